What follows belongs to an exercise in optimizing a design on an open flow for small area, a short achievable clock period and few clock cycles; a production flow would make more cautious choices. Function was checked by simulation only, so behaviour that the tests miss may differ from the original. The runs stand in the order in which they began. Some may have run side by side, so a run need not build on the results above it, and the first need not be the original design. Some runs may be left out. An edit can pass the tests and still lose a function that they never use. Power is estimated from default activity; no workload was simulated.

### flow/config.mk
export PLATFORM = sky130hd
export DESIGN_NAME = lsu_top
export DESIGN_NICKNAME = lsu_top
export VERILOG_FILES = /design/flow/design.v
export SDC_FILE = /design/flow/constraint.sdc
export NUM_CORES = 4
export LEC_CHECK = 0
export CAP_MARGIN = 20
export CORE_MARGIN = 2
export CORE_UTILIZATION = 45
export PLACE_DENSITY = 0.6
export SLEW_MARGIN = 20
### flow/constraint.sdc
create_clock -name core_clock -period 5.0 [get_ports {clk}]
set_input_delay 1.0000 -clock core_clock [delete_from_list [all_inputs] [get_ports {clk}]]
set_output_delay 1.0000 -clock core_clock [all_outputs]
set_load 0.01 [all_outputs]
### flow/design.v
    localparam int MEM_BYTES   = 256;              
    localparam int MEM_LATENCY = 1;                
    localparam int MEM_WORDS   = MEM_BYTES / 4;
    localparam int WIDX_W      = $clog2(MEM_WORDS);
    typedef logic [31:0]       word_t;             
    typedef logic [31:0]       addr_t;             
    typedef logic [3:0]        strb_t;             
    typedef logic [WIDX_W-1:0] widx_t;             
    typedef logic [7:0]        lat_cnt_t;          
    typedef enum logic [2:0] {
        op_sw  = 3'b000,
        op_lb  = 3'b001,
        op_lbu = 3'b010,
        op_lh  = 3'b011,
        op_lhu = 3'b100,
        op_lw  = 3'b101,
        op_sb  = 3'b110,
        op_sh  = 3'b111
    } lsu_op_t;
    typedef struct packed {
        lsu_op_t op;
        addr_t   addr;
        word_t   wdata;    
    } lsu_req_t;
    typedef struct packed {
        word_t rdata;      
        logic  err;        
    } lsu_resp_t;
    typedef struct packed {
        addr_t addr;       
    } mem_rd_req_t;
    typedef struct packed {
        addr_t addr;       
        word_t data;       
        strb_t strb;
    } mem_wr_req_t;
    function automatic logic is_store(lsu_op_t op);
        is_store = (op == op_sb) || (op == op_sh) || (op == op_sw);
    endfunction
module lsu_align
(
    input  word_t      w,
    input  logic [1:0] off,
    input  logic [1:0] sz,      
    input  logic       sgn,
    input  logic       ld,
    output word_t      load_data
);
    logic [7:0]  b0;
    logic [7:0]  b1;
    logic        ext;
    word_t       r;
    always_comb begin
        case (off)
            2'd0:    b0 = w[7:0];
            2'd1:    b0 = w[15:8];
            2'd2:    b0 = w[23:16];
            default: b0 = w[31:24];
        endcase
        b1  = off[1] ? w[31:24] : w[15:8];
        ext = sgn && ((sz == 2'd0) ? b0[7] : b1[7]);
        r[7:0]   = b0;
        r[15:8]  = (sz == 2'd0) ? {8{ext}} : b1;
        r[31:16] = (sz == 2'd2) ? w[31:16] : {16{ext}};
        load_data = ld ? r : '0;
    end
endmodule
module lsu_ctrl
(
    input  logic        clk,
    input  logic        rst,
    input  logic        req_valid,
    input  lsu_req_t    req,
    output logic        req_ready,
    output logic [MEM_WORDS-1:0] sel_q,    
    output strb_t       be_q,              
    output word_t       wd_q,              
    output logic        v_q,               
    output logic        ld_q,              
    output logic        err_q,             
    output logic [1:0]  off_q,             
    output logic [1:0]  sz_q,              
    output logic        sgn_q              
);
    logic       accept;
    logic [1:0] off;
    logic       mis;
    logic       st;
    strb_t      mask;
    word_t      lanes;
    logic [1:0] sz;
    assign req_ready = 1'b1;
    assign accept    = req_valid;
    assign off       = req.addr[1:0];
    assign st        = is_store(req.op);
    always_comb begin
        case (req.op)
            op_lh, op_lhu, op_sh: mis = off[0];
            op_lw, op_sw:         mis = |off;
            default:              mis = 1'b0;
        endcase
        case (req.op)
            op_lb, op_lbu, op_sb: sz = 2'd0;
            op_lh, op_lhu, op_sh: sz = 2'd1;
            default:              sz = 2'd2;
        endcase
        case (req.op)
            op_sb:   mask = strb_t'(4'b0001 << off);
            op_sh:   mask = strb_t'(4'b0011 << off);
            default: mask = 4'b1111;
        endcase
        case (req.op)
            op_sb:   lanes = {4{req.wdata[7:0]}};
            op_sh:   lanes = {2{req.wdata[15:0]}};
            default: lanes = req.wdata;
        endcase
    end
    always_ff @(posedge clk) begin
        if (rst) begin
            sel_q <= '1;
            be_q  <= 4'b1111;
            wd_q  <= '0;
            v_q   <= 1'b0;
            ld_q  <= 1'b0;
        end else begin
            for (int i = 0; i < MEM_WORDS; i++)
                sel_q[i] <= (req.addr[WIDX_W+1:2] == widx_t'(i));
            be_q  <= (accept && st && !mis) ? mask : 4'b0000;
            wd_q  <= lanes;
            v_q   <= accept;
            ld_q  <= accept && !st && !mis;
        end
        err_q <= mis;
        off_q <= off;
        sz_q  <= sz;
        sgn_q <= (req.op == op_lb) || (req.op == op_lh);
    end
endmodule
module data_sram
(
    input  logic                 clk,
    input  logic [MEM_WORDS-1:0] sel,
    input  strb_t                be,
    input  word_t                wd,
    output word_t                rd
);
    logic [32*MEM_WORDS-1:0] mem;
    for (genvar w = 0; w < MEM_WORDS; w++) begin : g_word
        for (genvar b = 0; b < 4; b++) begin : g_byte
            always_ff @(posedge clk)
                if (sel[w] && be[b])
                    mem[32*w + 8*b +: 8] <= wd[8*b +: 8];
        end
    end
    always_comb begin
        rd = '0;
        for (int w = 0; w < MEM_WORDS; w++)
            rd = rd | ({32{sel[w]}} & mem[32*w +: 32]);
    end
endmodule
module lsu_top
(
    input  logic      clk,
    input  logic      rst,
    input  logic      req_valid,
    input  lsu_req_t  req,
    output logic      req_ready,
    output logic      resp_valid,
    output lsu_resp_t resp
);
    logic [MEM_WORDS-1:0] sel_q;
    strb_t      be_q;
    word_t      wd_q;
    logic       v_q;
    logic       ld_q;
    logic       err_q;
    logic [1:0] off_q;
    logic [1:0] sz_q;
    logic       sgn_q;
    word_t      rd;
    word_t      load_data;
    lsu_ctrl u_ctrl (
        .clk       (clk),
        .rst       (rst),
        .req_valid (req_valid),
        .req       (req),
        .req_ready (req_ready),
        .sel_q     (sel_q),
        .be_q      (be_q),
        .wd_q      (wd_q),
        .v_q       (v_q),
        .ld_q      (ld_q),
        .err_q     (err_q),
        .off_q     (off_q),
        .sz_q      (sz_q),
        .sgn_q     (sgn_q)
    );
    data_sram u_sram (
        .clk (clk),
        .sel (sel_q),
        .be  (be_q),
        .wd  (wd_q),
        .rd  (rd)
    );
    lsu_align u_align (
        .w         (rd),
        .off       (off_q),
        .sz        (sz_q),
        .sgn       (sgn_q),
        .ld        (ld_q),
        .load_data (load_data)
    );
    always_ff @(posedge clk) begin
        if (rst)
            resp_valid <= 1'b0;
        else
            resp_valid <= v_q;
        resp.rdata <= load_data;
        resp.err   <= err_q;
    end
endmodule
### flow/run.sh
#!/bin/bash
# synth_recipe.tcl (not shown) runs the flow's synth.tcl, then flattens the netlist and writes it again
# the make line also repeats each setting of config.mk as NAME=value (left out here)
make -C /OpenROAD-flow-scripts/flow DESIGN_CONFIG=/design/flow/config.mk WORK_HOME=/design/flow/orfs CLKGATE_MAP_FILE= SYNTH_SCRIPT=/design/flow/synth_recipe.tcl finish
==> impl_metrics.tcl, run 1 <==
set metrics [dict create \
    area_delta_synth_final_pct 13.71 \
    cts_hold_buf 0 \
    rr_endpoint "resp[20]" \
    netlist_area_mm2 0.07909 \
    numPortBuffers 79 \
    tightest_slew_ns 1.267 \
    grt_pass1_vias 44290 \
    cts_max_path_buffers 3 \
    status "complete, no violations" \
    path_max_fanout 16 \
    synth_common_cells "edfxtp_1, a221oi_1, a22o_1, and2_1, clkbuf_1" \
    syn_nets 4331 \
    hold_class "reg -> reg" \
    initial_utilization_pct 45.40 \
    period_share_pct 79.03 \
    startpoint_type "flip-flop" \
    clk_latency_ns 0.87 \
    cts.repair.resized 0 \
    cts-buffers-inserted 210 \
    grt_max_degree 65 \
    max_freq_ghz 0.2531 \
    die_area_mm2 0.1791 \
    switching_share_pct 24.08 \
    ys_seq_area_share_pct 81.35 \
    grt_usage_pct 32.74 \
    gp_congestion 0.9205 \
    yosysMostFrequentCell "edfxtp_1" \
    drc 0 \
    rows 153 \
    arrival_ns 4.65 \
    min_period_ns 3.951 \
    grt_antenna_before_repair 17 \
    finalMaxSlewViolations 0 \
    viasPerCell 6.974 \
    switching_power_w 0.01003 \
    p_int_w 0.03162 \
    synth_cells 4261 \
    synth.area.top_cells "edfxtp_1, a221oi_1, a22o_1" \
    htreeDepth 4 \
    final_layout_size_suffix_gt1_share_pct 12.81 \
    hold_violations 0 \
    vias 48260 \
    dp_hpwl_um 189200 \
    syn_area_per_cell_um2 18.56 \
    fin_setup_tns_ns 0 \
    cts_tree "done" \
    routed_wl_um 298400 \
    fin_nets 4479 \
    first_pass_iters 12 \
    io_pins 105 \
    grt_pass1_wl_um 394900 \
    ff2ff_setup_slack_ns 1.05 \
    synth_edf_count 2048 \
    cts.clk_slew.worst_paths_ns 0.06 \
    holdWs_ns 0.3361 \
    power_frac_seq_pct 54.6 \
    synth_seq_cells 2190 \
    cts_root_buf "clkbuf_16" \
    synth_ff_type "edfxtp_1" \
    post_cts_buffers 0 \
    synth_cell_types 49 \
    p_clk_share_pct 38.1 \
    core_area_mm2 0.1742 \
    grt_remaining_overflow 0 \
    comb_power_share_pct 7.3 \
    required_ns 5.70 \
    synth_warnings 4 \
    synth_top_area_cell "edfxtp_1" \
    fp.dieH_um 423.2 \
    cp-startpoint "u_ctrl.sel_q[38]" \
    numClockSinks 2190 \
    post-synth-top-area-fraction_pct 77.75 \
    end_kind "flip-flop" \
    p_leak_nw 28.39 \
    p_per_area_mw_per_mm2 463.2 \
    critPathKind "reg -> reg" \
    drtIter0Drc 9424 \
    r2r_cells 7 \
    maxCapViolCount 0 \
    detail-route-antenna-nets 0 \
    vdd_drop_max_mv 0.3236 \
    wl_per_cell_um 43.11 \
    rsz0062_at_grt "false" \
    die_width_um 423.2 \
    cp-endpoint "resp[20]" \
    setup_viol 0 \
    r2r-start "u_ctrl.sel_q[38]" \
    finalClockSkew_ns 0.03839 \
    slew-limit-headroom_pct 15.52 \
    async_reset_ff_share_pct 0 \
]
[area by class of cell]
cell class,count,area [µm²]
Tap cell,2325,2909
Antenna cell,6,15.01
Fill cell,13960,84270
Clock inverter,121,1065
Multi-Input combinational cell,1753,13460
Timing Repair Buffer,252,2275
Inverter,2,7.507
Clock buffer,272,5719
Sequential cell,2190,64480
[routing by layer]
| layer | global-route usage, % | part of all wire, % | wire length, µm | vias to the layer above |
|---|---|---|---|---|
| li1 | - | - | - | 18260 |
| met1 | 43.93 | 36 | 106100 | 25080 |
| met4 | 16.55 | 5.7 | 17020 | 12 |
| met5 | 0 | 0.023 | 68 | - |
| met3 | 8.685 | 14 | 41370 | 699 |
| met2 | 49.36 | 45 | 133800 | 4207 |
[cell usage in the layout (no fill, tap or decap), drive strengths merged, types with 2 or more instances in the layout]
cell type,count
nand3,15
a211oi,8
nor3,8
o32ai,7
nand2,42
dfxtp,142
diode,6
clkinv,89
nor2,19
and3,2
clkdlybuf4s50,78
a222oi,8
or4,27
clkbuf,272
o22ai,8
or2,5
o21bai,20
o21ai,22
mux2i,24
clkinvlp,6
a21boi,16
inv,11
bufinv,17
nor4,7
and2,265
buf,174
a21oi,25
edfxtp,2048
a21o,47
a22o,436
a22oi,136
nor2b,15
a221oi,437
nand2b,8
nand4,138
[stage by stage]
step           area [µm²]  power [W]  worst slack, ns  util, %  instances
2_1_floorplan       79090    0.02411            2.599        -       4261
3_3_place_gp        83100    0.02592            1.253    47.70       6521
3_5_place_dp        83130    0.02602            1.224    47.72       6522
4_1_cts             89910    0.04147            1.193    51.61       6915
5_1_grt             89920    0.04241            1.171    51.62       6915
6_report            89940    0.04166            1.049    51.63       6921
[cell families (layout without fill, tap and decap cells)]
kind of cell	after synthesis	in the layout	share of synthesized area (%)
muxes	25	25	0.3338
DFF	2190	2190	81.35
AOI/OAI and AO/OA	1173	1173	12.48
buffers and inverters	318	647	1.629
other	1	7	0.004741
and+or+nand+nor	554	554	4.208
[critical path, stage by stage (launching register included)]
cell and delay, ns:
dfxtp_2 0.62, buf_4 0.35, a221oi_1 0.77, nand4_1 0.32, or4_1 0.74, mux2_2 0.40, a22oi_4 0.37, o21ai_0 0.19
[state kept, by name, summed over array words and instances, names as in the netlist]
signal / count
u_ctrl.wd_q: 32
resp: 33
u_ctrl.be_q: 4
resp_valid: 1
u_ctrl.off_q: 2
u_ctrl.sgn_q: 1
u_sram.mem: 2048
u_ctrl.sel_q: 64
u_ctrl.sz_q: 2
u_ctrl.ld_q: 1
u_ctrl.err_q: 1
u_ctrl.v_q: 1
[power by group through the flow]
stage	Combinational, W	Sequential (W)	Clock (W)
6_report	0.00303	0.0227	0.0159
5_1_grt	0.00307	0.0228	0.0165
4_1_cts	0.00295	0.0227	0.0158
3_5_place_dp	0.00294	0.0231	0
3_3_place_gp	0.00292	0.0230	0
2_1_floorplan	0.00144	0.0227	0
[worst min-delay path by stage]
| stage | from | to | slack (ns) | cells past startpoint |
|---|---|---|---|---|
| 5_1_grt | u_ctrl.err_q | resp[0] | 0.34 | 0 |
| 2_1_floorplan | u_ctrl.err_q | resp[0] | 0.31 | 0 |
| 3_3_place_gp | u_ctrl.err_q | resp[0] | 0.32 | 0 |
| 6_report | u_ctrl.err_q | resp[0] | 0.34 | 0 |
| 4_1_cts | u_ctrl.err_q | resp[0] | 0.34 | 0 |
| 3_5_place_dp | u_ctrl.err_q | resp[0] | 0.32 | 0 |
Testbench counts, summed over its fixed seeds: cycles 12,016.
==> inputs of run 2 (changes only) <==
--- a/flow/config.mk
+++ b/flow/config.mk
@@ -5,6 +5,7 @@
 export SDC_FILE = /design/flow/constraint.sdc
 export NUM_CORES = 4
 export LEC_CHECK = 0
+export ABC_AREA = 1
 export CAP_MARGIN = 20
 export CORE_MARGIN = 2
 export CORE_UTILIZATION = 45
==> run 2 against run 1 <==
  * Count of clock-buffer cells in the layout rose by 19
  * Non-clock buffer count rose by 13
  * Worst hold slack got worse by 0.010 ns
  * Clock power fell by 4%
  * Register-to-register slack improved by 0.35 ns
  * Combinational power rose by 7%
  * Sequential power barely moved
  * Flip-flop and latch count did not move
  * Critical path type unchanged
  * Largest cell class unchanged
==> impl_metrics.tcl, run 2 <==
set metrics [dict create \
    status "complete, no violations" \
    syn_area_per_cell_um2 13.59 \
    synth_cells 6045 \
    dp_cells 8370 \
    grt_antenna_before_repair 8 \
    critPathKind "reg -> reg" \
    required_ns 5.67 \
    place_area_mm2 0.08614 \
    cts_root_buf "clkbuf_16" \
    synth_warnings 4 \
    regMostFlops "u_sram.mem" \
    switching_power_w 0.01021 \
    cts_hold_buf 0 \
    fin_ws_ns 1.403 \
    cp_slowest_cell "dfxtp_2" \
    async_reset_ff_share_pct 0 \
    p_leak_nw 33.82 \
    dp_slack_ns 1.621 \
    hold_violations 0 \
    core_area_mm2 0.1811 \
    gp_congestion 0.9389 \
    initial_utilization_pct 45.36 \
    rows 156 \
    fin_nets 6289 \
    setup_viol 0 \
    p_int_w 0.03088 \
    slew-limit-headroom_pct 17.31 \
    die_area_mm2 0.1860 \
    p_clk_share_pct 37.1 \
    post-synth-top-area-fraction_pct 74.86 \
    comb_power_share_pct 7.9 \
    clk_latency_ns 0.87 \
    cts.repair.resized 0 \
    final_cell_count_no_fill 8760 \
    final_layout_size_suffix_gt1_share_pct 9.266 \
    hold_class "reg -> reg" \
    post_cts_buffers 0 \
    grt_pass1_wl_um 404000 \
    synth_ff_type "edfxtp_1" \
    grt_pass1_vias 48860 \
    fillers 15200 \
    dp_hpwl_um 192700 \
    layout_common_cells "edfxtp_1, nand2_1, inv_1, a221oi_1, nor2_1" \
    detail-route-antenna-nets 0 \
    grt_remaining_overflow 0 \
    switching_share_pct 24.85 \
    viasPerCell 6.066 \
    io_pins 105 \
    syn_nets 6115 \
    vdd_drop_max_mv 0.2836 \
    period_share_pct 71.95 \
    max_freq_ghz 0.2780 \
    path_max_fanout 20 \
    synth.area.top_cells "edfxtp_1, nand2_1, dfxtp_1" \
    cts_max_path_buffers 3 \
    synth_cell_types 36 \
    maxCapViolCount 0 \
    synth_seq_cells 2190 \
    drc 0 \
    grt_max_degree 65 \
    cts.clk_slew.worst_paths_ns 0.06 \
    tightest_slew_ns 1.229 \
    vias 53140 \
    finish.instance_area_mm2 0.09262 \
    end_kind "flip-flop" \
    final_common_cell "edfxtp_1" \
    startpoint_type "flip-flop" \
    power_frac_seq_pct 55.0 \
    grt_usage_pct 31.99 \
    crit_path_frequent_cell "nand2_1" \
    htreeDepth 4 \
    area_delta_synth_final_pct 12.74 \
    yosysMostFrequentCell "edfxtp_1" \
    first_pass_iters 8 \
    arrival_ns 4.27 \
    numPortBuffers 79 \
    path_cells "buf_4 -> nand2_1 -> nand2_1 -> nor2_1 -> nand2_1 -> nor2_1 -> nand2_1 -> o21ai_1 -> nand3_1 -> nand3_2 -> nand2_4 -> nand3_2 -> a21oi_1" \
    largest_reg_flops 2048 \
    ys_seq_area_share_pct 78.32 \
    drtIter0Drc 8926 \
    finalMaxSlewViolations 0 \
    die_width_um 431.3 \
    wl_per_cell_um 34.40 \
    reg_top3 "u_sram.mem (2048), u_ctrl.sel_q (64), resp (33)" \
    cts_tree "done" \
    finalClockSkew_ns 0.04024 \
    netlist_area_mm2 0.08216 \
    p_per_area_mw_per_mm2 443.7 \
    rsz0062_at_grt "false" \
    numClockSinks 2190 \
    synth_common_cells "edfxtp_1, nand2_1, inv_1, a221oi_1, nor2_1" \
    synth_top_area_cell "edfxtp_1" \
    cpPeakStageDelay_ns 1.00 \
    min_period_ns 3.597 \
    routed_wl_um 301300 \
    fp.dieH_um 431.3 \
    cts-buffers-inserted 217 \
    synth_edf_count 2048 \
    fin_setup_tns_ns 0 \
]
==> run 2: worst paths after layout <==
check	from	endpoint	slack, ns	depth (start not counted)
min	u_ctrl.err_q	resp[0]	0.33	0
max	u_ctrl.sel_q[30]	resp[10]	1.40	13
max reg2reg	u_ctrl.sel_q[30]	resp[10]	1.40	13
min reg2reg	u_ctrl.err_q	resp[0]	0.33	0
==> run 2: power groups by stage <==
| stage | Sequential [W] | Clock (W) | Combinational, W |
|---|---|---|---|
| final | 0.0226 | 0.0153 | 0.00323 |
| after global routing | 0.0227 | 0.0160 | 0.00336 |
| after CTS | 0.0226 | 0.0153 | 0.00316 |
| after detailed placement | 0.0229 | 0 | 0.00315 |
| after global placement | 0.0229 | 0 | 0.00312 |
| after floorplan | 0.0226 | 0 | 0.00158 |
==> run 2: worst max-delay path, delay by kind of cell (launching register included) <==
| family | cells | cell delay, ns |
|---|---|---|
| buf+inv | 1 | 0.54 |
| flops | 1 | 1.00 |
| simple gates | 10 | 1.16 |
| compound gates | 2 | 0.68 |
==> run 2: kinds of logic after synthesis <==
kind of cell | Yosys count | synth area share (%)
compound gates | 600 | 5.784
buf+inv | 762 | 3.809
flops | 2190 | 78.32
other cells | 1 | 0.004565
simple gates | 2492 | 12.08
==> run 2: layout make-up <==
| class | instances | area, µm² | share of cell area (%) |
|---|---|---|---|
| sequential | 2190 | 64470 | 69.61 |
| multi-input combinational | 3093 | 14690 | 15.86 |
| clock buffer | 291 | 5829 | 6.294 |
| tap | 2370 | 2965 | 3.202 |
| timing repair buffer | 265 | 2327 | 2.513 |
| inverter | 452 | 1697 | 1.832 |
| clock inverter | 98 | 643.1 | 0.6944 |
| antenna | 1 | 2.502 | 0.002702 |
==> run 2: metrics by stage <==
| stage | util, % | power (W) | hold slack, ns |
|---|---|---|---|
| after global placement | 47.55 | 0.02601 | 0.3153 |
| after global routing | 51.13 | 0.04203 | 0.3395 |
| after floorplan | - | 0.02421 | 0.3096 |
| after CTS | 51.13 | 0.04098 | 0.3279 |
| final | 51.13 | 0.04109 | 0.3257 |
| after detailed placement | 47.56 | 0.02609 | 0.3143 |
==> run 2: routing by layer <==
layer  vias to the layer above  part of all wire, %  routed length, µm  track usage, %
li1                      21810                    -                  -               -
met2                      4017                   45             135200           49.01
met1                     26530                   36             107800           42.35
met3                       775                   13              38580           7.489
met5                         -                0.012                 36               0
met4                         6                  6.5              19710           17.59
==> inputs of run 3 (changes only) <==
--- a/flow/design.v
+++ b/flow/design.v
@@ -67,30 +67,23 @@
 endmodule
 module lsu_ctrl
 (
-    input  logic        clk,
-    input  logic        rst,
-    input  logic        req_valid,
-    input  lsu_req_t    req,
-    output logic        req_ready,
-    output logic [MEM_WORDS-1:0] sel_q,    
-    output strb_t       be_q,              
-    output word_t       wd_q,              
-    output logic        v_q,               
-    output logic        ld_q,              
-    output logic        err_q,             
-    output logic [1:0]  off_q,             
-    output logic [1:0]  sz_q,              
-    output logic        sgn_q              
-);
-    logic       accept;
+    input  logic                 rst,
+    input  logic                 req_valid,
+    input  lsu_req_t             req,
+    output logic                 req_ready,
+    output logic [MEM_WORDS-1:0] sel,      
+    output strb_t                be,       
+    output word_t                wd,       
+    output logic                 ld,       
+    output logic                 mis,      
+    output logic [1:0]           sz,       
+    output logic                 sgn       
+);
     logic [1:0] off;
-    logic       mis;
     logic       st;
     strb_t      mask;
     word_t      lanes;
-    logic [1:0] sz;
     assign req_ready = 1'b1;
-    assign accept    = req_valid;
     assign off       = req.addr[1:0];
     assign st        = is_store(req.op);
     always_comb begin
@@ -114,26 +107,17 @@
             op_sh:   lanes = {2{req.wdata[15:0]}};
             default: lanes = req.wdata;
         endcase
-    end
-    always_ff @(posedge clk) begin
+        sgn = (req.op == op_lb) || (req.op == op_lh);
+        ld  = req_valid && !st && !mis;
+        for (int i = 0; i < MEM_WORDS; i++)
+            sel[i] = rst || (req.addr[WIDX_W+1:2] == widx_t'(i));
         if (rst) begin
-            sel_q <= '1;
-            be_q  <= 4'b1111;
-            wd_q  <= '0;
-            v_q   <= 1'b0;
-            ld_q  <= 1'b0;
+            be = 4'b1111;
+            wd = '0;
         end else begin
-            for (int i = 0; i < MEM_WORDS; i++)
-                sel_q[i] <= (req.addr[WIDX_W+1:2] == widx_t'(i));
-            be_q  <= (accept && st && !mis) ? mask : 4'b0000;
-            wd_q  <= lanes;
-            v_q   <= accept;
-            ld_q  <= accept && !st && !mis;
+            be = (req_valid && st && !mis) ? mask : 4'b0000;
+            wd = lanes;
         end
-        err_q <= mis;
-        off_q <= off;
-        sz_q  <= sz;
-        sgn_q <= (req.op == op_lb) || (req.op == op_lh);
     end
 endmodule
 module data_sram
@@ -168,42 +152,58 @@
     output logic      resp_valid,
     output lsu_resp_t resp
 );
-    logic [MEM_WORDS-1:0] sel_q;
-    strb_t      be_q;
-    word_t      wd_q;
+    logic [MEM_WORDS-1:0] sel;
+    strb_t      be;
+    word_t      wd;
+    logic       ld;
+    logic       mis;
+    logic [1:0] sz;
+    logic       sgn;
+    word_t      rd;
+    word_t      load_data;
     logic       v_q;
     logic       ld_q;
     logic       err_q;
     logic [1:0] off_q;
     logic [1:0] sz_q;
     logic       sgn_q;
-    word_t      rd;
-    word_t      load_data;
+    word_t      rd_q;
     lsu_ctrl u_ctrl (
-        .clk       (clk),
         .rst       (rst),
         .req_valid (req_valid),
         .req       (req),
         .req_ready (req_ready),
-        .sel_q     (sel_q),
-        .be_q      (be_q),
-        .wd_q      (wd_q),
-        .v_q       (v_q),
-        .ld_q      (ld_q),
-        .err_q     (err_q),
-        .off_q     (off_q),
-        .sz_q      (sz_q),
-        .sgn_q     (sgn_q)
+        .sel       (sel),
+        .be        (be),
+        .wd        (wd),
+        .ld        (ld),
+        .mis       (mis),
+        .sz        (sz),
+        .sgn       (sgn)
     );
     data_sram u_sram (
         .clk (clk),
-        .sel (sel_q),
-        .be  (be_q),
-        .wd  (wd_q),
+        .sel (sel),
+        .be  (be),
+        .wd  (wd),
         .rd  (rd)
     );
+    always_ff @(posedge clk) begin
+        if (rst) begin
+            v_q  <= 1'b0;
+            ld_q <= 1'b0;
+        end else begin
+            v_q  <= req_valid;
+            ld_q <= ld;
+        end
+        err_q <= mis;
+        off_q <= req.addr[1:0];
+        sz_q  <= sz;
+        sgn_q <= sgn;
+        rd_q  <= rd;
+    end
     lsu_align u_align (
-        .w         (rd),
+        .w         (rd_q),
         .off       (off_q),
         .sz        (sz_q),
         .sgn       (sgn_q),
--- a/flow/config.mk
+++ b/flow/config.mk
@@ -5,7 +5,6 @@
 export SDC_FILE = /design/flow/constraint.sdc
 export NUM_CORES = 4
 export LEC_CHECK = 0
-export ABC_AREA = 1
 export CAP_MARGIN = 20
 export CORE_MARGIN = 2
 export CORE_UTILIZATION = 45
==> run 3 against run 2 <==
  * Largest power group unchanged
  * Largest cell class unchanged
  * Final area grew 8.3%
  * Critical path depth shrank 4
  * Still clean
  * Synthesized cell count shrank 13%
==> impl_metrics.tcl, run 3 <==
set metrics [dict create \
    grt_usage_pct 48.68 \
    grt_pass1_vias 60060 \
    final_layout_size_suffix_gt1_share_pct 18.25 \
    post-synth-top-area-fraction_pct 74.00 \
    die_area_mm2 0.1881 \
    fin_ws_ns 0.8524 \
    gp_congestion 1.062 \
    finalMaxSlewViolations 0 \
    regMostFlops "u_sram.mem" \
    ys_seq_area_share_pct 75.78 \
    yosysMostFrequentCell "edfxtp_1" \
    syn_nets 5340 \
    first_pass_iters 9 \
    fillers 14650 \
    hold_class "reg -> reg" \
    viasPerCell 7.875 \
    cts_root_buf "clkbuf_16" \
    clk_latency_ns 0.93 \
    path_cells "buf_2 -> nor2b_1 -> nand3_2 -> buf_4 -> o2bb2ai_1 -> or4_1 -> nor4_1 -> nand4_1 -> buf_12" \
    grt_pass1_wl_um 589000 \
    reg_top3 "u_sram.mem (2048), resp (33), rd_q (32)" \
    dp_cells 8112 \
    slew-limit-headroom_pct 14.11 \
    synth.area.top_cells "edfxtp_1, a22oi_1, nor4_1" \
    cp_num_buf_inv 3 \
    synth_common_cells "edfxtp_1, a22oi_1, nor4_1, nor2_1, nand4_1" \
    finalClockSkew_ns 0.03813 \
    grt_antenna_before_repair 50 \
    synth_cell_types 71 \
    grt_remaining_overflow 0 \
    htreeDepth 4 \
    tightest_slew_ns 1.285 \
    cp_slowest_cell "nand3_2" \
    startpoint_type "primary input" \
    required_ns 5.79 \
    numPortBuffers 79 \
    cts_max_path_buffers 3 \
    layout_common_cells "edfxtp_1, a22oi_1, nor4_1, buf_4, nor2_1" \
    cpPeakStageDelay_ns 0.78 \
    synth_edf_count 2048 \
    maxCapViolCount 0 \
    register_area_mm2 0.06298 \
    post_cts_buffers 0 \
    wl_per_cell_um 54.31 \
    synth_top_area_cell "edfxtp_1" \
    max_freq_ghz 0.2411 \
    fin_nets 5942 \
    status "complete, no violations" \
    path_max_fanout 31 \
    power_w 0.04338 \
    arrival_ns 4.94 \
    final_common_cell "edfxtp_1" \
    p_per_area_mw_per_mm2 432.5 \
    drc 0 \
    rows 157 \
    dp_slack_ns 0.3889 \
    area_delta_synth_final_pct 20.69 \
    rsz0062_at_grt "false" \
    initial_utilization_pct 45.35 \
    fin_setup_tns_ns 0 \
    hold_violations 0 \
    die_width_um 433.8 \
    synth_cells 5270 \
    vdd_drop_max_mv 0.3413 \
    fp.dieH_um 433.8 \
    netlist_area_mm2 0.08311 \
    p_leak_nw 31.39 \
    final_cell_count_no_fill 8576 \
    cts-buffers-inserted 217 \
    syn_area_per_cell_um2 15.77 \
    period_share_pct 82.95 \
    multi_input_area_mm2 0.01971 \
    drtIter0Drc 16190 \
    cts.repair.resized 0 \
    setup_viol 0 \
    critPathKind "in -> reg" \
    cts_tree "done" \
    io_pins 105 \
    core_area_mm2 0.1833 \
    routed_wl_um 465800 \
    grt_max_degree 65 \
    holdWs_ns 0.4531 \
    path_delay_family "simple AND/OR/NAND/NOR gates" \
    synth_seq_cells 2122 \
    vias 67540 \
    synth_ff_type "edfxtp_1" \
    detail-route-antenna-nets 0 \
    largest_reg_flops 2048 \
    min_period_ns 4.148 \
    end_kind "flip-flop" \
    cts.clk_slew.worst_paths_ns 0.06 \
    async_reset_ff_share_pct 0 \
    numClockSinks 2122 \
    synth_warnings 4 \
    dp_hpwl_um 299200 \
    cts_hold_buf 0 \
]
run 3: changes by cell type after synthesis, sizes merged, moves of 75 or more:
cell	delta
mux2i	+75
nor2	+167
a22oi	+604
nor4	+479
nand2	-1903
and3	+81
a221oi	-169
inv	-447
run 3: worst paths after layout:
path,from,endpoint,slack [ns],cells past startpoint
worst max-delay path,req[34],rd_q[15],0.85,9
worst min-delay path,v_q,resp_valid,0.45,1
worst max register to register,u_sram.mem[1294],rd_q[14],2.03,6
worst min register to register,v_q,resp_valid,0.45,1
run 3: through the flow:
stage          utilization (%)  area, µm²
2_1_floorplan                -      83150
3_3_place_gp             50.55      92650
3_5_place_dp             50.57      92690
4_1_cts                  54.60     100100
5_1_grt                  54.67     100200
6_report                 54.73     100300
run 3: report_power, final:
group / internal (W) / switching [W] / total (W)
Clock: 0.00985 / 0.00730 / 0.0171
Combinational: 0.000890 / 0.00280 / 0.00369
Sequential: 0.0214 / 0.00118 / 0.0225
run 3: area by class of cell:
cell class	instances	area share, %
repair buffers	683	6.979
inverters	5	0.01871
diodes	51	0.1272
well taps	2464	3.074
flip-flops and latches	2122	62.79
clock inverters	146	1.698
multi-input cells	2843	19.65
clock buffers	262	5.665
run 3: logic make-up (layout without fill, tap and decap cells):
family | after synthesis | after routing | synth area share [%]
AOI/OAI and AO/OA | 1129 | 1129 | 10.52
xor gates and xnor gates | 1 | 1 | 0.01054
buffers and inverters | 305 | 1096 | 1.633
DFF | 2122 | 2122 | 75.78
muxes | 120 | 120 | 1.527
other | 1 | 52 | 0.004512
and+or+nand+nor | 1592 | 1592 | 10.52
run 3: metal layers:
metal  track usage, %  vias to the layer above  wire length (µm)
met1            59.77                    33520            154000
met4            37.68                       56             45090
met5            2.238                        -               736
met3            23.18                     2217             80420
met2            65.41                     8198            185500
li1                 -                    23550                 -
run 3: worst register-to-register path, cell delays in order, from the launching register on:
cell	delay, ns
edfxtp_1	0.49
nor4_1	0.65
nand4_1	0.16
or4_1	0.56
a2111oi_0	0.40
nand4_1	0.33
buf_12	0.27
Testbench counts for the RTL of run 3, summed over its fixed seeds: cycles 12,016.
==> inputs of run 4 (changes only) <==
--- a/flow/design.v
+++ b/flow/design.v
@@ -67,23 +67,30 @@
 endmodule
 module lsu_ctrl
 (
-    input  logic                 rst,
-    input  logic                 req_valid,
-    input  lsu_req_t             req,
-    output logic                 req_ready,
-    output logic [MEM_WORDS-1:0] sel,      
-    output strb_t                be,       
-    output word_t                wd,       
-    output logic                 ld,       
-    output logic                 mis,      
-    output logic [1:0]           sz,       
-    output logic                 sgn       
-);
+    input  logic        clk,
+    input  logic        rst,
+    input  logic        req_valid,
+    input  lsu_req_t    req,
+    output logic        req_ready,
+    output logic [MEM_WORDS-1:0] sel_q,    
+    output strb_t       be_q,              
+    output word_t       wd_q,              
+    output logic        v_q,               
+    output logic        ld_q,              
+    output logic        err_q,             
+    output logic [1:0]  off_q,             
+    output logic [1:0]  sz_q,              
+    output logic        sgn_q              
+);
+    logic       accept;
     logic [1:0] off;
+    logic       mis;
     logic       st;
     strb_t      mask;
     word_t      lanes;
+    logic [1:0] sz;
     assign req_ready = 1'b1;
+    assign accept    = req_valid;
     assign off       = req.addr[1:0];
     assign st        = is_store(req.op);
     always_comb begin
@@ -107,17 +114,26 @@
             op_sh:   lanes = {2{req.wdata[15:0]}};
             default: lanes = req.wdata;
         endcase
-        sgn = (req.op == op_lb) || (req.op == op_lh);
-        ld  = req_valid && !st && !mis;
-        for (int i = 0; i < MEM_WORDS; i++)
-            sel[i] = rst || (req.addr[WIDX_W+1:2] == widx_t'(i));
+    end
+    always_ff @(posedge clk) begin
         if (rst) begin
-            be = 4'b1111;
-            wd = '0;
+            sel_q <= '1;
+            be_q  <= 4'b1111;
+            wd_q  <= '0;
+            v_q   <= 1'b0;
+            ld_q  <= 1'b0;
         end else begin
-            be = (req_valid && st && !mis) ? mask : 4'b0000;
-            wd = lanes;
+            for (int i = 0; i < MEM_WORDS; i++)
+                sel_q[i] <= (req.addr[WIDX_W+1:2] == widx_t'(i));
+            be_q  <= (accept && st && !mis) ? mask : 4'b0000;
+            wd_q  <= lanes;
+            v_q   <= accept;
+            ld_q  <= accept && !st && !mis;
         end
+        err_q <= mis;
+        off_q <= off;
+        sz_q  <= sz;
+        sgn_q <= (req.op == op_lb) || (req.op == op_lh);
     end
 endmodule
 module data_sram
@@ -152,70 +168,75 @@
     output logic      resp_valid,
     output lsu_resp_t resp
 );
-    logic [MEM_WORDS-1:0] sel;
-    strb_t      be;
-    word_t      wd;
-    logic       ld;
-    logic       mis;
-    logic [1:0] sz;
-    logic       sgn;
-    word_t      rd;
-    word_t      load_data;
+    logic [MEM_WORDS-1:0] sel_q;
+    strb_t      be_q;
+    word_t      wd_q;
     logic       v_q;
     logic       ld_q;
     logic       err_q;
     logic [1:0] off_q;
     logic [1:0] sz_q;
     logic       sgn_q;
+    word_t      rd;
+    word_t      load_data;
+    logic       v2_q;
+    logic       ld2_q;
+    logic       err2_q;
+    logic [1:0] off2_q;
+    logic [1:0] sz2_q;
+    logic       sgn2_q;
     word_t      rd_q;
     lsu_ctrl u_ctrl (
+        .clk       (clk),
         .rst       (rst),
         .req_valid (req_valid),
         .req       (req),
         .req_ready (req_ready),
-        .sel       (sel),
-        .be        (be),
-        .wd        (wd),
-        .ld        (ld),
-        .mis       (mis),
-        .sz        (sz),
-        .sgn       (sgn)
+        .sel_q     (sel_q),
+        .be_q      (be_q),
+        .wd_q      (wd_q),
+        .v_q       (v_q),
+        .ld_q      (ld_q),
+        .err_q     (err_q),
+        .off_q     (off_q),
+        .sz_q      (sz_q),
+        .sgn_q     (sgn_q)
     );
     data_sram u_sram (
         .clk (clk),
-        .sel (sel),
-        .be  (be),
-        .wd  (wd),
+        .sel (sel_q),
+        .be  (be_q),
+        .wd  (wd_q),
         .rd  (rd)
     );
     always_ff @(posedge clk) begin
         if (rst) begin
-            v_q  <= 1'b0;
-            ld_q <= 1'b0;
+            v2_q  <= 1'b0;
+            ld2_q <= 1'b0;
         end else begin
-            v_q  <= req_valid;
-            ld_q <= ld;
+            v2_q  <= v_q;
+            ld2_q <= ld_q;
         end
-        err_q <= mis;
-        off_q <= req.addr[1:0];
-        sz_q  <= sz;
-        sgn_q <= sgn;
-        rd_q  <= rd;
+        err2_q <= err_q;
+        off2_q <= off_q;
+        sz2_q  <= sz_q;
+        sgn2_q <= sgn_q;
+        rd_q   <= rd;
     end
     lsu_align u_align (
         .w         (rd_q),
-        .off       (off_q),
-        .sz        (sz_q),
-        .sgn       (sgn_q),
-        .ld        (ld_q),
+        .off       (off2_q),
+        .sz        (sz2_q),
+        .sgn       (sgn2_q),
+        .ld        (ld2_q),
         .load_data (load_data)
     );
     always_ff @(posedge clk) begin
         if (rst)
             resp_valid <= 1'b0;
         else
-            resp_valid <= v_q;
+            resp_valid <= v2_q;
         resp.rdata <= load_data;
-        resp.err   <= err_q;
-    end
-endmodule
+        resp.err   <= err2_q;
+    end
+endmodule
--- a/flow/config.mk
+++ b/flow/config.mk
@@ -9,4 +9,5 @@
 export CORE_MARGIN = 2
 export CORE_UTILIZATION = 45
 export PLACE_DENSITY = 0.6
+export SETUP_SLACK_MARGIN = 2.2
 export SLEW_MARGIN = 20
==> run 4 against run 3 <==
  * First-iteration DRC count decreased by 46%
  * Clock power fell by 8%
  * Still clean on timing, DRC and antenna
  * Worst hold slack worse by 0.12 ns
  * Count of clock-buffer cells in the layout rose by 30
  * Synthesized cell count is 19% lower
  * Final area is 9.8% lower
  * Maximum frequency grew 42%
  * Sequential power grew 2%
  * Utilization decreased by 4.0 points
  * Sequential share of layout area up 9.4 points
  * Die area is 2.9% lower
  * Clock skew down 0.0079 ns
==> impl_metrics.tcl, run 4 <==
set metrics [dict create \
    numClockSinks 2230 \
    rr_endpoint "rd_q[26]" \
    hold_class "reg -> reg" \
    synth_seq_cells 2230 \
    grt_pass1_vias 44090 \
    cts.clk_slew.worst_paths_ns 0.06 \
    hold_end "resp[0]" \
    finalMaxSlewViolations 0 \
    viasPerCell 6.879 \
    first_pass_iters 8 \
    grt_remaining_overflow 0 \
    die_width_um 427.3 \
    fin_ws_ns 2.085 \
    regMostFlops "u_sram.mem" \
    clk_latency_ns 0.86 \
    io_pins 105 \
    p_leak_nw 28.61 \
    use_met3_pct 9.367 \
    ys_seq_area_share_pct 80.78 \
    yosysMostFrequentCell "edfxtp_1" \
    rows 155 \
    wl_per_cell_um 41.83 \
    p_per_area_mw_per_mm2 459.4 \
    post-synth-top-area-fraction_pct 76.27 \
    drc 0 \
    dp_hpwl_um 178300 \
    grt_pass1_wl_um 383800 \
    max_freq_ghz 0.3431 \
    synth_ff_type "edfxtp_1" \
    r2r-start "u_ctrl.sel_q[17]" \
    hold_path_startpoint "err2_q" \
    cts-buffers-inserted 210 \
    switching_power_w 0.009873 \
    required_ns 5.69 \
    htreeDepth 4 \
    tightest_slew_ns 1.227 \
    end_kind "flip-flop" \
    top_usage_layer "met2" \
    fp.dieH_um 427.3 \
    comb_power_share_pct 6.8 \
    synth_common_cells "edfxtp_1, a22o_1, a221oi_1, and2_1, dfxtp_1" \
    synth_top_area_cell "edfxtp_1" \
    core_area_mm2 0.1782 \
    cts_root_buf "clkbuf_16" \
    largest_reg_flops 2048 \
    routed_wl_um 289900 \
    final_common_cell "edfxtp_1" \
    finalClockSkew_ns 0.03020 \
    dp_slack_ns 1.983 \
    vdd_drop_max_mv 0.3530 \
    syn_area_per_cell_um2 18.91 \
    syn_nets 4335 \
    cts_max_path_buffers 3 \
    hold_violations 0 \
    startpoint_type "flip-flop" \
    final_layout_size_suffix_gt1_share_pct 12.24 \
    drtIter0Drc 8719 \
    setup_viol 0 \
    synth_cells 4265 \
    synth.area.top_cells "edfxtp_1, a22o_1, a221oi_1" \
    fin_setup_tns_ns 0 \
    p_clk_share_pct 37.8 \
    grt_max_degree 105 \
    synth_edf_count 2048 \
    fillers 14210 \
    numPortBuffers 79 \
    fin_nets 4451 \
    power_frac_seq_pct 55.4 \
    initial_utilization_pct 45.24 \
    status "complete, no violations" \
    slew-limit-headroom_pct 18.17 \
    synth_warnings 4 \
    grt_antenna_before_repair 20 \
    maxCapViolCount 0 \
    area_delta_synth_final_pct 12.16 \
    die_area_mm2 0.1826 \
    holdWs_ns 0.3332 \
    detail-route-antenna-nets 0 \
    register_area_mm2 0.06531 \
    reg_top3 "u_sram.mem (2048), u_ctrl.sel_q (64), resp (33)" \
    critPathKind "reg -> reg" \
    layout_common_cells "edfxtp_1, a22o_1, a221oi_1, and2_1, clkbuf_16" \
    synth_cell_types 38 \
    ff2ff_setup_slack_ns 2.09 \
    min_period_ns 2.915 \
    period_share_pct 58.30 \
    path_max_fanout 26 \
    grt_usage_pct 31.37 \
    grtUsageMet2_pct 46.44 \
    post_cts_buffers 0 \
    switching_share_pct 23.76 \
    async_reset_ff_share_pct 0 \
    rsz0062_at_grt "false" \
    cts_tree "done" \
    netlist_area_mm2 0.08064 \
    gp_congestion 0.8974 \
    p_int_w 0.03168 \
    multi_input_area_mm2 0.01349 \
    r2r_cells 4 \
    hold_depth 0 \
    arrival_ns 3.61 \
    met1_usage_pct 42.35 \
    vias 47680 \
]
## run 4: cell types whose count changed in the layout (fill, tap and decap cells not counted), moves of 119 or more
cell	change
a221oi_1	+405
a22o_1	+400
a22oi_1	-603
and2_1	+259
buf_12	-119
buf_4	-339
nand4_1	-125
nor2_1	-350
nor4_1	-482
## run 4: per-stage QoR
step | power [W] | instance area (µm²) | util (%) | std cells
finish | 0.04155 | 90440 | 50.75 | 6931
floorplan | 0.02442 | 80640 | - | 4265
CTS | 0.04140 | 90380 | 50.71 | 6922
global route | 0.04235 | 90420 | 50.74 | 6924
global placement | 0.02602 | 83670 | 46.95 | 6523
detailed placement | 0.02611 | 83700 | 46.96 | 6524
## run 4: worst max-delay path by stage
| stage | start | to | slack, ns |
|---|---|---|---|
| CTS | u_ctrl.sel_q[51] | rd_q[6] | 2.21 |
| global placement | req[65] | u_ctrl.wd_q[8] | 1.96 |
| finish | u_ctrl.sel_q[17] | rd_q[26] | 2.09 |
| detailed placement | req[66] | u_ctrl.wd_q[8] | 1.98 |
| global route | u_ctrl.sel_q[32] | rd_q[8] | 2.20 |
| floorplan | req[64] | u_ctrl.ld_q | 2.98 |
## run 4: final cells by class
type	count	area share (%)
Clock buffer	292	6.376
Tap cell	2355	3.258
Antenna cell	9	0.02490
Sequential cell	2230	72.21
Clock inverter	106	1.004
Multi-Input combinational cell	1717	14.92
Timing Repair Buffer	221	2.202
Inverter	1	0.004150
## run 4: critical path: stages (launching register included)
cell and delay, ns:
dfxtp_2 0.64, a22o_1 0.37, a221oi_1 0.58, nand4_1 0.40, or4_1 0.71
## run 4: cell families after synthesis
logic type                share of synthesized area [%]
other                                          0.004650
xor gates and xnor gates                        0.01086
muxes                                            0.3383
AOI/OAI and AO/OA                                 12.40
and+or+nand+nor                                   3.961
DFF                                               80.78
buffers and inverters                             2.497
## run 4: power groups by stage
stage,clock network (W),logic [W],registers (W)
floorplan,0,0.00149,0.0229
global placement,0,0.00274,0.0233
detailed placement,0,0.00275,0.0234
CTS,0.0157,0.00277,0.0230
global route,0.0164,0.00288,0.0231
finish,0.0157,0.00283,0.0230
## run 4: what timing repair did
action | in CTS | in global routing
setup endpoints to repair | 2 | 1
cloned | 0 | 0
hold buffers | 0 | 0
gates resized for setup | 2 | 1
## run 4: routing by layer
metal / vias to the layer above / wire (µm)
li1: 18200 / -
met3: 652 / 41210
met2: 4072 / 127900
met5: - / 81
met1: 24750 / 104900
met4: 12 / 15900
Testbench counts for the RTL of run 4, summed over its fixed seeds: cycles 12,024.
==> inputs of run 5 (changes only) <==
--- a/flow/config.mk
+++ b/flow/config.mk
@@ -9,5 +9,5 @@
 export CORE_MARGIN = 2
 export CORE_UTILIZATION = 45
 export PLACE_DENSITY = 0.6
-export SETUP_SLACK_MARGIN = 2.2
+export SETUP_SLACK_MARGIN = 2.8
 export SLEW_MARGIN = 20
==> run 5 against run 4 <==
  * Clock power hardly changed
  * Register-to-register slack improved by 0.54 ns
  * Clock skew decreased by 0.0087 ns
  * Maximum frequency up 23%
  * Die area did not move
  * Global-route usage rose by 1.0 points
  * Flip-flop and latch count stayed put
==> impl_metrics.tcl, run 5 <==
set metrics [dict create \
    async_reset_ff_share_pct 0 \
    die_width_um 427.3 \
    ff2ff_setup_slack_ns 2.63 \
    synth_common_cells "edfxtp_1, a22o_1, a221oi_1, and2_1, dfxtp_1" \
    rr_endpoint "rd_q[22]" \
    cp-startpoint "u_ctrl.sel_q[24]" \
    wl_per_cell_um 42.42 \
    core_area_mm2 0.1782 \
    die_area_mm2 0.1826 \
    max_freq_ghz 0.4211 \
    final_common_cell "edfxtp_1" \
    htreeDepth 4 \
    clk_latency_ns 0.86 \
    reg_top3 "u_sram.mem (2048), u_ctrl.sel_q (64), resp (33)" \
    synth.area.top_cells "edfxtp_1, a22o_1, a221oi_1" \
    synth_seq_cells 2230 \
    yosysMostFrequentCell "edfxtp_1" \
    fillers 13840 \
    fin_ws_ns 2.626 \
    period_share_pct 47.49 \
    synth_warnings 4 \
    power_w 0.04204 \
    syn_nets 4335 \
    cts.clk_slew.worst_paths_ns 0.06 \
    dp_hpwl_um 178300 \
    place_area_mm2 0.08370 \
    grt_antenna_before_repair 21 \
    syn_area_per_cell_um2 18.91 \
    finalClockSkew_ns 0.02150 \
    ys_seq_area_share_pct 80.78 \
    viasPerCell 6.901 \
    p_leak_nw 30.28 \
    status "complete, no violations" \
    synth_top_area_cell "edfxtp_1" \
    layout_common_cells "edfxtp_1, a22o_1, a221oi_1, and2_1, clkbuf_16" \
    hold_depth 0 \
    numClockSinks 2230 \
    vias 48960 \
    tightest_slew_ns 1.160 \
    startpoint_type "flip-flop" \
    grt_max_degree 105 \
    fp.dieH_um 427.3 \
    p_per_area_mw_per_mm2 446.5 \
    r2r_cells 5 \
    dp_slack_ns 1.983 \
    fin_setup_tns_ns 0 \
    cts_tree "done" \
    cts_root_buf "clkbuf_16" \
    critPathKind "reg -> reg" \
    synth_ff_type "edfxtp_1" \
    cts-buffers-inserted 210 \
    synth_edf_count 2048 \
    required_ns 5.73 \
    area_delta_synth_final_pct 16.76 \
    arrival_ns 3.10 \
    detail-route-antenna-nets 0 \
    register_area_mm2 0.06546 \
    grt_pass1_wl_um 394200 \
    final_layout_size_suffix_gt1_share_pct 20.62 \
    cts_max_path_buffers 3 \
    first_pass_iters 8 \
    finalMaxSlewViolations 0 \
    synth_cells 4265 \
    grt_remaining_overflow 0 \
    fin_nets 4617 \
    drc 0 \
    final_util_pct 52.83 \
    hold_violations 0 \
    grt_usage_pct 32.41 \
    finish.instance_area_mm2 0.09415 \
    grt_pass1_vias 44860 \
    numPortBuffers 79 \
    setup_viol 0 \
    io_pins 105 \
    multi_input_area_mm2 0.01480 \
    post-synth-top-area-fraction_pct 76.27 \
    cts_hold_buf 0 \
    r2r-start "u_ctrl.sel_q[24]" \
    cp-endpoint "rd_q[22]" \
    largest_reg_flops 2048 \
    regMostFlops "u_sram.mem" \
    synth_cell_types 38 \
    rsz0062_at_grt "true" \
    drtIter0Drc 9322 \
    path_max_fanout 18 \
    initial_utilization_pct 45.24 \
    rows 155 \
    slew-limit-headroom_pct 22.65 \
    maxCapViolCount 0 \
    routed_wl_um 300900 \
    end_kind "flip-flop" \
    gp_congestion 0.8974 \
    vdd_drop_max_mv 0.3458 \
    hold_class "reg -> reg" \
    netlist_area_mm2 0.08064 \
    min_period_ns 2.374 \
]
==> run 5: cell count changes in the layout (fill, tap and decap cells not counted), moves of 23 or more <==
cell,change
buf_4,+49
and2_2,+23
buf_6,+55
dfxtp_2,-40
or4_4,+30
or4_1,-30
a221oi_1,-146
a221oi_2,+127
buf_12,+52
dfxtp_4,+54
and2_1,-23
clkdlybuf4s50_1,-34
==> run 5: final cells by class <==
| cell class | instances | share of cell area (%) |
|---|---|---|
| sequential | 2230 | 69.53 |
| clock inverter | 106 | 0.9648 |
| tap | 2355 | 3.130 |
| timing repair buffer | 387 | 4.512 |
| multi-input combinational | 1717 | 15.72 |
| clock buffer | 292 | 6.125 |
| inverter | 1 | 0.003987 |
| antenna | 7 | 0.01861 |
==> run 5: where the power goes <==
part	internal [W]	switching [W]
clock network	0.00876	0.00697
logic	0.00103	0.00239
registers	0.0221	0.000758
==> run 5: kinds of logic after synthesis <==
group	Yosys count	synth area share, %
compound gates	1158	12.40
mux	25	0.3383
other cells	1	0.004650
xor+xnor	1	0.01086
simple gates	532	3.961
flops	2230	80.78
buf+inv	318	2.497
==> run 5: what timing repair did <==
item	in CTS	in global routing
setup buffers	129	32
pin swaps	54	53
endpoints found under the setup margin	908	178
gates resized for setup	438	129
endpoints found under the hold margin	0	0
cloned	3	1
==> run 5: metrics by stage <==
step           hold slack (ns)  cells
2_1_floorplan           0.3096   4265
3_3_place_gp            0.3190   6523
3_5_place_dp            0.3150   6524
4_1_cts                 0.3350   7054
5_1_grt                 0.3392   7092
6_report                0.3333   7095
==> run 5: worst max-delay path: stages, from the launching register on <==
cell      delay, ns
dfxtp_4        0.43
buf_12         0.20
a22o_1         0.26
a221oi_2       0.21
nand4_1        0.43
or4_4          0.64
==> run 5: worst min path at each step <==
stage | slack [ns] | startpoint | to
5_1_grt | 0.34 | err2_q | resp[0]
3_3_place_gp | 0.32 | err2_q | resp[0]
4_1_cts | 0.33 | err2_q | resp[0]
2_1_floorplan | 0.31 | u_ctrl.err_q | err2_q
6_report | 0.33 | err2_q | resp[0]
3_5_place_dp | 0.32 | err2_q | resp[0]
==> run 5: layer usage <==
metal | GRT usage, % | part of all wire [%] | up-vias
met5 | 0.7672 | 0.079 | -
met4 | 17.25 | 5.9 | 12
met3 | 10.66 | 15 | 718
met2 | 47.43 | 44 | 4244
met1 | 42.92 | 36 | 25420
li1 | - | - | 18570
==> inputs of run 6 (changes only) <==
--- a/flow/config.mk
+++ b/flow/config.mk
@@ -7,7 +7,8 @@
 export LEC_CHECK = 0
 export CAP_MARGIN = 20
 export CORE_MARGIN = 2
-export CORE_UTILIZATION = 45
-export PLACE_DENSITY = 0.6
+export CORE_UTILIZATION = 52
+export CTS_BUF_LIST = sky130_fd_sc_hd__clkbuf_8 sky130_fd_sc_hd__clkbuf_16
+export PLACE_DENSITY = 0.65
 export SETUP_SLACK_MARGIN = 2.8
 export SLEW_MARGIN = 20
==> run 6 against run 5 <==
  * Flip-flop and latch count unchanged
  * Die area shrank 13%
  * Combinational power up 1%
  * Sequential power is essentially flat
  * Critical path type unchanged
==> impl_metrics.tcl, run 6 <==
set metrics [dict create \
    r2r-start "u_ctrl.sel_q[20]" \
    hold_depth 0 \
    p_per_area_mw_per_mm2 444.8 \
    arrival_ns 3.06 \
    viasPerCell 7.346 \
    switching_share_pct 24.12 \
    layout_common_cells "edfxtp_1, a22o_1, a221oi_1, clkbuf_16, buf_4" \
    cp_num_buf_inv 2 \
    synth_xor_area_share_pct 0.01086 \
    numPortBuffers 79 \
    core_area_mm2 0.1540 \
    fin_setup_tns_ns 0 \
    cts.clk_slew.worst_paths_ns 0.06 \
    synth_warnings 4 \
    numClockSinks 2230 \
    synth-adder-area-share_pct 0 \
    grt_max_degree 105 \
    muxShareOfSynthArea_pct 0.3383 \
    hold_path_startpoint "err2_q" \
    syn_area_per_cell_um2 18.91 \
    cp_slowest_cell "or4_4" \
    required_ns 5.71 \
    grt_antenna_before_repair 23 \
    startpoint_type "flip-flop" \
    vdd_drop_max_mv 0.3604 \
    routed_wl_um 299500 \
    hold_end "resp[0]" \
    tightest_slew_ns 1.114 \
    r2r_cells 6 \
    dp_hpwl_um 171700 \
    slew-limit-headroom_pct 25.74 \
    grt_usage_pct 37.30 \
    rows 144 \
    cts_max_path_buffers 3 \
    path_cells "buf_12 -> buf_8 -> a22o_4 -> a221oi_4 -> nand4_1 -> or4_4" \
    end_kind "flip-flop" \
    path_delay_family "simple AND/OR/NAND/NOR gates" \
    syn_nets 4335 \
    fin_nets 4661 \
    ys_seq_area_share_pct 80.78 \
    synth-simple-area-share_pct 3.961 \
    async_reset_ff_share_pct 0 \
    p_clk_share_pct 37.0 \
    synth_common_cells "edfxtp_1, a22o_1, a221oi_1, and2_1, dfxtp_1" \
    synth_seq_cells 2230 \
    largest_reg_flops 2048 \
    finalMaxSlewViolations 0 \
    comb_power_share_pct 8.3 \
    drtIter0Drc 10180 \
    final_util_pct 61.16 \
    power_frac_seq_pct 54.7 \
    detail-route-antenna-nets 0 \
    final_layout_size_suffix_gt1_share_pct 21.83 \
    max_freq_ghz 0.4253 \
    cts-buffers-inserted 212 \
    setup_viol 0 \
    rsz0062_at_grt "true" \
    synth_compound_area_share_pct 12.40 \
    vias 50160 \
    place_area_mm2 0.08328 \
    synth_top_area_cell "edfxtp_1" \
    grt_pass1_wl_um 393900 \
    status "complete, no violations" \
    cts_tree "done" \
    hold_violations 0 \
    synth_ff_type "edfxtp_1" \
    holdWs_ns 0.3291 \
    maxCapViolCount 0 \
    synth_edf_count 2048 \
    hold_class "reg -> reg" \
    rr_endpoint "rd_q[17]" \
    finish.instance_area_mm2 0.09421 \
    cpPeakStageDelay_ns 0.59 \
    period_share_pct 47.02 \
    first_pass_iters 9 \
    p_int_w 0.03180 \
    area_delta_synth_final_pct 16.83 \
    grt_pass1_vias 45640 \
    drc 0 \
    clk_latency_ns 0.86 \
    netlist_area_mm2 0.08064 \
    min_period_ns 2.351 \
    synth_cells 4265 \
    path_max_fanout 8 \
    gp_congestion 0.9193 \
    yosysMostFrequentCell "edfxtp_1" \
    p_leak_nw 30.76 \
    die_width_um 397.8 \
    wl_per_cell_um 43.87 \
    initial_utilization_pct 52.35 \
    fp.dieH_um 397.8 \
    critPathKind "reg -> reg" \
    io_pins 105 \
    switching_power_w 0.01011 \
    cts_root_buf "clkbuf_16" \
    htreeDepth 4 \
    post-synth-top-area-fraction_pct 76.27 \
    finalClockSkew_ns 0.03019 \
    cts_hold_buf 0 \
    regMostFlops "u_sram.mem" \
    fillers 10750 \
    final_common_cell "edfxtp_1" \
    synth.area.top_cells "edfxtp_1, a22o_1, a221oi_1" \
    synth_cell_types 38 \
    grt_remaining_overflow 0 \
    reg_top3 "u_sram.mem (2048), u_ctrl.sel_q (64), resp (33)" \
    synth_comb_area_leader "compound AO/OA/AOI/OAI gates" \
    ff2ff_setup_slack_ns 2.65 \
    die_area_mm2 0.1582 \
]
==> run 6: worst max-delay path by stage <==
stage / startpoint / endpoint / slack [ns] / depth (start not counted)
4_1_cts: resp[29] / resp[29] / 2.67 / 1
6_report: u_ctrl.sel_q[20] / rd_q[17] / 2.65 / 6
3_3_place_gp: req[64] / u_ctrl.ld_q / 2.05 / 5
3_5_place_dp: req[64] / u_ctrl.ld_q / 2.07 / 5
2_1_floorplan: req[64] / u_ctrl.ld_q / 2.98 / 5
5_1_grt: u_ctrl.sel_q[20] / rd_q[4] / 2.68 / 6
==> run 6: power groups by stage <==
| stage | Sequential [W] | Clock [W] | Combinational (W) |
|---|---|---|---|
| floorplan | 0.0229 | 0 | 0.00149 |
| global placement | 0.0233 | 0 | 0.00262 |
| detailed placement | 0.0234 | 0 | 0.00263 |
| CTS | 0.0229 | 0.0154 | 0.00320 |
| global route | 0.0230 | 0.0161 | 0.00347 |
| finish | 0.0229 | 0.0155 | 0.00347 |
==> run 6: logic make-up (layout without fill, tap and decap cells) <==
logic type,Yosys count,in the layout
flops,2230,2230
compound gates,1158,1158
mux,25,25
other cells,1,22
buf+inv,318,816
xor+xnor,1,1
simple gates,532,532
==> run 6: timing repair <==
| item | in CTS | in global routing |
|---|---|---|
| hold endpoints to repair | 0 | 0 |
| resized for setup | 455 | 122 |
| cloned | 4 | 1 |
| setup endpoints to repair | 958 | 270 |
| pin swaps | 58 | 56 |
| setup buffers | 172 | 35 |
==> run 6: layout make-up <==
type | count | area (µm²) | area share, %
Clock inverter | 152 | 902.1 | 0.9576
Multi-Input combinational cell | 1717 | 14850 | 15.76
Sequential cell | 2230 | 65470 | 69.49
Clock buffer | 234 | 5698 | 6.048
Inverter | 1 | 3.754 | 0.003984
Antenna cell | 21 | 52.55 | 0.05578
Tap cell | 2044 | 2557 | 2.715
Timing Repair Buffer | 429 | 4678 | 4.966
==> run 6: worst reg2reg max path, cell delays in order (launching register included) <==
cell and delay (ns):
dfxtp_4 0.44, buf_12 0.20, buf_8 0.19, a22o_4 0.28, a221oi_4 0.23, nand4_1 0.29
or4_4 0.59
==> run 6: metrics by stage <==
step	total power, W	std cells	setup WS, ns
after global placement	0.02595	6209	2.050
final	0.04191	6828	2.649
after floorplan	0.02442	4265	2.979
after detailed placement	0.02606	6209	2.066
after CTS	0.04145	6771	2.674
after global routing	0.04257	6808	2.679
==> run 6: routing by layer <==
metal | track usage (%) | vias up | share of wire, % | routed length, µm
met5 | 0.06053 | - | 0.053 | 158
met4 | 20.04 | 24 | 6.0 | 18090
met3 | 14.87 | 933 | 18 | 52810
met1 | 49.52 | 25440 | 34 | 100400
met2 | 52.84 | 5121 | 43 | 128000
li1 | - | 18650 | - | -
==> inputs of run 7 (changes only) <==
==> flow/config.mk (replaced) <==
export PLATFORM = sky130hd
export DESIGN_NAME = lsu_top
export DESIGN_NICKNAME = lsu_top
export VERILOG_FILES = /design/flow/design.v
export SDC_FILE = /design/flow/constraint.sdc
export NUM_CORES = 4
export LEC_CHECK = 0
export CAP_MARGIN = 20
export CORE_MARGIN = 2
export CORE_UTILIZATION = 45
export CTS_CLUSTER_DIAMETER = 100
export CTS_CLUSTER_SIZE = 30
export PLACE_DENSITY = 0.6
export SETUP_SLACK_MARGIN = 2.8
export SLEW_MARGIN = 20
==> run 7 against run 6 <==
  * Critical path type unchanged
  * Critical path depth down 1
  * Critical endpoint is now rd_q[22]
  * Largest power group unchanged
  * Area after synthesis unchanged
  * Final area shrank 4.6%
  * Utilization is 11 points lower
  * Total power down 16%
  * Clock power fell by 42%
  * Die area rose by 15%
  * Still clean on timing, DRC and antenna
  * Highest routed layer unchanged
==> impl_metrics.tcl, run 7 <==
set metrics [dict create \
    status "complete, no violations" \
    hold_violations 0 \
    top_usage_layer "met2" \
    syn_nets 4335 \
    final_layout_size_suffix_gt1_share_pct 17.77 \
    p_clk_share_pct 25.4 \
    drtIter0Drc 9567 \
    clk_latency_ns 0.75 \
    ys_seq_area_share_pct 80.78 \
    cts.clk_slew.worst_paths_ns 0.11 \
    grt_pass1_wl_um 388000 \
    power_frac_seq_pct 64.8 \
    r2r-start "u_ctrl.sel_q[63]" \
    cts-buffers-inserted 84 \
    largest_reg_flops 2048 \
    p_leak_nw 28.19 \
    slew-limit-headroom_pct 20.65 \
    synth_top_area_cell "edfxtp_1" \
    end_kind "flip-flop" \
    switching_share_pct 24.79 \
    dp_hpwl_um 178300 \
    synth_cell_types 38 \
    ff2ff_setup_slack_ns 2.64 \
    cts_hold_buf 0 \
    switching_power_w 0.008734 \
    min_period_ns 2.360 \
    die_area_mm2 0.1826 \
    max_freq_ghz 0.4238 \
    viasPerCell 7.026 \
    final_common_cell "edfxtp_1" \
    synth_common_cells "edfxtp_1, a22o_1, a221oi_1, and2_1, dfxtp_1" \
    hold_class "reg -> reg" \
    grt_max_degree 105 \
    critPathKind "reg -> reg" \
    first_pass_iters 6 \
    p_int_w 0.02650 \
    arrival_ns 2.97 \
    place_area_mm2 0.08370 \
    tightest_slew_ns 1.190 \
    grt_remaining_overflow 0 \
    die_width_um 427.3 \
    synth_seq_cells 2230 \
    finalMaxSlewViolations 0 \
    yosysMostFrequentCell "edfxtp_1" \
    maxCapViolCount 0 \
    rows 155 \
    power_w 0.03523 \
    rr_endpoint "rd_q[22]" \
    finalClockSkew_ns 0.03214 \
    finish.instance_area_mm2 0.08990 \
    syn_area_per_cell_um2 18.91 \
    cp-endpoint "rd_q[22]" \
    cts_root_buf "clkbuf_16" \
    drc 0 \
    synth_warnings 4 \
    grt_usage_pct 31.81 \
    fin_nets 4494 \
    grtUsageMet2_pct 47.37 \
    cts_max_path_buffers 3 \
    grt_pass1_vias 43310 \
    cts_tree "done" \
    vdd_drop_max_mv 0.2583 \
    detail-route-antenna-nets 0 \
    wl_per_cell_um 43.63 \
    setup_viol 0 \
    synth.area.top_cells "edfxtp_1, a22o_1, a221oi_1" \
    vias 48060 \
    io_pins 105 \
    fin_setup_tns_ns 0 \
    initial_utilization_pct 45.24 \
    fp.dieH_um 427.3 \
    synth_edf_count 2048 \
    path_max_fanout 14 \
    layout_common_cells "edfxtp_1, a22o_1, a221oi_1, and2_1, buf_4" \
    comb_power_share_pct 9.7 \
    synth_cells 4265 \
    synth_ff_type "edfxtp_1" \
    fillers 14240 \
    async_reset_ff_share_pct 0 \
    rsz0062_at_grt "true" \
    routed_wl_um 298400 \
    reg_top3 "u_sram.mem (2048), u_ctrl.sel_q (64), resp (33)" \
    period_share_pct 47.20 \
    core_area_mm2 0.1782 \
    startpoint_type "flip-flop" \
    grt_antenna_before_repair 19 \
    post-synth-top-area-fraction_pct 76.27 \
    regMostFlops "u_sram.mem" \
    p_per_area_mw_per_mm2 391.9 \
    numClockSinks 2230 \
    htreeDepth 3 \
    r2r_cells 5 \
    numPortBuffers 79 \
    gp_congestion 0.8974 \
    required_ns 5.61 \
    netlist_area_mm2 0.08064 \
    hold_depth 0 \
    cp-startpoint "u_ctrl.sel_q[63]" \
    use_met3_pct 8.458 \
    area_delta_synth_final_pct 11.48 \
    met1_usage_pct 43.51 \
]
run 7: cell types whose count changed in the layout (fill, tap and decap cells not counted), sizes merged, moves of 2 or more:
cell	previous run	this run
buf	383	341
bufinv	10	0
clkbuf	235	144
clkinv	83	1
clkinvlp	2	0
diode	21	6
inv	58	2
run 7: power by group through the flow:
| stage | combinational [W] | sequential, W | clock, W |
|---|---|---|---|
| after floorplan | 0.00149 | 0.0229 | 0 |
| after global placement | 0.00274 | 0.0233 | 0 |
| after detailed placement | 0.00275 | 0.0234 | 0 |
| after CTS | 0.00318 | 0.0228 | 0.00887 |
| after global routing | 0.00345 | 0.0229 | 0.00943 |
| final | 0.00343 | 0.0228 | 0.00895 |
run 7: routing by layer:
| metal | up-vias | wire length (µm) |
|---|---|---|
| met4 | 12 | 16360 |
| met3 | 624 | 43340 |
| met5 | - | 85 |
| li1 | 18130 | - |
| met1 | 25060 | 106900 |
| met2 | 4231 | 131700 |
run 7: area by class of cell:
type	count	area, µm²	area share (%)
Antenna cell	6	15.01	0.01670
Clock buffer	139	2415	2.686
Clock inverter	2	27.53	0.03062
Inverter	1	3.754	0.004175
Multi-Input combinational cell	1717	14870	16.54
Sequential cell	2230	65460	72.82
Tap cell	2355	2947	3.278
Timing Repair Buffer	390	4160	4.628
run 7: worst min path at each step:
stage	start	end	slack, ns
final	err2_q	resp[0]	0.34
after global routing	err2_q	resp[0]	0.35
after CTS	err2_q	resp[0]	0.35
after detailed placement	err2_q	resp[0]	0.32
after global placement	err2_q	resp[0]	0.32
after floorplan	u_ctrl.err_q	err2_q	0.31
run 7: stage by stage:
step           setup slack [ns]  util (%)  hold slack [ns]  instances
2_1_floorplan             2.979         -           0.3096       4265
3_3_place_gp              1.960     46.95           0.3190       6523
3_5_place_dp              1.983     46.96           0.3150       6524
4_1_cts                   2.570     49.76           0.3472       6789
5_1_grt                   2.700     50.43           0.3511       6834
6_report                  2.640     50.44           0.3439       6840
run 7: critical path: stages, from the launching register on:
cell and delay [ns]:
dfxtp_4 0.42, buf_8 0.21, a22o_1 0.22, a221oi_1 0.22
nand4_1 0.45, or4_4 0.70
run 7: what timing repair did:
action / in CTS / in global routing
pin swaps: 59 / 53
cloned: 2 / 4
setup buffers: 122 / 41
gates resized for setup: 427 / 138
setup endpoints to repair: 965 / 208
run 7: cell families (layout without fill, tap and decap cells):
kind of cell           after synthesis  count (layout)  share of synthesized area [%]
flip-flops                        2230            2230                          80.78
AO/OA/AOI/OAI                     1158            1158                          12.40
AND/OR/NAND/NOR                    532             532                          3.961
buffers and inverters              318             532                          2.497
multiplexers                        25              25                         0.3383
other                                1               7                       0.004650
XOR/XNOR                             1               1                        0.01086
==> inputs of run 8 (changes only) <==
--- a/flow/design.v
+++ b/flow/design.v
@@ -142,7 +142,8 @@
     input  logic [MEM_WORDS-1:0] sel,
     input  strb_t                be,
     input  word_t                wd,
-    output word_t                rd
+    output word_t                rd_lo,     
+    output word_t                rd_hi      
 );
     logic [32*MEM_WORDS-1:0] mem;
     for (genvar w = 0; w < MEM_WORDS; w++) begin : g_word
@@ -153,9 +154,12 @@
         end
     end
     always_comb begin
-        rd = '0;
-        for (int w = 0; w < MEM_WORDS; w++)
-            rd = rd | ({32{sel[w]}} & mem[32*w +: 32]);
+        rd_lo = '0;
+        rd_hi = '0;
+        for (int w = 0; w < MEM_WORDS/2; w++) begin
+            rd_lo = rd_lo | ({32{sel[w]}} & mem[32*w +: 32]);
+            rd_hi = rd_hi | ({32{sel[w + MEM_WORDS/2]}} & mem[32*(w + MEM_WORDS/2) +: 32]);
+        end
     end
 endmodule
 module lsu_top
@@ -177,7 +181,8 @@
     logic [1:0] off_q;
     logic [1:0] sz_q;
     logic       sgn_q;
-    word_t      rd;
+    word_t      rd_lo;
+    word_t      rd_hi;
     word_t      load_data;
     logic       v2_q;
     logic       ld2_q;
@@ -185,7 +190,8 @@
     logic [1:0] off2_q;
     logic [1:0] sz2_q;
     logic       sgn2_q;
-    word_t      rd_q;
+    word_t      rd_lo_q;
+    word_t      rd_hi_q;
     lsu_ctrl u_ctrl (
         .clk       (clk),
         .rst       (rst),
@@ -207,7 +213,8 @@
         .sel (sel_q),
         .be  (be_q),
         .wd  (wd_q),
-        .rd  (rd)
+        .rd_lo (rd_lo),
+        .rd_hi (rd_hi)
     );
     always_ff @(posedge clk) begin
         if (rst) begin
@@ -221,10 +228,11 @@
         off2_q <= off_q;
         sz2_q  <= sz_q;
         sgn2_q <= sgn_q;
-        rd_q   <= rd;
+        rd_lo_q <= rd_lo;
+        rd_hi_q <= rd_hi;
     end
     lsu_align u_align (
-        .w         (rd_q),
+        .w         (rd_lo_q | rd_hi_q),
         .off       (off2_q),
         .sz        (sz2_q),
         .sgn       (sgn2_q),
==> run 8 against run 7 <==
  * Still clean on timing, DRC and antenna
  * Combinational power is 27% lower
  * Flip-flop and latch count is 32 higher
  * Clock skew is 0.010 ns higher
  * Total power is 2.5% lower
  * Via count is 7.1% lower
  * Final cell count is 0.48% higher
  * Maximum frequency is 5.2% higher
==> impl_metrics.tcl, run 8 <==
set metrics [dict create \
    fin_setup_tns_ns 0 \
    grt_pass1_wl_um 336200 \
    cts_hold_buf 0 \
    setup_viol 0 \
    p_clk_share_pct 25.7 \
    finalClockSkew_ns 0.04222 \
    critPathKind "reg -> reg" \
    cpPeakStageDelay_ns 0.74 \
    register_area_mm2 0.06600 \
    path_max_fanout 27 \
    post-synth-top-area-fraction_pct 76.37 \
    routed_wl_um 244200 \
    dp_hpwl_um 148400 \
    grt_pass1_vias 42120 \
    finalMaxSlewViolations 0 \
    synth.area.top_cells "edfxtp_1, a22oi_1, dfxtp_1" \
    syn_area_per_cell_um2 17.89 \
    gp_congestion 0.8527 \
    maxCapViolCount 0 \
    drtIter0Drc 6815 \
    syn_nets 4570 \
    arrival_ns 2.82 \
    regMostFlops "u_sram.mem" \
    grt_antenna_before_repair 9 \
    switching_share_pct 23.42 \
    multi_input_area_mm2 0.01341 \
    max_freq_ghz 0.4459 \
    final_cell_count_no_fill 6873 \
    power_frac_seq_pct 66.9 \
    rows 155 \
    cts.clk_slew.worst_paths_ns 0.11 \
    first_pass_iters 5 \
    tightest_slew_ns 1.203 \
    area_delta_synth_final_pct 7.295 \
    met1_usage_pct 36.15 \
    use_met3_pct 3.280 \
    end_kind "flip-flop" \
    grtUsageMet2_pct 43.71 \
    vias 44670 \
    cts_max_path_buffers 3 \
    slew-limit-headroom_pct 19.15 \
    synth_seq_cells 2262 \
    cts_root_buf "clkbuf_16" \
    top_usage_layer "met2" \
    grt_max_degree 70 \
    ys_seq_area_share_pct 81.69 \
    rsz0062_at_grt "true" \
    clk_latency_ns 0.75 \
    comb_power_share_pct 7.3 \
    core_area_mm2 0.1780 \
    wl_per_cell_um 35.52 \
    startpoint_type "flip-flop" \
    numPortBuffers 79 \
    synth_top_area_cell "edfxtp_1" \
    cts-buffers-inserted 85 \
    p_per_area_mw_per_mm2 397.7 \
    required_ns 5.58 \
    hold_class "reg -> reg" \
    numClockSinks 2262 \
    cts_tree "done" \
    synth_warnings 4 \
    p_leak_nw 26.64 \
    min_period_ns 2.242 \
    switching_power_w 0.008049 \
    synth_ff_type "edfxtp_1" \
    die_width_um 427.0 \
    htreeDepth 3 \
    async_reset_ff_share_pct 0 \
    io_pins 105 \
    p_int_w 0.02632 \
    drc 0 \
    synth_cell_types 41 \
    viasPerCell 6.499 \
    synth_common_cells "edfxtp_1, a22oi_1, and2_1, nand4_1, dfxtp_1" \
    layout_common_cells "edfxtp_1, a22oi_1, nand4_1, and2_1, dfxtp_2" \
    initial_utilization_pct 45.23 \
    detail-route-antenna-nets 0 \
    cp_slowest_cell "or4_1" \
    dp_cells 6720 \
    final_layout_size_suffix_gt1_share_pct 9.004 \
    period_share_pct 44.85 \
    grt_usage_pct 26.33 \
    fillers 14800 \
    synth_cells 4500 \
    grt_remaining_overflow 0 \
    hold_violations 0 \
    synth_edf_count 2048 \
    path_cells "buf_4 -> a22oi_1 -> nand4_1 -> or4_1" \
    fp.dieH_um 427.0 \
    reg_top3 "u_sram.mem (2048), u_ctrl.sel_q (64), resp (33)" \
    vdd_drop_max_mv 0.2939 \
    die_area_mm2 0.1823 \
    netlist_area_mm2 0.08052 \
    status "complete, no violations" \
    fin_nets 4524 \
    largest_reg_flops 2048 \
    yosysMostFrequentCell "edfxtp_1" \
    final_common_cell "edfxtp_1" \
]
## run 8: changes by cell type after synthesis, sizes merged, moves of 9 or more
cell / before / now
a22o: 513 / 0
a21o: 64 / 48
a221oi: 512 / 1
clkbuf: 112 / 153
a22oi: 1 / 1024
nor3: 8 / 24
nand4: 129 / 257
a211oi: 8 / 17
buf: 205 / 165
or4: 33 / 64
a21oi: 26 / 48
dfxtp: 182 / 214
nor2: 17 / 32
## run 8: per-layer routing
metal	wire length, µm	share of wire (%)	vias up
met5	27	0.011	-
met4	9446	3.9	4
met3	20670	8.5	369
met2	119800	49	2477
met1	94230	39	23600
li1	-	-	18220
## run 8: worst paths after layout
| kind | start | cells after the start | end | slack, ns |
|---|---|---|---|---|
| worst max-delay path | u_ctrl.sel_q[30] | 4 | rd_lo_q[15] | 2.76 |
| worst min-delay path | u_ctrl.off_q[0] | 0 | off2_q[0] | 0.34 |
| worst max register to register | u_ctrl.sel_q[30] | 4 | rd_lo_q[15] | 2.76 |
| worst min register to register | u_ctrl.off_q[0] | 0 | off2_q[0] | 0.34 |
## run 8: cell families (layout without fill, tap and decap cells)
| group | count (synthesis) | after routing | synth area share, % |
|---|---|---|---|
| buf+inv | 320 | 329 | 1.771 |
| mux | 8 | 8 | 0.09945 |
| flops | 2262 | 2262 | 81.69 |
| simple gates | 743 | 743 | 5.664 |
| compound gates | 1166 | 1166 | 10.77 |
| other cells | 1 | 10 | 0.004657 |
## run 8: repair_timing
action / 4_1_cts / 5_1_grt
setup buffers: 0 / 1
pin swaps: 1 / 1
setup endpoints to repair: 958 / 68
hold endpoints to repair: 0 / 0
resized for setup: 226 / 23
## run 8: metrics by stage
| step | hold slack, ns | util, % | power [W] | area (µm²) | setup WS [ns] |
|---|---|---|---|---|---|
| floorplan | 0.3096 | - | 0.02453 | 80520 | 2.979 |
| global placement | 0.3105 | 47.04 | 0.02583 | 83750 | 1.971 |
| detailed placement | 0.3158 | 47.05 | 0.02592 | 83760 | 1.969 |
| CTS | 0.3362 | 48.46 | 0.03436 | 86280 | 2.551 |
| global route | 0.3472 | 48.52 | 0.03521 | 86380 | 2.745 |
| finish | 0.3368 | 48.53 | 0.03436 | 86400 | 2.758 |
## run 8: worst max-delay path, delay by kind of cell, from the launching register on
kind            cells  cell delay [ns]
compound gates      1             0.25
buf+inv             1             0.32
flops               1             0.45
simple gates        2             0.99
## run 8: cell type report
| type | instances | share of cell area, % |
|---|---|---|
| Tap cell | 2355 | 3.410 |
| Multi-Input combinational cell | 1918 | 15.52 |
| Clock inverter | 2 | 0.03331 |
| Timing Repair Buffer | 185 | 1.868 |
| Sequential cell | 2262 | 76.38 |
| Inverter | 2 | 0.008689 |
| Antenna cell | 9 | 0.02607 |
| Clock buffer | 140 | 2.750 |
## run 8: power groups by stage
stage / registers, W / clock network, W / logic (W)
floorplan: 0.0232 / 0 / 0.00135
global placement: 0.0234 / 0 / 0.00248
detailed placement: 0.0234 / 0 / 0.00250
CTS: 0.0230 / 0.00887 / 0.00251
global route: 0.0231 / 0.00942 / 0.00265
finish: 0.0230 / 0.00884 / 0.00252
Testbench counts for the RTL of run 8, summed over its fixed seeds: cycles 12,024.
==> inputs of run 9 (changes only) <==
--- a/flow/config.mk
+++ b/flow/config.mk
@@ -9,7 +9,7 @@
 export CORE_MARGIN = 2
 export CORE_UTILIZATION = 45
 export CTS_CLUSTER_DIAMETER = 100
-export CTS_CLUSTER_SIZE = 30
+export CTS_CLUSTER_SIZE = 26
 export PLACE_DENSITY = 0.6
-export SETUP_SLACK_MARGIN = 2.8
+export SETUP_SLACK_MARGIN = 3.2
 export SLEW_MARGIN = 20
==> run 9 against run 8 <==
  * Register-to-register slack gained 0.27 ns
  * Count of clock-buffer cells in the layout grew 30
  * Sequential power is essentially flat
  * Critical path depth shrank 3
  * Combinational power grew 32%
  * Critical path type is now reg -> out
==> impl_metrics.tcl, run 9 <==
set metrics [dict create \
    status "complete, no violations" \
    synth_cell_types 41 \
    drc 0 \
    synth_common_cells "edfxtp_1, a22oi_1, and2_1, nand4_1, dfxtp_1" \
    reg_top3 "u_sram.mem (2048), u_ctrl.sel_q (64), resp (33)" \
    rsz0062_at_grt "true" \
    end_kind "output pin" \
    grt_max_degree 82 \
    cts_root_buf "clkbuf_16" \
    path_delay_family "flip-flops" \
    finalClockSkew_ns 0.02373 \
    tightest_slew_ns 0.9387 \
    die_area_mm2 0.1823 \
    die_width_um 427.0 \
    rows 155 \
    syn_nets 4570 \
    period_share_pct 44.45 \
    finalMaxSlewViolations 0 \
    synth_top_area_cell "edfxtp_1" \
    first_pass_iters 8 \
    gp_congestion 0.8577 \
    switching_power_w 0.008577 \
    hold_path_startpoint "u_ctrl.off_q[0]" \
    cts_hold_buf 0 \
    async_reset_ff_share_pct 0 \
    switching_share_pct 23.96 \
    htreeDepth 3 \
    p_clk_share_pct 26.8 \
    grt_pass1_vias 43610 \
    hold_depth 0 \
    final_common_cell "edfxtp_1" \
    cpPeakStageDelay_ns 0.34 \
    setup_viol 0 \
    grt_antenna_before_repair 14 \
    maxCapViolCount 0 \
    p_per_area_mw_per_mm2 389.4 \
    area_delta_synth_final_pct 14.16 \
    numPortBuffers 79 \
    p_leak_nw 28.91 \
    cp-startpoint "resp[22]" \
    power_frac_seq_pct 63.9 \
    synth_edf_count 2048 \
    startpoint_type "flip-flop" \
    final_layout_size_suffix_gt1_share_pct 21.96 \
    cts.clk_slew.worst_paths_ns 0.10 \
    hold_violations 0 \
    p_int_w 0.02722 \
    detail-route-antenna-nets 0 \
    viasPerCell 6.571 \
    synth_warnings 4 \
    required_ns 4.00 \
    dp_hpwl_um 146900 \
    path_cells "buf_6" \
    netlist_area_mm2 0.08052 \
    slew-limit-headroom_pct 37.42 \
    critPathKind "reg -> out" \
    synth_seq_cells 2262 \
    vias 46840 \
    fp.dieH_um 427.0 \
    core_area_mm2 0.1780 \
    fin_nets 4759 \
    drtIter0Drc 7799 \
    r2r_cells 6 \
    synth_cells 4500 \
    layout_common_cells "edfxtp_1, a22oi_1, nand4_1, a22oi_2, buf_4" \
    hold_class "reg -> reg" \
    power_w 0.03580 \
    cts-buffers-inserted 97 \
    cp_slowest_cell "dfxtp_2" \
    synth_ff_type "edfxtp_1" \
    cp_num_buf_inv 1 \
    initial_utilization_pct 45.23 \
    grt_pass1_wl_um 357600 \
    path_max_fanout 1 \
    worst-path-stages 1 \
    largest_reg_flops 2048 \
    comb_power_share_pct 9.3 \
    wl_per_cell_um 37.48 \
    arrival_ns 1.22 \
    clk_latency_ns 0.77 \
    routed_wl_um 267100 \
    synth.area.top_cells "edfxtp_1, a22oi_1, dfxtp_1" \
    max_freq_ghz 0.4500 \
    grt_remaining_overflow 0 \
    io_pins 105 \
    syn_area_per_cell_um2 17.89 \
    cts_tree "done" \
    vdd_drop_max_mv 0.2899 \
    min_period_ns 2.222 \
    yosysMostFrequentCell "edfxtp_1" \
    cts_max_path_buffers 3 \
    numClockSinks 2262 \
    ys_seq_area_share_pct 81.69 \
    grt_usage_pct 28.48 \
    fin_setup_tns_ns 0 \
    regMostFlops "u_sram.mem" \
    r2r-start "u_ctrl.sel_q[6]" \
    post-synth-top-area-fraction_pct 76.37 \
    fillers 14220 \
]
-- run 9: path summary, 6_finish.rpt --
check	to	slack, ns
setup / recovery	resp[22]	2.78
hold / removal	off2_q[0]	0.33
setup reg to reg	rd_lo_q[10]	3.03
hold reg to reg	off2_q[0]	0.33
-- run 9: logic make-up after synthesis --
| kind of cell | after synthesis | synth area share [%] |
|---|---|---|
| other cells | 1 | 0.004657 |
| compound gates | 1166 | 10.77 |
| mux | 8 | 0.09945 |
| buf+inv | 320 | 1.771 |
| flops | 2262 | 81.69 |
| simple gates | 743 | 5.664 |
-- run 9: layout make-up --
cell class | instances | area [µm²] | area share (%)
Antenna cell | 9 | 22.52 | 0.02450
Clock inverter | 4 | 46.29 | 0.05036
Multi-Input combinational cell | 1919 | 14860 | 16.17
Clock buffer | 170 | 2786 | 3.031
Timing Repair Buffer | 407 | 5204 | 5.661
Tap cell | 2355 | 2947 | 3.205
Sequential cell | 2262 | 66050 | 71.85
Inverter | 2 | 7.507 | 0.008166
-- run 9: metrics by stage --
| stage | hold slack [ns] | cell area (µm²) | worst slack, ns | util (%) | instances |
|---|---|---|---|---|---|
| 2_1_floorplan | 0.3096 | 80570 | 3.199 | - | 4500 |
| 3_3_place_gp | 0.3136 | 83790 | 1.982 | 47.06 | 6722 |
| 3_5_place_dp | 0.3136 | 83790 | 1.962 | 47.06 | 6722 |
| 4_1_cts | 0.3344 | 90560 | 2.736 | 50.86 | 7079 |
| 5_1_grt | 0.3401 | 91910 | 2.732 | 51.63 | 7123 |
| 6_report | 0.3312 | 91930 | 2.778 | 51.63 | 7128 |
-- run 9: routing by layer --
metal | vias up | GRT usage, % | share of wire [%]
met5 | - | 0 | 0.010
met4 | 4 | 13.23 | 5.7
met2 | 3091 | 45.98 | 48
met1 | 24440 | 38.43 | 37
met3 | 531 | 3.959 | 9.8
li1 | 18770 | - | -
-- run 9: power by group through the flow --
stage                     sequential (W)  combinational, W  clock (W)
after global placement            0.0233           0.00257          0
final                             0.0229           0.00332    0.00960
after floorplan                   0.0232           0.00135          0
after CTS                         0.0228           0.00313    0.00958
after global routing              0.0230           0.00343     0.0102
after detailed placement          0.0233           0.00260          0
-- run 9: what timing repair did --
action / CTS / global route
pin swaps: 144 / 136
endpoints found under the hold margin: 0 / 0
setup endpoints to repair: 2115 / 625
cloned: 21 / 7
resized for setup: 666 / 235
setup buffers: 162 / 33
==> inputs of run 10 (changes only) <==
--- a/flow/config.mk
+++ b/flow/config.mk
@@ -9,7 +9,7 @@
 export CORE_MARGIN = 2
 export CORE_UTILIZATION = 45
 export CTS_CLUSTER_DIAMETER = 100
-export CTS_CLUSTER_SIZE = 26
+export CTS_CLUSTER_SIZE = 30
 export PLACE_DENSITY = 0.6
-export SETUP_SLACK_MARGIN = 3.2
+export SETUP_SLACK_MARGIN = 3.0
 export SLEW_MARGIN = 20
==> run 10 against run 9 <==
  * Still clean on timing, DRC and antenna
  * Utilization down 2.7 points
  * Count of clock-buffer cells in the layout decreased by 39
  * Register-to-register slack got worse by 0.06 ns
  * Synthesized cell count unchanged
  * First-iteration DRC count is 5.8% lower
  * Final cell count shrank 3.3%
  * Sequential power about the same
  * Die area is the same
  * Critical path type unchanged
  * Largest cell class unchanged
  * Largest power group unchanged
==> impl_metrics.tcl, run 10 <==
set metrics [dict create \
    die_area_mm2 0.1823 \
    routed_wl_um 243200 \
    synth_cells 4500 \
    rows 155 \
    cts_hold_buf 0 \
    synth.area.top_cells "edfxtp_1, a22oi_1, dfxtp_1" \
    synth_cell_types 41 \
    io_pins 105 \
    cpPeakStageDelay_ns 0.37 \
    cp-startpoint "resp[8]" \
    largest_reg_flops 2048 \
    gp_congestion 0.8591 \
    period_share_pct 44.26 \
    slew-limit-headroom_pct 40.67 \
    core_area_mm2 0.1780 \
    syn_area_per_cell_um2 17.89 \
    cts_root_buf "clkbuf_16" \
    regMostFlops "u_sram.mem" \
    hold_violations 0 \
    grt_pass1_wl_um 334300 \
    clk_latency_ns 0.74 \
    cts-buffers-inserted 86 \
    cp_slowest_cell "dfxtp_2" \
    grt_pass1_vias 41930 \
    setup_viol 0 \
    synth_top_area_cell "edfxtp_1" \
    required_ns 4.00 \
    numClockSinks 2262 \
    syn_nets 4570 \
    path_max_fanout 1 \
    drc 0 \
    grt_usage_pct 26.25 \
    fin_setup_tns_ns 0 \
    grt_max_degree 68 \
    fillers 14690 \
    htreeDepth 3 \
    synth_common_cells "edfxtp_1, a22oi_1, and2_1, nand4_1, dfxtp_1" \
    p_per_area_mw_per_mm2 395.7 \
    max_freq_ghz 0.4519 \
    finalClockSkew_ns 0.03394 \
    maxCapViolCount 0 \
    synth_warnings 4 \
    path_delay_family "flip-flops" \
    multi_input_area_mm2 0.01360 \
    drtIter0Drc 7347 \
    status "complete, no violations" \
    rsz0062_at_grt "true" \
    path_cells "buf_6" \
    vdd_drop_max_mv 0.2908 \
    synth_seq_cells 2262 \
    synth_ff_type "edfxtp_1" \
    viasPerCell 6.481 \
    dp_hpwl_um 144600 \
    critPathKind "reg -> out" \
    die_width_um 427.0 \
    area_delta_synth_final_pct 8.186 \
    r2r-start "u_ctrl.sel_q[53]" \
    async_reset_ff_share_pct 0 \
    final_layout_size_suffix_gt1_share_pct 11.08 \
    startpoint_type "flip-flop" \
    p_leak_nw 26.95 \
    synth_edf_count 2048 \
    fin_nets 4551 \
    cts_max_path_buffers 3 \
    netlist_area_mm2 0.08052 \
    cp_num_buf_inv 1 \
    cts_tree "done" \
    layout_common_cells "edfxtp_1, a22oi_1, nand4_1, and2_1, dfxtp_2" \
    finalMaxSlewViolations 0 \
    grt_remaining_overflow 0 \
    holdWs_ns 0.3383 \
    detail-route-antenna-nets 0 \
    grt_antenna_before_repair 14 \
    tightest_slew_ns 0.8899 \
    end_kind "output pin" \
    final_common_cell "edfxtp_1" \
    yosysMostFrequentCell "edfxtp_1" \
    arrival_ns 1.21 \
    register_area_mm2 0.06600 \
    numPortBuffers 79 \
    ys_seq_area_share_pct 81.69 \
    initial_utilization_pct 45.23 \
    hold_class "reg -> reg" \
    vias 44680 \
    hold_path_startpoint "u_ctrl.off_q[0]" \
    wl_per_cell_um 35.28 \
    reg_top3 "u_sram.mem (2048), u_ctrl.sel_q (64), resp (33)" \
    cts.clk_slew.worst_paths_ns 0.11 \
    post-synth-top-area-fraction_pct 76.37 \
    min_period_ns 2.213 \
    fp.dieH_um 427.0 \
    first_pass_iters 8 \
]
## run 10: cell counts after synthesis
No cell type changed its count.
## run 10: power breakdown
group          internal (W)  switching (W)
Combinational      0.000691        0.00198
Sequential           0.0223       0.000559
Clock               0.00337        0.00554
## run 10: repair_timing
| action | 4_1_cts | 5_1_grt |
|---|---|---|
| pin swaps | 19 | 13 |
| setup buffers | 12 | 9 |
| resized for setup | 313 | 64 |
| setup endpoints to repair | 1188 | 201 |
## run 10: final timing paths
kind,slack [ns],endpoint,cells after the start
worst max-delay path,2.79,resp[8],1
worst min register to register,0.34,off2_q[0],0
worst max register to register,2.97,rd_hi_q[25],4
worst min-delay path,0.34,off2_q[0],0
## run 10: layer usage
layer	up-vias	track usage (%)	wire length, µm
li1	18280	-	-
met1	23490	36.90	95160
met2	2548	42.18	115800
met3	356	3.429	22050
met4	2	9.507	10270
met5	-	0	11
## run 10: area by class of cell
cell class / count / area share [%]
diodes: 10 / 0.02872
clock inverters: 5 / 0.07038
multi-input cells: 1918 / 15.61
clock buffers: 131 / 2.737
well taps: 2355 / 3.382
repair buffers: 211 / 2.403
flip-flops and latches: 2262 / 75.76
inverters: 2 / 0.008617
## run 10: logic make-up (layout without fill, tap and decap cells)
group | after synthesis | count (layout) | share of synthesized area, %
DFF | 2262 | 2262 | 81.69
buffers and inverters | 320 | 349 | 1.771
and+or+nand+nor | 743 | 743 | 5.664
muxes | 8 | 8 | 0.09945
other | 1 | 11 | 0.004657
AOI/OAI and AO/OA | 1166 | 1166 | 10.77
## run 10: per-stage QoR
stage                     util, %  power, W  cell area (µm²)  cells  worst slack [ns]
final                       48.93   0.03448            87120   6894             2.787
after CTS                   48.76   0.03449            86820   6874             2.712
after global placement      47.06   0.02582            83780   6725             1.755
after floorplan                 -   0.02453            80530   4500             3.018
after global routing        48.92   0.03536            87090   6884             2.726
after detailed placement    47.07   0.02591            83800   6726             1.725
==> inputs of run 11 (changes only) <==
--- a/flow/config.mk
+++ b/flow/config.mk
@@ -10,6 +10,6 @@
 export CORE_UTILIZATION = 45
 export CTS_CLUSTER_DIAMETER = 100
 export CTS_CLUSTER_SIZE = 30
-export PLACE_DENSITY = 0.6
-export SETUP_SLACK_MARGIN = 3.0
+export PLACE_DENSITY = 0.75
+export SETUP_SLACK_MARGIN = 2.8
 export SLEW_MARGIN = 20
==> run 11 against run 10 <==
  * Still clean
  * Non-clock buffer count is 32 lower
  * Critical path depth increased by 3
  * First-iteration DRC count up 20%
  * Critical path type is now reg -> reg
  * Critical endpoint is now rd_hi_q[16]
==> impl_metrics.tcl, run 11 <==
set metrics [dict create \
    status "complete, no violations" \
    async_reset_ff_share_pct 0 \
    comb_power_share_pct 7.6 \
    fin_ws_ns 2.717 \
    switching_share_pct 23.20 \
    cp_slowest_cell "or4_1" \
    yosysMostFrequentCell "edfxtp_1" \
    cts_root_buf "clkbuf_16" \
    rows 155 \
    synth_ff_type "edfxtp_1" \
    p_clk_share_pct 26.3 \
    p_int_w 0.02658 \
    path_cells "buf_4 -> a22oi_2 -> nand4_1 -> or4_1" \
    path_max_fanout 24 \
    synth_cell_types 41 \
    netlist_area_mm2 0.08052 \
    cts-buffers-inserted 87 \
    synth.area.top_cells "edfxtp_1, a22oi_1, dfxtp_1" \
    cpPeakStageDelay_ns 0.66 \
    fp.dieH_um 427.0 \
    final_layout_size_suffix_gt1_share_pct 8.699 \
    largest_reg_flops 2048 \
    cts_hold_buf 0 \
    final_util_pct 48.56 \
    vdd_drop_max_mv 0.2598 \
    synth_edf_count 2048 \
    detail-route-antenna-nets 0 \
    path_delay_family "simple AND/OR/NAND/NOR gates" \
    min_period_ns 2.283 \
    period_share_pct 45.67 \
    cp_num_buf_inv 1 \
    htreeDepth 3 \
    final_cell_count_no_fill 6877 \
    grt_max_degree 105 \
    clk_latency_ns 0.77 \
    area_delta_synth_final_pct 7.373 \
    die_area_mm2 0.1823 \
    cts_max_path_buffers 3 \
    dp_cells 6714 \
    hold_violations 0 \
    grt_remaining_overflow 0 \
    end_kind "flip-flop" \
    layout_common_cells "edfxtp_1, a22oi_1, nand4_1, and2_1, dfxtp_2" \
    grt_usage_pct 25.03 \
    finalMaxSlewViolations 0 \
    max_freq_ghz 0.4379 \
    regMostFlops "u_sram.mem" \
    required_ns 5.61 \
    grt_antenna_before_repair 13 \
    maxCapViolCount 0 \
    gp_congestion 0.9142 \
    setup_viol 0 \
    cts_tree "done" \
    finalClockSkew_ns 0.04132 \
    slew-limit-headroom_pct 15.80 \
    initial_utilization_pct 45.23 \
    power_frac_seq_pct 66.1 \
    p_per_area_mw_per_mm2 400.3 \
    wl_per_cell_um 33.80 \
    syn_area_per_cell_um2 17.89 \
    reg_top3 "u_sram.mem (2048), u_ctrl.sel_q (64), resp (33)" \
    final_common_cell "edfxtp_1" \
    synth_cells 4500 \
    tightest_slew_ns 1.253 \
    dp_slack_ns 1.605 \
    drc 0 \
    core_area_mm2 0.1780 \
    fin_nets 4520 \
    post-synth-top-area-fraction_pct 76.37 \
    syn_nets 4570 \
    startpoint_type "flip-flop" \
    numPortBuffers 79 \
    drtIter0Drc 8804 \
    arrival_ns 2.90 \
    vias 45800 \
    p_leak_nw 26.68 \
    die_width_um 427.0 \
    viasPerCell 6.660 \
    fillers 14220 \
    fin_setup_tns_ns 0 \
    synth_top_area_cell "edfxtp_1" \
    numClockSinks 2262 \
    routed_wl_um 232400 \
    io_pins 105 \
    synth_seq_cells 2262 \
    first_pass_iters 6 \
    synth_warnings 4 \
    synth_common_cells "edfxtp_1, a22oi_1, and2_1, nand4_1, dfxtp_1" \
    ys_seq_area_share_pct 81.69 \
    grt_pass1_vias 43880 \
    grt_pass1_wl_um 323000 \
    dp_hpwl_um 134900 \
    rsz0062_at_grt "true" \
    hold_class "reg -> reg" \
    critPathKind "reg -> reg" \
    cts.clk_slew.worst_paths_ns 0.11 \
    switching_power_w 0.008029 \
]
run 11: metrics by stage:
step                total power (W)  instance area (µm²)  hold slack [ns]
finish                      0.03461                86460           0.3413
global route                0.03537                86460           0.3513
CTS                         0.03447                86390           0.3418
detailed placement          0.02585                83700           0.3157
global placement            0.02570                83700           0.3103
floorplan                   0.02453                80520           0.3096
run 11: final timing paths:
check | to | from | cells after the start | slack (ns)
setup / recovery | rd_hi_q[16] | u_ctrl.sel_q[61] | 4 | 2.72
hold / removal | resp[0] | err2_q | 0 | 0.34
setup reg to reg | rd_hi_q[16] | u_ctrl.sel_q[61] | 4 | 2.72
hold reg to reg | resp[0] | err2_q | 0 | 0.34
run 11: worst reg2reg max path, delay by kind of cell, from the launching register on:
kind,cells,cell delay (ns)
compound gates,1,0.36
buf+inv,1,0.32
flops,1,0.48
simple gates,2,0.96
run 11: layout make-up:
class                      instances  area (µm²)  area share, %
inverter                           2       7.507       0.008683
tap                             2355        2947          3.408
clock inverter                    10       143.9         0.1664
timing repair buffer             179        1546          1.789
clock buffer                     147        2509          2.901
antenna                            4       10.01        0.01158
multi-input combinational       1918       13350          15.43
sequential                      2262       65950          76.28
run 11: timing repair:
action | CTS | global route
gates resized for setup | 183 | 22
hold endpoints to repair | 0 | 0
pin swaps | 1 | 0
endpoints found under the setup margin | 67 | 62
setup buffers | 2 | 0
run 11: power groups by stage:
| stage | registers, W | clock network (W) | logic [W] |
|---|---|---|---|
| after floorplan | 0.0232 | 0 | 0.00135 |
| after global placement | 0.0232 | 0 | 0.00252 |
| after detailed placement | 0.0233 | 0 | 0.00257 |
| after CTS | 0.0228 | 0.00904 | 0.00258 |
| after global routing | 0.0230 | 0.00964 | 0.00275 |
| final | 0.0229 | 0.00909 | 0.00264 |
run 11: cells by family (layout without fill, tap and decap cells):
group | after synthesis | count (layout) | synth area share (%)
flops | 2262 | 2262 | 81.69
compound gates | 1166 | 1166 | 10.77
simple gates | 743 | 743 | 5.664
buf+inv | 320 | 338 | 1.771
mux | 8 | 8 | 0.09945
other cells | 1 | 5 | 0.004657
run 11: per-layer routing:
| layer | global-route usage, % | part of all wire [%] | vias to the layer above |
|---|---|---|---|
| met5 | 0 | 0.035 | - |
| met4 | 12.81 | 6.1 | 12 |
| met3 | 5.178 | 13 | 680 |
| met2 | 40.67 | 48 | 3890 |
| met1 | 31.91 | 33 | 22990 |
| li1 | - | - | 18230 |
==> inputs of run 12 (changes only) <==
--- a/flow/config.mk
+++ b/flow/config.mk
@@ -9,7 +9,7 @@
 export CORE_MARGIN = 2
 export CORE_UTILIZATION = 45
 export CTS_CLUSTER_DIAMETER = 100
-export CTS_CLUSTER_SIZE = 30
-export PLACE_DENSITY = 0.75
-export SETUP_SLACK_MARGIN = 2.8
+export CTS_CLUSTER_SIZE = 28
+export PLACE_DENSITY = 0.6
+export SETUP_SLACK_MARGIN = 3.0
 export SLEW_MARGIN = 20
==> run 12 against run 11 <==
  * Combinational power is essentially flat
  * Critical path depth shrank 3
  * Total power is 0.10% higher
  * Global-route usage is 1.2 points higher
  * Worst hold slack lost 0.0038 ns
  * Synthesized cell count unchanged
  * Largest cell class unchanged
  * Die area unchanged
  * Clock skew fell by 0.0056 ns
  * Final cell count is 0.22% higher
  * Count of clock-buffer cells in the layout is 7 lower
  * Non-clock buffer count increased by 27
  * Still clean on timing, DRC and antenna
  * Final area is 0.88% higher
==> impl_metrics.tcl, run 12 <==
set metrics [dict create \
    rsz0062_at_grt "true" \
    synth_ff_type "edfxtp_1" \
    grt_pass1_vias 42020 \
    cts-buffers-inserted 90 \
    rows 155 \
    path_cells "buf_6" \
    area_delta_synth_final_pct 8.313 \
    hold_violations 0 \
    yosysMostFrequentCell "edfxtp_1" \
    synth_top_area_cell "edfxtp_1" \
    fin_nets 4550 \
    finalClockSkew_ns 0.03571 \
    die_area_mm2 0.1823 \
    fillers 14660 \
    setup_viol 0 \
    maxCapViolCount 0 \
    synth_edf_count 2048 \
    grt_antenna_before_repair 17 \
    final_common_cell "edfxtp_1" \
    p_per_area_mw_per_mm2 397.2 \
    syn_nets 4570 \
    io_pins 105 \
    wl_per_cell_um 35.29 \
    place_area_mm2 0.08380 \
    final_layout_size_suffix_gt1_share_pct 11.19 \
    layout_common_cells "edfxtp_1, a22oi_1, nand4_1, and2_1, dfxtp_2" \
    vias 44720 \
    synth_common_cells "edfxtp_1, a22oi_1, and2_1, nand4_1, dfxtp_1" \
    path_max_fanout 1 \
    cts.clk_slew.worst_paths_ns 0.11 \
    grtUsageMet2_pct 42.11 \
    min_period_ns 2.228 \
    max_freq_ghz 0.4488 \
    final_cell_count_no_fill 6892 \
    cts_max_path_buffers 3 \
    htreeDepth 3 \
    slew-limit-headroom_pct 39.89 \
    regMostFlops "u_sram.mem" \
    post-synth-top-area-fraction_pct 76.37 \
    netlist_area_mm2 0.08052 \
    reg_top3 "u_sram.mem (2048), u_ctrl.sel_q (64), resp (33)" \
    core_area_mm2 0.1780 \
    grt_pass1_wl_um 334700 \
    grt_max_degree 68 \
    hold_path_startpoint "err2_q" \
    synth_seq_cells 2262 \
    period_share_pct 44.57 \
    ys_seq_area_share_pct 81.69 \
    top_usage_layer "met2" \
    cp_num_buf_inv 1 \
    drc 0 \
    grt_usage_pct 26.27 \
    hold_depth 0 \
    p_leak_nw 26.98 \
    met1_usage_pct 36.81 \
    hold_end "resp[0]" \
    largest_reg_flops 2048 \
    r2r-start "u_ctrl.sel_q[10]" \
    register_area_mm2 0.06600 \
    cpPeakStageDelay_ns 0.37 \
    synth_warnings 4 \
    first_pass_iters 6 \
    path_delay_family "flip-flops" \
    clk_latency_ns 0.75 \
    status "complete, no violations" \
    viasPerCell 6.489 \
    gp_congestion 0.8591 \
    use_met3_pct 3.529 \
    tightest_slew_ns 0.9017 \
    numPortBuffers 79 \
    syn_area_per_cell_um2 17.89 \
    ff2ff_setup_slack_ns 2.97 \
    cts_root_buf "clkbuf_16" \
    dp_hpwl_um 144600 \
    synth_cell_types 41 \
    numClockSinks 2262 \
    arrival_ns 1.23 \
    vdd_drop_max_mv 0.2822 \
    critPathKind "reg -> out" \
    required_ns 4.00 \
    rr_endpoint "rd_lo_q[8]" \
    cts_hold_buf 0 \
    dp_cells 6726 \
    fp.dieH_um 427.0 \
    finalMaxSlewViolations 0 \
    grt_remaining_overflow 0 \
    initial_utilization_pct 45.23 \
    cts_tree "done" \
    routed_wl_um 243200 \
    fin_setup_tns_ns 0 \
    startpoint_type "flip-flop" \
    multi_input_area_mm2 0.01363 \
    finish.instance_area_mm2 0.08722 \
    drtIter0Drc 7009 \
    detail-route-antenna-nets 0 \
    hold_class "reg -> reg" \
    synth.area.top_cells "edfxtp_1, a22oi_1, dfxtp_1" \
    synth_cells 4500 \
    die_width_um 427.0 \
    r2r_cells 4 \
    cp_slowest_cell "dfxtp_2" \
    end_kind "output pin" \
    async_reset_ff_share_pct 0 \
]
-- run 12: cell counts after synthesis --
No cell type changed its count.
-- run 12: worst max-delay path by stage --
| stage | start | to | slack (ns) | depth (start not counted) |
|---|---|---|---|---|
| 3_5_place_dp | req[65] | u_ctrl.wd_q[9] | 1.73 | 5 |
| 2_1_floorplan | req[65] | u_ctrl.wd_q[10] | 3.02 | 7 |
| 6_report | resp[8] | resp[8] | 2.77 | 1 |
| 5_1_grt | resp[8] | resp[8] | 2.72 | 1 |
| 3_3_place_gp | req[65] | u_ctrl.wd_q[12] | 1.75 | 5 |
| 4_1_cts | resp[8] | resp[8] | 2.70 | 1 |
-- run 12: cell families (layout without fill, tap and decap cells) --
kind of cell           after synthesis  in the layout  share of synthesized area (%)
DFF                               2262           2262                          81.69
AOI/OAI and AO/OA                 1166           1166                          10.77
and+or+nand+nor                    743            743                          5.664
buffers and inverters              320            351                          1.771
muxes                                8              8                        0.09945
other                                1              7                       0.004657
-- run 12: what timing repair did --
action	CTS	global route
pin swaps	17	20
gates resized for setup	315	79
endpoints found under the hold margin	0	0
setup buffers	9	7
endpoints found under the setup margin	1240	191
-- run 12: power by group --
| part | internal [W] | total (W) | switching, W |
|---|---|---|---|
| clock network | 0.00350 | 0.00907 | 0.00556 |
| logic | 0.000695 | 0.00267 | 0.00198 |
| registers | 0.0223 | 0.0229 | 0.000565 |
| total | 0.0265 | 0.0346 | 0.00811 |
-- run 12: cell type report --
| cell class | instances | share of cell area, % |
|---|---|---|
| flip-flops and latches | 2262 | 75.67 |
| multi-input cells | 1918 | 15.63 |
| well taps | 2355 | 3.378 |
| clock buffers | 140 | 2.871 |
| repair buffers | 206 | 2.397 |
| clock inverters | 3 | 0.03013 |
| diodes | 6 | 0.01721 |
| inverters | 2 | 0.008607 |
-- run 12: routing by layer --
layer | wire length [µm] | share of wire (%) | up-vias
met5 | 11 | 0.0045 | -
met4 | 10230 | 4.2 | 2
met3 | 22610 | 9.3 | 372
met2 | 115900 | 48 | 2604
met1 | 94440 | 39 | 23450
li1 | - | - | 18290
-- run 12: stage by stage --
stage / hold slack, ns / total power [W] / util (%) / worst slack, ns
after global placement: 0.3103 / 0.02582 / 47.06 / 1.755
after CTS: 0.3370 / 0.03463 / 48.80 / 2.699
after floorplan: 0.3096 / 0.02453 / - / 3.018
final: 0.3375 / 0.03465 / 48.99 / 2.772
after global routing: 0.3457 / 0.03553 / 48.98 / 2.717
after detailed placement: 0.3121 / 0.02591 / 47.07 / 1.725
==> inputs of run 13 (changes only) <==
--- a/flow/config.mk
+++ b/flow/config.mk
@@ -9,7 +9,7 @@
 export CORE_MARGIN = 2
 export CORE_UTILIZATION = 45
 export CTS_CLUSTER_DIAMETER = 100
-export CTS_CLUSTER_SIZE = 28
+export CTS_CLUSTER_SIZE = 30
 export PLACE_DENSITY = 0.6
-export SETUP_SLACK_MARGIN = 3.0
+export SETUP_SLACK_MARGIN = 2.9
 export SLEW_MARGIN = 20
==> run 13 against run 12 <==
  * Largest power group unchanged
  * Routed wire length increased by 0.57%
  * Largest cell class unchanged
  * Non-clock buffer count decreased by 17
  * Critical path type unchanged
  * Clock skew increased by 0.0055 ns
==> impl_metrics.tcl, run 13 <==
set metrics [dict create \
    cts_hold_buf 0 \
    max_freq_ghz 0.4514 \
    arrival_ns 1.22 \
    cts-buffers-inserted 85 \
    grt_antenna_before_repair 9 \
    async_reset_ff_share_pct 0 \
    cts.clk_slew.worst_paths_ns 0.11 \
    p_per_area_mw_per_mm2 397.0 \
    hold_depth 0 \
    die_width_um 427.0 \
    path_max_fanout 1 \
    cp_slowest_cell "dfxtp_2" \
    htreeDepth 3 \
    synth_top_area_cell "edfxtp_1" \
    dp_slack_ns 1.969 \
    syn_nets 4570 \
    regMostFlops "u_sram.mem" \
    dp_hpwl_um 148400 \
    final_cell_count_no_fill 6873 \
    post-synth-top-area-fraction_pct 76.37 \
    viasPerCell 6.484 \
    slew-limit-headroom_pct 13.18 \
    required_ns 4.00 \
    vias 44560 \
    path_delay_family "flip-flops" \
    fin_nets 4528 \
    drc 0 \
    grt_remaining_overflow 0 \
    cts_max_path_buffers 3 \
    min_period_ns 2.215 \
    synth_seq_cells 2262 \
    layout_common_cells "edfxtp_1, a22oi_1, nand4_1, and2_1, dfxtp_2" \
    rr_endpoint "resp[7]" \
    largest_reg_flops 2048 \
    period_share_pct 44.31 \
    cpPeakStageDelay_ns 0.37 \
    fin_ws_ns 2.785 \
    grt_usage_pct 26.33 \
    synth_warnings 4 \
    yosysMostFrequentCell "edfxtp_1" \
    status "complete, no violations" \
    r2r_cells 5 \
    grt_max_degree 70 \
    core_area_mm2 0.1780 \
    first_pass_iters 6 \
    finalMaxSlewViolations 0 \
    rsz0062_at_grt "true" \
    final_common_cell "edfxtp_1" \
    routed_wl_um 244600 \
    end_kind "output pin" \
    cp-startpoint "resp[8]" \
    tightest_slew_ns 1.292 \
    reg_top3 "u_sram.mem (2048), u_ctrl.sel_q (64), resp (33)" \
    ff2ff_setup_slack_ns 2.86 \
    r2r-start "off2_q[1]" \
    wl_per_cell_um 35.59 \
    numClockSinks 2262 \
    gp_congestion 0.8527 \
    grt_pass1_vias 42140 \
    final_layout_size_suffix_gt1_share_pct 9.838 \
    cts_root_buf "clkbuf_16" \
    p_leak_nw 26.74 \
    cp_num_buf_inv 1 \
    synth_ff_type "edfxtp_1" \
    power_w 0.03439 \
    syn_area_per_cell_um2 17.89 \
    rows 155 \
    worst-path-stages 1 \
    hold_end "off2_q[0]" \
    ys_seq_area_share_pct 81.69 \
    dp_cells 6720 \
    io_pins 105 \
    synth_cell_types 41 \
    setup_viol 0 \
    maxCapViolCount 0 \
    fp.dieH_um 427.0 \
    critPathKind "reg -> out" \
    synth_edf_count 2048 \
    grt_pass1_wl_um 336300 \
    netlist_area_mm2 0.08052 \
    numPortBuffers 79 \
    path_cells "buf_6" \
    drtIter0Drc 6373 \
    startpoint_type "flip-flop" \
    area_delta_synth_final_pct 7.558 \
    cts_tree "done" \
    die_area_mm2 0.1823 \
    final_util_pct 48.65 \
    initial_utilization_pct 45.23 \
    clk_latency_ns 0.75 \
    fin_setup_tns_ns 0 \
    vdd_drop_max_mv 0.2877 \
    detail-route-antenna-nets 0 \
    hold_path_startpoint "u_ctrl.off_q[0]" \
    synth_common_cells "edfxtp_1, a22oi_1, and2_1, nand4_1, dfxtp_1" \
    finalClockSkew_ns 0.04117 \
    fillers 14770 \
    hold_class "reg -> reg" \
    synth_cells 4500 \
    synth.area.top_cells "edfxtp_1, a22oi_1, dfxtp_1" \
    hold_violations 0 \
]
==> run 13: stage by stage <==
| stage | hold slack, ns | cell area, µm² |
|---|---|---|
| 5_1_grt | 0.3472 | 86610 |
| 3_3_place_gp | 0.3105 | 83750 |
| 3_5_place_dp | 0.3158 | 83760 |
| 6_report | 0.3359 | 86610 |
| 2_1_floorplan | 0.3096 | 80520 |
| 4_1_cts | 0.3362 | 86430 |
==> run 13: cell families (layout without fill, tap and decap cells) <==
kind of cell / Yosys count / in the layout / synth area share, %
flip-flops: 2262 / 2262 / 81.69
AO/OA/AOI/OAI: 1166 / 1166 / 10.77
AND/OR/NAND/NOR: 743 / 743 / 5.664
buffers and inverters: 320 / 333 / 1.771
multiplexers: 8 / 8 / 0.09945
other: 1 / 6 / 0.004657
==> run 13: layout make-up <==
| type | instances | area [µm²] | share of cell area (%) |
|---|---|---|---|
| multi-input combinational | 1918 | 13490 | 15.58 |
| tap | 2355 | 2947 | 3.402 |
| timing repair buffer | 189 | 1734 | 2.002 |
| clock inverter | 2 | 28.78 | 0.03323 |
| inverter | 2 | 7.507 | 0.008668 |
| sequential | 2262 | 66010 | 76.22 |
| antenna | 5 | 12.51 | 0.01445 |
| clock buffer | 140 | 2376 | 2.743 |
==> run 13: how the worst max path moves through the flow <==
stage	endpoint	slack, ns
floorplan	u_ctrl.wd_q[28]	2.98
global placement	u_ctrl.wd_q[10]	1.97
detailed placement	u_ctrl.wd_q[8]	1.97
CTS	resp_valid	2.73
global route	resp_valid	2.74
finish	resp[8]	2.78
==> run 13: what timing repair did <==
action,in CTS,in global routing
setup endpoints to repair,1312,119
pin swaps,5,2
gates resized for setup,272,36
setup buffers,1,4
==> run 13: where the power goes <==
part	switching, W	internal [W]	total, W	leakage, nW
sequential	0.000656	0.0223	0.0230	19.8
clock	0.00552	0.00333	0.00884	1.15
combinational	0.00189	0.000662	0.00255	5.75
total	0.00806	0.0263	0.0344	26.7
==> run 13: routing by layer <==
layer / track usage, % / part of all wire [%] / vias up
li1: - / - / 18230
met1: 36.25 / 39 / 23600
met2: 43.74 / 49 / 2409
met3: 3.156 / 8.4 / 322
met4: 8.709 / 3.5 / 4
met5: 0 / 0.011 / -

## separate check: timing with driven ports
No port has a modelled driver above. Below, the same layouts with a new extraction and two added sets of constraints. Step 1 assumes that a clkbuf_16 drives the clock port and a buf_2 every other input. Step 2 adds t to the input delays and takes it off the output delays; t is the mean of the earliest and latest rising clock arrival at the registers after step 1. Input paths then give back, and output paths get back, about the clock's delay inside the block. Three values: no drivers, after step 1, after step 2; two values: the first two.
run | t (ns) | slack for setup (ns) | worst setup path at the end | worst slew at a driven data input, ns | cell pins on the clock port's net
run 1 | 0.944 | 1.049 / 1.049 / 1.049 | register to register | 0.05 | 1
run 2 | 0.941 | 1.403 / 1.403 / 1.403 | register to register | 0.05 | 1
run 3 | 1.009 | 0.852 / 0.935 / -0.074 | input to register | 0.05 | 1
run 4 | 0.932 | 2.085 / 2.085 / 1.912 | input to register | 0.07 | 1
run 5 | 0.933 | 2.626 / 2.625 / 2.047 | input to register | 0.06 | 1
run 6 | 0.921 | 2.649 / 2.636 / 2.023 | input to register | 0.05 | 1
run 7 | 0.833 | 2.640 / 2.640 / 2.180 | input to register | 0.07 | 1
run 8 | 0.816 | 2.758 / 2.700 / 1.944 | input to register | 0.24 | 1
run 9 | 0.833 | 2.778 / 2.702 / 2.365 | input to register | 0.09 | 1
run 10 | 0.801 | 2.787 / 2.714 / 2.276 | input to register | 0.08 | 1
run 11 | 0.826 | 2.717 / 2.688 / 2.075 | input to register | 0.18 | 1
run 12 | 0.812 | 2.772 / 2.698 / 2.215 | input to register | 0.07 | 1
run 13 | 0.819 | 2.785 / 2.700 / 2.149 | input to register | 0.24 | 1
With both steps, setup timing fails in run 3, where it was met with ideal ports. The setup slack of run 3, which loses most, moves by +0.083 ns with the drivers and by -0.926 ns with both steps.
